Source: an optimization exercise on an open RTL-to-GDS flow (aim: a short achievable clock period and low power). Production flows keep margins and buffers that such runs may drop.
Where RTL was checked, it was by simulation tests only, not by an equivalence proof against the original.
Order is by start time. A run may have started before the one above it ended, and the first run may already hold edits.
The series may have gaps, and a smaller design here may also do less where the tests do not look.
For runs 2 to 4, only the layout was checked, not whether the RTL still works.

### flow/run.sh
#!/bin/bash
# synth_recipe.tcl (not shown) runs the flow's synth.tcl, then flattens the netlist and writes it again
# the make line also repeats each setting of config.mk as NAME=value (left out here)
make -C /OpenROAD-flow-scripts/flow DESIGN_CONFIG=/design/flow/config.mk WORK_HOME=/design/flow/orfs CLKGATE_MAP_FILE= SYNTH_SCRIPT=/design/flow/synth_recipe.tcl finish
### flow/config.mk
export PLATFORM = sky130hd
export DESIGN_NAME = cpu_top
export DESIGN_NICKNAME = cpu_top
export VERILOG_FILES = /design/flow/design.v
export SDC_FILE = /design/flow/constraint.sdc
export NUM_CORES = 4
export LEC_CHECK = 0
export CAP_MARGIN = 20
export CORE_MARGIN = 2
export CORE_UTILIZATION = 40
export SLEW_MARGIN = 20
### flow/constraint.sdc
create_clock -name core_clock -period 7.0 [get_ports {clk}]
set_input_delay 1.4000 -clock core_clock [delete_from_list [all_inputs] [get_ports {clk}]]
set_output_delay 1.4000 -clock core_clock [all_outputs]
set_load 0.01 [all_outputs]
### flow/design.v
package cpu_pkg;
    typedef enum logic [7-1:0] {
        OP_MOV_A_B = 7'h00, OP_MOV_B_A = 7'h01, OP_MOV_A_LIT = 7'h02, OP_MOV_B_LIT = 7'h03,
        OP_ADD_A_B = 7'h04, OP_ADD_B_A = 7'h05, OP_ADD_A_LIT = 7'h06, OP_ADD_B_LIT = 7'h07,
        OP_SUB_A_B = 7'h08, OP_SUB_B_A = 7'h09, OP_SUB_A_LIT = 7'h0A, OP_SUB_B_LIT = 7'h0B,
        OP_AND_A_B = 7'h0C, OP_AND_B_A = 7'h0D, OP_AND_A_LIT = 7'h0E, OP_AND_B_LIT = 7'h0F,
        OP_OR_A_B  = 7'h10, OP_OR_B_A  = 7'h11, OP_OR_A_LIT  = 7'h12, OP_OR_B_LIT  = 7'h13,
        OP_NOT_A_A = 7'h14, OP_NOT_A_B = 7'h15, OP_NOT_B_A   = 7'h16, OP_NOT_B_B   = 7'h17,
        OP_XOR_A_B = 7'h18, OP_XOR_B_A = 7'h19, OP_XOR_A_LIT = 7'h1A, OP_XOR_B_LIT = 7'h1B,
        OP_SHL_A_A = 7'h1C, OP_SHL_A_B = 7'h1D, OP_SHL_B_A   = 7'h1E, OP_SHL_B_B   = 7'h1F,
        OP_SHR_A_A = 7'h20, OP_SHR_A_B = 7'h21, OP_SHR_B_A   = 7'h22, OP_SHR_B_B   = 7'h23,
        OP_INC_B   = 7'h24,
        OP_ADD_A_DIR = 7'h2C, OP_SUB_A_DIR = 7'h30, OP_AND_A_DIR = 7'h34,   
        OP_OR_A_DIR  = 7'h38, OP_XOR_A_DIR = 7'h3F,
        OP_NOT_DIR_A = 7'h3C, OP_SHL_DIR_A = 7'h43,                         
        OP_INC_DIR   = 7'h49, OP_RST_DIR   = 7'h4B
    } opcode_e;
    typedef enum logic [3:0] {
        ALU_ADD = 4'd0,
        ALU_SUB = 4'd1,
        ALU_AND = 4'd2,
        ALU_OR  = 4'd3,
        ALU_XOR = 4'd4,
        ALU_NOT = 4'd5,    
        ALU_SHL = 4'd6,
        ALU_SHR = 4'd7     
    } alu_op_e;
    typedef enum logic [1:0] {
        SRC_A_REG_A = 2'b00,
        SRC_A_REG_B = 2'b01,
        SRC_A_ZERO  = 2'b10,
        SRC_A_ONE   = 2'b11    
    } src_a_e;
    typedef enum logic [1:0] {
        SRC_B_REG_B = 2'b00,
        SRC_B_MEM   = 2'b01,   
        SRC_B_LIT   = 2'b10,
        SRC_B_ZERO  = 2'b11
    } src_b_e;
    typedef struct packed {
        logic z;
        logic n;
        logic c;
        logic v;
    } status_t;
endpackage
module control_unit (
    input  logic              instr_valid,
    input  cpu_pkg::opcode_e  opcode,
    output logic              load_a,
    output logic              load_b,
    output logic              mem_write,
    output logic              load_flags,
    output cpu_pkg::src_a_e   src_a,
    output cpu_pkg::src_b_e   src_b,
    output cpu_pkg::alu_op_e  alu_op
);
    logic    known;        
    logic    active;
    logic    dst_a;
    logic    dst_b;
    logic    dst_mem;
    cpu_pkg::src_a_e  sel_a;
    cpu_pkg::src_b_e  sel_b;
    cpu_pkg::alu_op_e op;
    always_comb begin
        known   = 1'b1;
        op      = cpu_pkg::ALU_ADD;
        sel_a   = cpu_pkg::SRC_A_REG_A;
        sel_b   = cpu_pkg::SRC_B_REG_B;   
        case (opcode)
            cpu_pkg::OP_MOV_A_B, cpu_pkg::OP_MOV_B_A, cpu_pkg::OP_MOV_A_LIT, cpu_pkg::OP_MOV_B_LIT,
            cpu_pkg::OP_ADD_A_B, cpu_pkg::OP_ADD_B_A, cpu_pkg::OP_ADD_A_LIT, cpu_pkg::OP_ADD_B_LIT, cpu_pkg::OP_ADD_A_DIR,
            cpu_pkg::OP_INC_B, cpu_pkg::OP_INC_DIR, cpu_pkg::OP_RST_DIR:                          op = cpu_pkg::ALU_ADD;
            cpu_pkg::OP_SUB_A_B, cpu_pkg::OP_SUB_B_A, cpu_pkg::OP_SUB_A_LIT, cpu_pkg::OP_SUB_B_LIT, cpu_pkg::OP_SUB_A_DIR: op = cpu_pkg::ALU_SUB;
            cpu_pkg::OP_AND_A_B, cpu_pkg::OP_AND_B_A, cpu_pkg::OP_AND_A_LIT, cpu_pkg::OP_AND_B_LIT, cpu_pkg::OP_AND_A_DIR: op = cpu_pkg::ALU_AND;
            cpu_pkg::OP_OR_A_B, cpu_pkg::OP_OR_B_A, cpu_pkg::OP_OR_A_LIT, cpu_pkg::OP_OR_B_LIT, cpu_pkg::OP_OR_A_DIR:      op = cpu_pkg::ALU_OR;
            cpu_pkg::OP_XOR_A_B, cpu_pkg::OP_XOR_B_A, cpu_pkg::OP_XOR_A_LIT, cpu_pkg::OP_XOR_B_LIT, cpu_pkg::OP_XOR_A_DIR: op = cpu_pkg::ALU_XOR;
            cpu_pkg::OP_NOT_A_A, cpu_pkg::OP_NOT_A_B, cpu_pkg::OP_NOT_B_A, cpu_pkg::OP_NOT_B_B, cpu_pkg::OP_NOT_DIR_A:     op = cpu_pkg::ALU_NOT;
            cpu_pkg::OP_SHL_A_A, cpu_pkg::OP_SHL_A_B, cpu_pkg::OP_SHL_B_A, cpu_pkg::OP_SHL_B_B, cpu_pkg::OP_SHL_DIR_A:     op = cpu_pkg::ALU_SHL;
            cpu_pkg::OP_SHR_A_A, cpu_pkg::OP_SHR_A_B, cpu_pkg::OP_SHR_B_A, cpu_pkg::OP_SHR_B_B:                   op = cpu_pkg::ALU_SHR;
            default:                                                   known = 1'b0;
        endcase
        case (opcode)
            cpu_pkg::OP_MOV_A_B, cpu_pkg::OP_MOV_A_LIT, cpu_pkg::OP_ADD_A_B, cpu_pkg::OP_ADD_A_LIT,
            cpu_pkg::OP_SUB_A_B, cpu_pkg::OP_SUB_A_LIT, cpu_pkg::OP_AND_A_B, cpu_pkg::OP_AND_A_LIT,
            cpu_pkg::OP_OR_A_B, cpu_pkg::OP_OR_A_LIT, cpu_pkg::OP_XOR_A_B, cpu_pkg::OP_XOR_A_LIT,
            cpu_pkg::OP_NOT_A_A, cpu_pkg::OP_NOT_A_B, cpu_pkg::OP_SHL_A_A, cpu_pkg::OP_SHL_A_B,
            cpu_pkg::OP_SHR_A_A, cpu_pkg::OP_SHR_A_B, cpu_pkg::OP_ADD_A_DIR, cpu_pkg::OP_SUB_A_DIR,
            cpu_pkg::OP_AND_A_DIR, cpu_pkg::OP_OR_A_DIR, cpu_pkg::OP_XOR_A_DIR:
                dst_a = 1'b1;
            default: dst_a = 1'b0;
        endcase
        case (opcode)
            cpu_pkg::OP_MOV_B_A, cpu_pkg::OP_MOV_B_LIT, cpu_pkg::OP_ADD_B_A, cpu_pkg::OP_ADD_B_LIT,
            cpu_pkg::OP_SUB_B_A, cpu_pkg::OP_SUB_B_LIT, cpu_pkg::OP_AND_B_A, cpu_pkg::OP_AND_B_LIT,
            cpu_pkg::OP_OR_B_A, cpu_pkg::OP_OR_B_LIT, cpu_pkg::OP_XOR_B_A, cpu_pkg::OP_XOR_B_LIT,
            cpu_pkg::OP_NOT_B_A, cpu_pkg::OP_NOT_B_B, cpu_pkg::OP_SHL_B_A, cpu_pkg::OP_SHL_B_B,
            cpu_pkg::OP_SHR_B_A, cpu_pkg::OP_SHR_B_B, cpu_pkg::OP_INC_B:
                dst_b = 1'b1;
            default: dst_b = 1'b0;
        endcase
        case (opcode)
            cpu_pkg::OP_NOT_DIR_A, cpu_pkg::OP_SHL_DIR_A, cpu_pkg::OP_INC_DIR, cpu_pkg::OP_RST_DIR:
                dst_mem = 1'b1;
            default: dst_mem = 1'b0;
        endcase
        case (opcode)
            cpu_pkg::OP_ADD_B_LIT, cpu_pkg::OP_SUB_B_LIT, cpu_pkg::OP_AND_B_LIT, cpu_pkg::OP_OR_B_LIT, cpu_pkg::OP_XOR_B_LIT,
            cpu_pkg::OP_NOT_A_B, cpu_pkg::OP_NOT_B_B, cpu_pkg::OP_SHL_A_B, cpu_pkg::OP_SHL_B_B, cpu_pkg::OP_SHR_A_B, cpu_pkg::OP_SHR_B_B:
                sel_a = cpu_pkg::SRC_A_REG_B;
            cpu_pkg::OP_MOV_A_B, cpu_pkg::OP_MOV_A_LIT, cpu_pkg::OP_MOV_B_LIT, cpu_pkg::OP_RST_DIR:
                sel_a = cpu_pkg::SRC_A_ZERO;   
            cpu_pkg::OP_INC_B, cpu_pkg::OP_INC_DIR:
                sel_a = cpu_pkg::SRC_A_ONE;
            default: ;
        endcase
        case (opcode)
            cpu_pkg::OP_MOV_A_LIT, cpu_pkg::OP_MOV_B_LIT, cpu_pkg::OP_ADD_A_LIT, cpu_pkg::OP_ADD_B_LIT, cpu_pkg::OP_SUB_A_LIT,
            cpu_pkg::OP_SUB_B_LIT, cpu_pkg::OP_AND_A_LIT, cpu_pkg::OP_AND_B_LIT, cpu_pkg::OP_OR_A_LIT, cpu_pkg::OP_OR_B_LIT,
            cpu_pkg::OP_XOR_A_LIT, cpu_pkg::OP_XOR_B_LIT:
                sel_b = cpu_pkg::SRC_B_LIT;
            cpu_pkg::OP_ADD_A_DIR, cpu_pkg::OP_SUB_A_DIR, cpu_pkg::OP_AND_A_DIR, cpu_pkg::OP_OR_A_DIR, cpu_pkg::OP_XOR_A_DIR,
            cpu_pkg::OP_INC_DIR:
                sel_b = cpu_pkg::SRC_B_MEM;
            cpu_pkg::OP_MOV_B_A, cpu_pkg::OP_RST_DIR:
                sel_b = cpu_pkg::SRC_B_ZERO;
            default: ;
        endcase
    end
    assign active     = instr_valid && known;   
    assign load_a     = active && dst_a;
    assign load_b     = active && dst_b;
    assign mem_write  = active && dst_mem;
    assign load_flags = active;
    assign src_a      = active ? sel_a : cpu_pkg::SRC_A_REG_A;
    assign src_b      = active ? sel_b : cpu_pkg::SRC_B_REG_B;
    assign alu_op     = active ? op : cpu_pkg::ALU_ADD;
endmodule
module execute_unit (
    input  cpu_pkg::src_a_e         src_a,
    input  cpu_pkg::src_b_e         src_b,
    input  cpu_pkg::alu_op_e        alu_op,
    input  logic [8-1:0]      reg_a,
    input  logic [8-1:0]      reg_b,
    input  logic [8-1:0]      literal,
    input  logic [8-1:0]      mem_rdata,
    output logic [8-1:0]      result,
    output cpu_pkg::status_t        next_flags
);
    localparam int MSB = 8 - 1;
    logic [8-1:0] op_x;
    logic [8-1:0] op_y;
    logic [8:0]   wide;     
    logic               carry;
    logic               ovf;
    always_comb begin
        case (src_a)
            cpu_pkg::SRC_A_REG_A: op_x = reg_a;
            cpu_pkg::SRC_A_REG_B: op_x = reg_b;
            cpu_pkg::SRC_A_ZERO:  op_x = '0;
            default:     op_x = {{MSB{1'b0}}, 1'b1};
        endcase
        case (src_b)
            cpu_pkg::SRC_B_REG_B: op_y = reg_b;
            cpu_pkg::SRC_B_MEM:   op_y = mem_rdata;
            cpu_pkg::SRC_B_LIT:   op_y = literal;
            default:     op_y = '0;
        endcase
    end
    always_comb begin
        wide   = '0;
        result = '0;
        carry  = 1'b0;
        ovf    = 1'b0;
        case (alu_op)
            cpu_pkg::ALU_ADD: begin
                wide   = {1'b0, op_x} + {1'b0, op_y};
                result = wide[MSB:0];
                carry  = wide[8];
                ovf    = (op_x[MSB] == op_y[MSB]) && (result[MSB] != op_x[MSB]);
            end
            cpu_pkg::ALU_SUB: begin
                wide   = {1'b0, op_x} - {1'b0, op_y};
                result = wide[MSB:0];
                carry  = wide[8];   
                ovf    = (op_x[MSB] != op_y[MSB]) && (result[MSB] != op_x[MSB]);
            end
            cpu_pkg::ALU_AND: result = op_x & op_y;
            cpu_pkg::ALU_OR:  result = op_x | op_y;
            cpu_pkg::ALU_XOR: result = op_x ^ op_y;
            cpu_pkg::ALU_NOT: result = ~op_x;
            cpu_pkg::ALU_SHL: begin
                result = {op_x[MSB-1:0], 1'b0};
                carry  = op_x[MSB];
            end
            cpu_pkg::ALU_SHR: begin
                result = {1'b0, op_x[MSB:1]};
                carry  = op_x[0];
            end
            default: ;
        endcase
    end
    assign next_flags = {(result == '0), result[MSB], carry, ovf};   
endmodule
module register_bank (
    input  logic                clk,
    input  logic                arst_n,
    input  logic                load_a,
    input  logic                load_b,
    input  logic                load_flags,
    input  logic [8-1:0]  result,
    input  cpu_pkg::status_t    next_flags,
    output logic [8-1:0]  reg_a,
    output logic [8-1:0]  reg_b,
    output cpu_pkg::status_t    flags
);
    always_ff @(posedge clk or negedge arst_n) begin
        if (!arst_n) begin
            reg_a <= '0;
        end else if (load_a) begin
            reg_a <= result;
        end
    end
    always_ff @(posedge clk or negedge arst_n) begin
        if (!arst_n) begin
            reg_b <= '0;
        end else if (load_b) begin
            reg_b <= result;
        end
    end
    always_ff @(posedge clk or negedge arst_n) begin
        if (!arst_n) begin
            flags <= '0;
        end else if (load_flags) begin
            flags <= next_flags;
        end
    end
endmodule
module data_memory (
    input  logic                clk,
    input  logic                mem_write,
    input  logic [8-1:0]  addr,
    input  logic [8-1:0]  wdata,
    output logic [8-1:0]  rdata
);
    logic [8-1:0] mem [256];
    assign rdata = mem[addr];   
    always_ff @(posedge clk) begin
        if (mem_write) begin
            mem[addr] <= wdata;
        end
    end
endmodule
module cpu_top (
    input  logic                clk,
    input  logic                arst_n,
    input  logic                instr_valid,
    input  logic [7-1:0] opcode,      
    input  logic [8-1:0]  literal,
    output logic [8-1:0]  reg_a,
    output logic [8-1:0]  reg_b,
    output logic [3:0]          flags         
);
    logic               load_a;
    logic               load_b;
    logic               mem_write;
    logic               load_flags;
    cpu_pkg::src_a_e src_a;
    cpu_pkg::src_b_e src_b;
    cpu_pkg::alu_op_e alu_op;
    logic [8-1:0] result;
    logic [8-1:0] mem_rdata;
    cpu_pkg::status_t next_flags;
    control_unit u_control (
        .instr_valid (instr_valid),
        .opcode      (cpu_pkg::opcode_e'(opcode)),
        .load_a      (load_a),
        .load_b      (load_b),
        .mem_write   (mem_write),
        .load_flags  (load_flags),
        .src_a       (src_a),
        .src_b       (src_b),
        .alu_op      (alu_op)
    );
    execute_unit u_execute (
        .src_a       (src_a),
        .src_b       (src_b),
        .alu_op      (alu_op),
        .reg_a       (reg_a),
        .reg_b       (reg_b),
        .literal     (literal),
        .mem_rdata   (mem_rdata),
        .result      (result),
        .next_flags  (next_flags)
    );
    register_bank u_regs (
        .clk         (clk),
        .arst_n      (arst_n),
        .load_a      (load_a),
        .load_b      (load_b),
        .load_flags  (load_flags),
        .result      (result),
        .next_flags  (next_flags),
        .reg_a       (reg_a),
        .reg_b       (reg_b),
        .flags       (flags)
    );
    data_memory u_dmem (
        .clk         (clk),
        .mem_write   (mem_write),
        .addr        (literal),
        .wdata       (result),
        .rdata       (mem_rdata)
    );
endmodule
==> metrics.md, run 1 <==
| Metric | Value |
|---|---|
| Largest net degree at the start of global routing | `157` |
| PostCTS Resize Cnt | `0` |
| Synth top area share | `75.0%` |
| Gr ovfl total | `0` |
| CTS sink count | `2068` |
| Post-synth top cells | `edfxtp_1, mux4_2, nor2_1, clkbuf_1, buf_2` |
| Sequential-to-total area share from yosys stat | `75.6%` |
| Synth top area cells | `edfxtp_1, mux4_2, nor2_1` |
| DRT Pass-1 Iters | `6` |
| Setup Buffers After CTS | `0` |
| Post-Route WL | `212000 um` |
| Synthesized instance count | `3698` |
| RSZ-0062 raised after global routing | `no` |
| Crit path DAT | `7.20 ns` |
| Final Hold Viols | `0` |
| Final worst hold slack | `0.515 ns` |
| Share of cells above drive strength 1 | `34.2%` |
| Worst Skew | `0.0509 ns` |
| Post-synth EDFFs | `2048` |
| Worst Hold Class | `register to register` |
| RR Startpoint | `u_dmem.mem[239][1]` |
| Row count | `166` |
| Max Clk Rate | `0.150 GHz` |
| Worst EP required | `7.54 ns` |
| DP Area | `89400 um^2` |
| R2r setup slk | `1.44 ns` |
| Worst-Skew Late Latency | `0.86 ns` |
| Wirelength per Cell | `30.1 um` |
| Worst slew pin tran | `1.10 ns` |
| Routability-driven placement congestion ratio | `0.886` |
| Critical Path Sink Type | `register` |
| Clock transition at path regs | `0.06 ns` |
| Status | `finished clean` |
| Initial DRC Count | `4832` |
| Layout Cells excl Fill | `7052` |
| MaxCap Viol Count | `0` |
| Min cycle time layout | `6.66 ns` |
| Syn nets | `3753` |
| Depth of the worst hold-timing path | `2` |
| Ys flop type | `edfxtp_1` |
| Worst Hold Path EP | `u_regs.flags[1]` |
| Antenna violations before repair | `3` |
| Worst Setup Start Kind | `primary input` |
| Yosys cell types | `82` |
| Cts hold-fix bufs | `0` |
| Fin crit share | `95.2%` |
| Detail Placement HPWL | `138000 um` |
| Worst-case reg-to-reg path depth | `18` |
| Placed insts | `6671` |
| FFs w/ async S/R, synth | `0.967%` |
| Final #Nets | `4245` |
| H-Tree Level Count | `4` |
| Core box area | `204000 um^2` |
| Overall routing resource usage | `20.3%` |
| Worst r2r dst | `u_dmem.mem[120][5]` |
| Die Wd | `457 um` |
| Initial Utilization | `40.2%` |
| Antenna-violating nets left | `0` |
| Die ar. | `209000 um^2` |
| PortBufs | `37` |
| Largest area contributor in the netlist | `edfxtp_1` |
| Most common cell in the synthesized netlist | `edfxtp_1` |
| Post-Syn Area | `82000 um^2` |
| Sum Neg Setup Slack | `0 ns` |
| Synth warnings | `4` |
| Max-slew headroom | `26.6%` |
| Die Span Y | `457 um` |
| Setup violators final | `0` |
| Ports | `38` |
| Total CTS buffers | `204` |
| Routed via count | `40500` |
| Crit Path Max Fanout | `128` |
| CTS max path bufs | `3` |
| Area grow syn2layout | `17.1%` |
| Avg Vias per Cell | `5.74` |
| First-pass GRT wire length | `306000 um` |
| Number of global-route vias before repair | `41100` |
| Fin area | `96100 um^2` |
| Drt drc | `0` |
| Slew Limit Fails | `0` |
| CTS Root Cell | `clkbuf_16` |
| Post-synthesis area per instance | `22.2 um^2` |
| Hold path start | `u_regs.flags[1]` |
| Crit Path Class | `primary input to register` |
| CTS tree | `done` |
| Number of synthesized register bits | `2068` |
## critical path, stage by stage
cell	delay [ns]
clkdlybuf4s50_1	0.59
inv_1	0.13
ha_1	0.29
and3b_2	0.28
a211oi_4	0.06
o31a_1	0.26
or3_1	0.50
buf_4	0.24
o21bai_1	0.19
nor4_1	0.74
a22o_1	0.24
a22oi_1	0.13
ha_1	0.42
buf_4	0.15
inv_1	0.05
o21bai_1	0.25
xnor2_1	0.19
a221oi_2	0.10
o21ai_4	0.40
buf_12	0.45
## routing by layer
layer,share of wire (%),global-route usage [%]
met1,42,28.8
met2,48,32.2
met3,7.5,3.90
met4,2.5,5.50
met5,0,0
## per-stage QoR
step	setup slack, ns	util (%)
5_1_grt	0.0735	47.1
4_1_cts	0.481	47.1
3_5_place_dp	-0.372	43.8
3_3_place_gp	-0.376	43.8
2_1_floorplan	-4.32	-
6_report	0.338	47.1
## sequential cells by signal (all words and copies together) (netlist names)
name	count
u_regs.reg_a	8
u_dmem.mem	2048
u_regs.flags	4
u_regs.reg_b	8
## area by class of cell
cell class                      instances  area, um^2
Tap cell                             2688        3360
Multi-Input combinational cell       1378       19100
Inverter                               33         139
Fill cell                           16600      108000
Clock inverter                        136        1380
Sequential cell                      2068       62000
Clock buffer                          240        5300
Timing Repair Buffer                  505        4820
Antenna cell                            4        10.0
## worst max path at each step
stage | startpoint | end | slack (ns) | cells after the start
after floorplan | opcode[2] | u_dmem.mem[0][3] | -4.32 | 11
after global placement | opcode[1] | u_dmem.mem[174][6] | -0.38 | 21
after detailed placement | opcode[0] | u_dmem.mem[122][6] | -0.37 | 20
after CTS | opcode[1] | u_dmem.mem[117][6] | 0.48 | 20
after global routing | opcode[1] | u_dmem.mem[117][6] | 0.07 | 20
final | opcode[1] | u_dmem.mem[117][6] | 0.34 | 20
## cells by family after synthesis
family / count (synthesis) / share of synthesized area [%]
mux: 683 / 18.3
flops: 2068 / 75.6
simple gates: 475 / 2.55
xor+xnor: 7 / 0.0747
compound gates: 176 / 1.62
fa+ha+maj: 37 / 0.583
buf+inv: 252 / 1.32
## cell usage in the layout (no fill, tap or decap), types with 8 or more instances in the layout
| master | count |
|---|---|
| nor3_1 | 13 |
| a22oi_1 | 9 |
| nand2_1 | 52 |
| mux2_2 | 21 |
| ha_1 | 32 |
| o31ai_1 | 9 |
| clkbuf_1 | 33 |
| nor2_1 | 292 |
| mux2i_1 | 12 |
| dfrtp_1 | 20 |
| nand2b_1 | 8 |
| inv_1 | 28 |
| clkinv_1 | 46 |
| o21ai_0 | 11 |
| o22ai_1 | 31 |
| clkdlybuf4s50_1 | 31 |
| clkbuf_16 | 207 |
| nor2b_1 | 18 |
| buf_12 | 74 |
| inv_6 | 10 |
| bufinv_16 | 24 |
| edfxtp_1 | 2048 |
| a21oi_1 | 28 |
| mux4_2 | 649 |
| buf_4 | 394 |
| nand4_1 | 13 |
| nand3_1 | 36 |
| clkinv_2 | 39 |
Power of run 1 is not shown: the default activity estimate is doubtful for this run.
==> run 2, diff against run 1 <==
==> flow/design.v (replaced) <==
module cpu_top (
    input  logic       clk,
    input  logic       arst_n,
    input  logic       instr_valid,
    input  logic [6:0] opcode,
    input  logic [7:0] literal,
    output logic [7:0] reg_a,
    output logic [7:0] reg_b,
    output logic [3:0] flags      
);
    localparam logic [2:0] F_ADD = 3'd0, F_SUB = 3'd1, F_AND = 3'd2, F_OR = 3'd3,
                           F_XOR = 3'd4, F_NOT = 3'd5, F_SHL = 3'd6, F_SHR = 3'd7;
    logic       k_main;       
    logic       k_mem;        
    logic       k_wr;         
    logic       d_b;          
    logic [2:0] fn;           
    logic       x_a, x_b, x_one;    
    logic       y_b, y_l;           
    logic [2:0] mfn;          
    logic [1:0] wfn;          
    always_comb begin
        k_main = 1'b0; k_mem = 1'b0; k_wr = 1'b0;
        d_b = 1'b0; fn = F_ADD;
        x_a = 1'b0; x_b = 1'b0; x_one = 1'b0;
        y_b = 1'b0; y_l = 1'b0;
        mfn = F_ADD; wfn = 2'd0;
        if (opcode <= 7'h1B && !(opcode[4:2] == 3'b101)) begin
            k_main = 1'b1;
            d_b    = opcode[0];
            case (opcode[4:2])
                3'b000:  fn = F_ADD;    
                3'b001:  fn = F_ADD;
                3'b010:  fn = F_SUB;
                3'b011:  fn = F_AND;
                3'b100:  fn = F_OR;
                default: fn = F_XOR;    
            endcase
            if (opcode[4:2] == 3'b000) begin
                case (opcode[1:0])
                    2'd0:    y_b = 1'b1;
                    2'd1:    x_a = 1'b1;
                    default: y_l = 1'b1;
                endcase
            end else begin
                case (opcode[1:0])
                    2'd0, 2'd1: begin x_a = 1'b1; y_b = 1'b1; end
                    2'd2:       begin x_a = 1'b1; y_l = 1'b1; end
                    default:    begin x_b = 1'b1; y_l = 1'b1; end
                endcase
            end
        end else if ((opcode >= 7'h14 && opcode <= 7'h17) ||
                     (opcode >= 7'h1C && opcode <= 7'h23)) begin
            k_main = 1'b1;
            d_b    = opcode[1];
            x_a    = !opcode[0];
            x_b    = opcode[0];
            if (opcode[5])           fn = F_SHR;
            else if (opcode[3])      fn = F_SHL;
            else                     fn = F_NOT;
        end else begin
            case (opcode)
                7'h24: begin k_main = 1'b1; d_b = 1'b1; x_one = 1'b1; y_b = 1'b1; fn = F_ADD; end
                7'h2C: begin k_mem = 1'b1; mfn = F_ADD; end
                7'h30: begin k_mem = 1'b1; mfn = F_SUB; end
                7'h34: begin k_mem = 1'b1; mfn = F_AND; end
                7'h38: begin k_mem = 1'b1; mfn = F_OR;  end
                7'h3F: begin k_mem = 1'b1; mfn = F_XOR; end
                7'h3C: begin k_wr = 1'b1; wfn = 2'd0; end
                7'h43: begin k_wr = 1'b1; wfn = 2'd1; end
                7'h49: begin k_wr = 1'b1; wfn = 2'd2; end
                7'h4B: begin k_wr = 1'b1; wfn = 2'd3; end
                default: ;
            endcase
        end
    end
    logic a_main, a_mem, a_wr;      
    assign a_main = instr_valid & k_main;
    assign a_mem  = instr_valid & k_mem;
    assign a_wr   = instr_valid & k_wr;
    logic [7:0] mem [0:255];
    logic [7:0] m;
    assign m = mem[literal];
    logic [7:0] x, y, yy, r_main;
    logic       sub, cin, c_main, v_main, z_main;
    logic [8:0] sum;
    assign x = ({8{a_main & x_a}} & reg_a) | ({8{a_main & x_b}} & reg_b) |
               {7'd0, a_main & x_one};
    assign y = ({8{a_main & y_b}} & reg_b) | ({8{a_main & y_l}} & literal);
    assign sub = (fn == F_SUB);
    assign yy  = y ^ {8{sub}};
    assign cin = sub;
    assign sum = {1'b0, x} + {1'b0, yy} + {8'd0, cin};
    always_comb begin
        r_main = sum[7:0];
        c_main = 1'b0;
        v_main = 1'b0;
        case (fn)
            F_ADD, F_SUB: begin
                r_main = sum[7:0];
                c_main = sum[8] ^ sub;    
                v_main = (x[7] == yy[7]) && (sum[7] != x[7]);
            end
            F_AND: r_main = x & y;
            F_OR:  r_main = x | y;
            F_XOR: r_main = x ^ y;
            F_NOT: r_main = ~x;
            F_SHL: begin r_main = {x[6:0], 1'b0}; c_main = x[7]; end
            default: begin r_main = {1'b0, x[7:1]}; c_main = x[0]; end
        endcase
    end
    assign z_main = (r_main == 8'd0);
    logic [7:0] ma, mm, r_mem, p_mem, t_mem;
    logic       msub, c_mem, v_mem, z_mem, z_arith;
    logic [8:0] msum;
    assign ma   = {8{a_mem}} & reg_a;
    assign mm   = m;
    assign msub = (mfn == F_SUB);
    assign t_mem = mm ^ {8{msub}};
    assign msum = {1'b0, ma} + {1'b0, t_mem} + {8'd0, msub};
    assign p_mem   = ma ^ t_mem;
    assign z_arith = (p_mem[0] == msub) &
                     (p_mem[7:1] == (ma[6:0] | t_mem[6:0]));
    always_comb begin
        r_mem = msum[7:0];
        c_mem = 1'b0;
        v_mem = 1'b0;
        z_mem = z_arith;
        case (mfn)
            F_ADD, F_SUB: begin
                r_mem = msum[7:0];
                c_mem = msum[8] ^ msub;
                v_mem = (ma[7] == t_mem[7]) && (msum[7] != ma[7]);
                z_mem = z_arith;
            end
            F_AND:   begin r_mem = ma & mm; z_mem = (r_mem == 8'd0); end
            F_OR:    begin r_mem = ma | mm; z_mem = (r_mem == 8'd0); end
            default: begin r_mem = ma ^ mm; z_mem = (r_mem == 8'd0); end
        endcase
    end
    logic [7:0] wa, wd, inc;
    logic       c_wr, v_wr, m_ones;
    assign wa     = {8{a_wr}} & reg_a;
    assign inc    = m + 8'd1;
    assign m_ones = (m == 8'hFF);
    always_comb begin
        wd   = 8'd0;
        c_wr = 1'b0;
        v_wr = 1'b0;
        if (a_wr) begin
            case (wfn)
                2'd0: wd = ~wa;
                2'd1: begin wd = {wa[6:0], 1'b0}; c_wr = wa[7]; end
                2'd2: begin wd = inc; c_wr = m_ones; v_wr = (m == 8'h7F); end
                default: ;
            endcase
        end
    end
    logic       ld_a, ld_b, ld_f;
    logic [7:0] res_a;
    logic [3:0] nflags;
    assign ld_a = (a_main & !d_b) | a_mem;
    assign ld_b = a_main & d_b;
    assign ld_f = a_main | a_mem | a_wr;
    assign res_a = a_mem ? r_mem : r_main;
    always_comb begin
        if (a_mem)
            nflags = {z_mem, r_mem[7], c_mem, v_mem};
        else if (a_wr)
            nflags = {(wd == 8'd0), wd[7], c_wr, v_wr};
        else
            nflags = {z_main, r_main[7], c_main, v_main};
    end
    always_ff @(posedge clk or negedge arst_n) begin
        if (!arst_n)   reg_a <= 8'd0;
        else if (ld_a) reg_a <= res_a;
    end
    always_ff @(posedge clk or negedge arst_n) begin
        if (!arst_n)   reg_b <= 8'd0;
        else if (ld_b) reg_b <= r_main;
    end
    always_ff @(posedge clk or negedge arst_n) begin
        if (!arst_n)   flags <= 4'd0;
        else if (ld_f) flags <= nflags;
    end
    always_ff @(posedge clk) begin
        if (a_wr) mem[literal] <= wd;
    end
endmodule
--- a/flow/config.mk
+++ b/flow/config.mk
@@ -10,2 +10,5 @@
 export CORE_UTILIZATION = 40
+export CTS_BUF_LIST = sky130_fd_sc_hd__clkbuf_16
+export CTS_CLUSTER_DIAMETER = 120
+export CTS_CLUSTER_SIZE = 30
 export SLEW_MARGIN = 20
==> run 2 against run 1 <==
  * Setup slack better by 0.38 ns
  * Register-to-register slack improved by 0.57 ns
  * Clock skew fell by 0.0050 ns
  * Critical path depth grew 2
  * Non-clock buffer count grew 19
  * Synthesized area is 2.9% higher
  * Flip-flop and latch count unchanged
  * Wire length up 18%
  * Worst hold slack better by 0.065 ns
  * Final area is 2.6% lower
  * Count of clock-buffer cells in the layout fell by 158
  * Critical endpoint is now flags[1]
  * Largest cell class unchanged
==> metrics.md, run 2 <==
| Metric | Value |
|---|---|
| Initial DRC Count | `6405 (was 4832)` |
| Commonest non-fill, non-tap cells in the layout | `edfxtp_1, buf_4, mux2i_1 (was edfxtp_1, mux4_2, buf_4)` |
| Crit Path Max Fanout | `23 (was 128)` |
| Antenna violations before repair | `7 (was 3)` |
| Drt drc | `0 (unchanged)` |
| R2r setup slk | `2.01 ns (was 1.44 ns)` |
| Gr ovfl total | `0 (unchanged)` |
| Worst path slowest cell | `or4b_2 (was nor4_1)` |
| Wirelength per Cell | `32.4 um (was 30.1 um)` |
| Ys flop type | `edfxtp_1 (unchanged)` |
| Die Span Y | `463 um (was 457 um)` |
| Setup Buffers After CTS | `0 (unchanged)` |
| Synth top area cells | `edfxtp_1, mux4_2, mux2i_1 (was edfxtp_1, mux4_2, nor2_1)` |
| Max reg flops | `2048 (unchanged)` |
| Worst Hold Class | `register to register (unchanged)` |
| Worst-path cell chain | `buf_2 -> buf_12 -> or4b_2 -> nor2_2 -> nand3_1 -> nand3_1 -> nor4_1 -> o2111ai_1 -> buf_4 -> nor2_4 -> mux2i_1 -> fa_1 -> nand2_1 -> nand2_1 -> a21o_1 -> a21o_1 -> a21oi_1 -> o21bai_1 -> a21oi_1 -> xnor2_1 -> o22a_1 -> o221ai_1 (was clkdlybuf4s50_1 -> inv_1 -> ha_1 -> and3b_2 -> a211oi_4 -> o31a_1 -> or3_1 -> buf_4 -> o21bai_1 -> nor4_1 -> a22o_1 -> a22oi_1 -> ha_1 -> buf_4 -> inv_1 -> o21bai_1 -> xnor2_1 -> a221oi_2 -> o21ai_4 -> buf_12)` |
| Core Util, Final | `44.6% (was 47.1%)` |
| Max-slew headroom | `21.0% (was 26.6%)` |
| Post-Route WL | `249000 um (was 212000 um)` |
| Worst slew pin tran | `1.17 ns (was 1.10 ns)` |
| Storage cell area | `62000 um^2 (unchanged)` |
| Post-synth top cells | `edfxtp_1, mux2i_1, mux4_2, nor2_1, a22oi_1 (was edfxtp_1, mux4_2, nor2_1, clkbuf_1, buf_2)` |
| Routability-driven placement congestion ratio | `0.929 (was 0.886)` |
| Slew Limit Fails | `0 (unchanged)` |
| Worst Slack Setup Final | `0.722 ns (was 0.338 ns)` |
| Worst r2r dst | `flags[3] (was u_dmem.mem[120][5])` |
| Crit path DAT | `6.89 ns (was 7.20 ns)` |
| Number of synthesized register bits | `2068 (unchanged)` |
| Core box area | `210000 um^2 (was 204000 um^2)` |
| Placed insts | `7590 (was 6671)` |
| RSZ-0062 raised after global routing | `no (unchanged)` |
| Post-synth EDFFs | `2048 (unchanged)` |
| Depth of the worst hold-timing path | `2 (unchanged)` |
| Final Hold Viols | `0 (unchanged)` |
| Ports | `38 (unchanged)` |
| Largest Register | `mem (was u_dmem.mem)` |
| CP top delay family | `simple AND/OR/NAND/NOR gates (was compound AO/OA/AOI/OAI gates)` |
| Critical Path Stages | `22 (was 20)` |
| Synth warnings | `1 (was 4)` |
| Avg Vias per Cell | `6.04 (was 5.74)` |
| CTS tree | `done (unchanged)` |
| Hold path start | `flags[0] (was u_regs.flags[1])` |
| MaxCap Viol Count | `0 (unchanged)` |
| Worst Setup Start Kind | `primary input (unchanged)` |
| Sequential-to-total area share from yosys stat | `73.4% (was 75.6%)` |
| Final #Nets | `4945 (was 4245)` |
| Status | `finished clean (unchanged)` |
| Syn nets | `4614 (was 3753)` |
| PortBufs | `37 (unchanged)` |
| Layout Cells excl Fill | `7695 (was 7052)` |
| Die ar. | `215000 um^2 (was 209000 um^2)` |
| RR Startpoint | `mem[217][1] (was u_dmem.mem[239][1])` |
| Fin crit share | `89.7% (was 95.2%)` |
| Yosys cell types | `95 (was 82)` |
| Worst Skew | `0.0459 ns (was 0.0509 ns)` |
| Largest net degree at the start of global routing | `81 (was 157)` |
| Multi-input gate area | `20600 um^2 (was 19100 um^2)` |
| Worst stage delay on the critical path | `0.98 ns (was 0.74 ns)` |
| Number of global-route vias before repair | `44700 (was 41100)` |
| Detail Placement HPWL | `172000 um (was 138000 um)` |
| CTS Root Cell | `clkbuf_16 (unchanged)` |
| Post-synthesis area per instance | `18.6 um^2 (was 22.2 um^2)` |
| FFs w/ async S/R, synth | `0.967% (unchanged)` |
| FILL cells | `18000 (was 16600)` |
| Antenna-violating nets left | `0 (unchanged)` |
| Clock transition at path regs | `0.11 ns (was 0.06 ns)` |
| Pre-CTS WS | `-0.0195 ns (was -0.372 ns)` |
| Largest area contributor in the netlist | `edfxtp_1 (unchanged)` |
| Setup violators final | `0 (unchanged)` |
| Initial Utilization | `40.2% (about the same)` |
| Worst Hold Path EP | `flags[0] (was u_regs.flags[1])` |
| CP bufs+invs | `3 (was 6)` |
| PostCTS Resize Cnt | `0 (unchanged)` |
| Min cycle time layout | `6.28 ns (was 6.66 ns)` |
| DRT Pass-1 Iters | `6 (unchanged)` |
| Die Wd | `463 um (was 457 um)` |
| Share of cells above drive strength 1 | `20.5% (was 34.2%)` |
| Routed via count | `46400 (was 40500)` |
| Synthesized instance count | `4537 (was 3698)` |
| CTS sink count | `2068 (unchanged)` |
| Row count | `168 (was 166)` |
| Critical Path Sink Type | `register (unchanged)` |
| Crit Path Class | `primary input to register (unchanged)` |
| Worst EP required | `7.61 ns (was 7.54 ns)` |
| Area grow syn2layout | `10.9% (was 17.1%)` |
| Worst-case reg-to-reg path depth | `18 (unchanged)` |
| Synth top area share | `72.8% (was 75.0%)` |
| Overall routing resource usage | `22.8% (was 20.3%)` |
| Total CTS buffers | `81 (was 204)` |
| Most common cell after layout, fill and taps aside | `edfxtp_1 (unchanged)` |
| CTS max path bufs | `3 (unchanged)` |
| Worst-Skew Late Latency | `0.77 ns (was 0.86 ns)` |
| H-Tree Level Count | `3 (was 4)` |
| Post-Syn Area | `84400 um^2 (was 82000 um^2)` |
| Max Clk Rate | `0.159 GHz (was 0.150 GHz)` |
| Most common cell in the synthesized netlist | `edfxtp_1 (unchanged)` |
| First-pass GRT wire length | `349000 um (was 306000 um)` |
| Cts hold-fix bufs | `0 (unchanged)` |
| Top flop regs | `mem: 2048 flops, reg_a: 8 flops, reg_b: 8 flops (was u_dmem.mem: 2048 flops, u_regs.reg_a: 8 flops, u_regs.reg_b: 8 flops)` |
==> run 2: cell types whose count changed after synthesis, moves of 35 or more <==
cell,delta
mux2i_1,+351
mux4_2,-301
a22oi_1,+202
nand3_1,+100
nand2_1,+87
a21oi_1,+50
nor2_1,+38
buf_6,+35
==> run 2: per-layer routing <==
metal | vias to the layer above | global-route usage [%] | part of all wire, %
met3 | 389 | 3.65 | 8.9
met5 | - | 0 | 0.0080
met2 | 2488 | 35.5 | 46
met1 | 24600 | 32.4 | 41
li1 | 19000 | - | -
met4 | 2 | 8.19 | 4.2
==> run 2: final cells by class <==
type | instances | share of cell area, %
Clock inverter | 18 | 0.218
Timing Repair Buffer | 524 | 5.26
Multi-Input combinational cell | 2132 | 22.1
Antenna cell | 5 | 0.0134
Clock buffer | 82 | 2.19
Inverter | 61 | 0.247
Tap cell | 2805 | 3.75
Sequential cell | 2068 | 66.3
==> run 2: kinds of logic (layout without fill, tap and decap cells) <==
| logic type | after synthesis | count (layout) | synth area share (%) |
|---|---|---|---|
| flops | 2068 | 2068 | 73.4 |
| simple gates | 781 | 781 | 4.35 |
| mux | 736 | 736 | 14.2 |
| compound gates | 515 | 515 | 4.43 |
| buf+inv | 337 | 685 | 2.31 |
| fa+ha+maj | 59 | 59 | 0.892 |
| xor+xnor | 41 | 41 | 0.425 |
| other cells | 0 | 5 | 0 |
==> run 2: worst max path at each step <==
stage	startpoint	slack, ns	end
after detailed placement	literal[5]	-0.02	flags[1]
after floorplan	literal[0]	-1.28	mem[0][1]
after global placement	literal[5]	-0.05	reg_a[6]
final	literal[5]	0.72	flags[1]
after global routing	literal[5]	0.64	reg_a[6]
after CTS	literal[5]	0.81	flags[1]
==> run 2: stage by stage <==
step	instance area [um^2]	setup TNS (ns)	hold WS, ns
2_1_floorplan	84500	-328.58	0.547
3_3_place_gp	91300	-0.0695	0.541
3_5_place_dp	91300	-0.0291	0.543
4_1_cts	93600	0	0.571
5_1_grt	93600	0	0.627
6_report	93600	0	0.580
==> run 2: tightest hold or removal path, cell delays in order (launching register included) <==
cell     delay [ns]
dfrtp_1        0.40
nor2_1         0.11
a31oi_1        0.05
Power of run 2 is not shown: the default activity estimate is doubtful for this run.
==> run 3, diff against run 2 <==
--- a/flow/design.v
+++ b/flow/design.v
@@ -82,3 +82,15 @@
     logic [7:0] m;
-    assign m = mem[literal];
+    logic [7:0] rd1 [0:63];
+    logic [7:0] rd2 [0:15];
+    logic [7:0] rd3 [0:3];
+    for (genvar i = 0; i < 64; i++) begin : g_rd1
+        assign rd1[i] = mem[4*i + literal[1:0]];
+    end
+    for (genvar i = 0; i < 16; i++) begin : g_rd2
+        assign rd2[i] = rd1[4*i + literal[3:2]];
+    end
+    for (genvar i = 0; i < 4; i++) begin : g_rd3
+        assign rd3[i] = rd2[4*i + literal[5:4]];
+    end
+    assign m = rd3[literal[7:6]];
     logic [7:0] x, y, yy, r_main;
@@ -92,3 +104,3 @@
     assign cin = sub;
-    assign sum = {1'b0, x} + {1'b0, yy} + {8'd0, cin};
+    add8 u_add_main (.a(x), .b(yy), .cin(cin), .s(sum[7:0]), .c7(), .cout(sum[8]));
     always_comb begin
@@ -119,3 +131,4 @@
     assign t_mem = mm ^ {8{msub}};
-    assign msum = {1'b0, ma} + {1'b0, t_mem} + {8'd0, msub};
+    logic mc7;
+    add8 u_add_mem (.a(ma), .b(t_mem), .cin(msub), .s(msum[7:0]), .c7(mc7), .cout(msum[8]));
     assign p_mem   = ma ^ t_mem;
@@ -132,3 +145,3 @@
                 c_mem = msum[8] ^ msub;
-                v_mem = (ma[7] == t_mem[7]) && (msum[7] != ma[7]);
+                v_mem = mc7 ^ msum[8];
                 z_mem = z_arith;
@@ -189 +202,34 @@
 endmodule
+module add8 (
+    input  logic [7:0] a,
+    input  logic [7:0] b,
+    input  logic       cin,
+    output logic [7:0] s,
+    output logic       c7,      
+    output logic       cout
+);
+    logic [7:0] p, g;
+    logic [7:0] g1, p1, g2, p2, g3, p3;
+    logic [8:0] c;
+    assign p = a ^ b;
+    assign g = a & b;
+    always_comb begin
+        for (int i = 0; i < 8; i++) begin
+            if (i >= 1) begin g1[i] = g[i] | (p[i] & g[i-1]); p1[i] = p[i] & p[i-1]; end
+            else        begin g1[i] = g[i];                  p1[i] = p[i]; end
+        end
+        for (int i = 0; i < 8; i++) begin
+            if (i >= 2) begin g2[i] = g1[i] | (p1[i] & g1[i-2]); p2[i] = p1[i] & p1[i-2]; end
+            else        begin g2[i] = g1[i];                    p2[i] = p1[i]; end
+        end
+        for (int i = 0; i < 8; i++) begin
+            if (i >= 4) begin g3[i] = g2[i] | (p2[i] & g2[i-4]); p3[i] = p2[i] & p2[i-4]; end
+            else        begin g3[i] = g2[i];                    p3[i] = p2[i]; end
+        end
+        c[0] = cin;
+        for (int i = 0; i < 8; i++) c[i+1] = g3[i] | (p3[i] & cin);
+    end
+    assign s    = p ^ c[7:0];
+    assign c7   = c[7];
+    assign cout = c[8];
+endmodule
--- a/flow/config.mk
+++ b/flow/config.mk
@@ -11,4 +11,4 @@
 export CTS_BUF_LIST = sky130_fd_sc_hd__clkbuf_16
-export CTS_CLUSTER_DIAMETER = 120
-export CTS_CLUSTER_SIZE = 30
+export CTS_CLUSTER_DIAMETER = 100
+export CTS_CLUSTER_SIZE = 25
 export SLEW_MARGIN = 20
==> run 3 against run 2 <==
  * Still clean
  * Synthesized cell count decreased by 3.6%
  * Synthesized area grew 0.44%
  * Register-to-register slack worse by 0.43 ns
  * Count of clock-buffer cells in the layout rose by 14
  * Flip-flop and latch count unchanged
  * Critical path depth fell by 1
  * First-iteration DRC count shrank 1.2%
  * Setup slack worse by 0.24 ns
  * Final area shrank 0.49%
  * Global-route usage decreased by 0.89 points
  * Utilization shrank 0.57 points
  * Critical path type unchanged
  * Critical endpoint is now flags[2]
  * Highest routed layer is now met4
==> metrics.md, run 3 <==
| Metric | Value |
|---|---|
| Worst Hold Class | `register to register (unchanged)` |
| Detail Placement HPWL | `159000 um (was 172000 um)` |
| PostCTS Resize Cnt | `0 (unchanged)` |
| First-pass GRT wire length | `339000 um (was 349000 um)` |
| Post-Syn Area | `84800 um^2 (was 84400 um^2)` |
| Area grow syn2layout | `9.82% (was 10.9%)` |
| Top flop regs | `mem: 2048 flops, reg_a: 8 flops, reg_b: 8 flops (unchanged)` |
| MaxCap Viol Count | `0 (unchanged)` |
| CTS tree | `done (unchanged)` |
| DRT Pass-1 Iters | `6 (unchanged)` |
| Final #Nets | `4740 (was 4945)` |
| Crit path DAT | `7.18 ns (was 6.89 ns)` |
| Post-synthesis area per instance | `19.4 um^2 (was 18.6 um^2)` |
| Initial DRC Count | `6328 (was 6405)` |
| Most used cell, CP | `a21oi_1` |
| Sequential-to-total area share from yosys stat | `73.1% (was 73.4%)` |
| Worst EP required | `7.66 ns (was 7.61 ns)` |
| Worst-case reg-to-reg path depth | `20 (was 18)` |
| Crit Path Class | `primary input to register (unchanged)` |
| Initial Utilization | `40.1% (was 40.2%)` |
| Final Hold Viols | `0 (unchanged)` |
| Worst Hold Path EP | `flags[2] (was flags[0])` |
| H-Tree Level Count | `3 (unchanged)` |
| Synth top area cells | `edfxtp_1, mux4_2, mux2i_1 (unchanged)` |
| Core Util, Final | `44.0% (was 44.6%)` |
| Slew Limit Fails | `0 (unchanged)` |
| Routability-driven placement congestion ratio | `0.923 (was 0.929)` |
| Worst r2r dst | `flags[2] (was flags[3])` |
| Worst-path cell chain | `buf_8 -> buf_12 -> buf_12 -> mux4_2 -> mux4_2 -> nor4_1 -> a21oi_1 -> o311ai_4 -> xor2_1 -> inv_1 -> ha_1 -> a41o_1 -> a21o_1 -> a21oi_1 -> o21bai_1 -> a21oi_1 -> o21ai_0 -> xor2_1 -> a21oi_1 -> nor3_1 -> o32a_1 (was buf_2 -> buf_12 -> or4b_2 -> nor2_2 -> nand3_1 -> nand3_1 -> nor4_1 -> o2111ai_1 -> buf_4 -> nor2_4 -> mux2i_1 -> fa_1 -> nand2_1 -> nand2_1 -> a21o_1 -> a21o_1 -> a21oi_1 -> o21bai_1 -> a21oi_1 -> xnor2_1 -> o22a_1 -> o221ai_1)` |
| Wirelength per Cell | `32.0 um (was 32.4 um)` |
| Most common cell after layout, fill and taps aside | `edfxtp_1 (unchanged)` |
| Worst slew pin tran | `1.19 ns (was 1.17 ns)` |
| FFs w/ async S/R, synth | `0.967% (unchanged)` |
| Synth warnings | `5 (was 1)` |
| Antenna violations before repair | `10 (was 7)` |
| Ports | `38 (unchanged)` |
| Antenna-violating nets left | `0 (unchanged)` |
| Ys flop type | `edfxtp_1 (unchanged)` |
| Worst Setup Start Kind | `primary input (unchanged)` |
| RR Startpoint | `mem[44][0] (was mem[217][1])` |
| Die ar. | `216000 um^2 (was 215000 um^2)` |
| Commonest non-fill, non-tap cells in the layout | `edfxtp_1, mux4_2, buf_4 (was edfxtp_1, buf_4, mux2i_1)` |
| R2r setup slk | `1.58 ns (was 2.01 ns)` |
| Max Clk Rate | `0.153 GHz (was 0.159 GHz)` |
| Worst-Skew Late Latency | `0.77 ns (about the same)` |
| Row count | `169 (was 168)` |
| Number of synthesized register bits | `2068 (unchanged)` |
| Avg Vias per Cell | `6.01 (was 6.04)` |
| Max reg flops | `2048 (unchanged)` |
| Post-synth EDFFs | `2048 (unchanged)` |
| CTS max path bufs | `3 (unchanged)` |
| Cts hold-fix bufs | `0 (unchanged)` |
| Worst path slowest cell | `nor4_1 (was or4b_2)` |
| Post-synth top cells | `edfxtp_1, mux4_2, nor2_1, mux2i_1, nand2_1 (was edfxtp_1, mux2i_1, mux4_2, nor2_1, a22oi_1)` |
| Synth top area share | `72.5% (was 72.8%)` |
| Synthesized instance count | `4373 (was 4537)` |
| Number of global-route vias before repair | `44000 (was 44700)` |
| Yosys cell types | `98 (was 95)` |
| Fin crit share | `93.2% (was 89.7%)` |
| Worst Skew | `0.0507 ns (was 0.0459 ns)` |
| Setup violators final | `0 (unchanged)` |
| Clock transition at path regs | `0.09 ns (was 0.11 ns)` |
| CTS sink count | `2068 (unchanged)` |
| Share of cells above drive strength 1 | `21.7% (was 20.5%)` |
| Status | `finished clean (unchanged)` |
| Critical Path Sink Type | `register (unchanged)` |
| Max-slew headroom | `20.7% (was 21.0%)` |
| RSZ-0062 raised after global routing | `no (unchanged)` |
| Total CTS buffers | `94 (was 81)` |
| Worst stage delay on the critical path | `0.92 ns (was 0.98 ns)` |
| Syn nets | `4451 (was 4614)` |
| Post-Route WL | `240000 um (was 249000 um)` |
| PortBufs | `37 (unchanged)` |
| Routed via count | `45200 (was 46400)` |
| Depth of the worst hold-timing path | `1 (was 2)` |
| Drt drc | `0 (unchanged)` |
| Crit Path Max Fanout | `22 (was 23)` |
| CTS Root Cell | `clkbuf_16 (unchanged)` |
| Most common cell in the synthesized netlist | `edfxtp_1 (unchanged)` |
| Overall routing resource usage | `21.9% (was 22.8%)` |
| Die Wd | `464 um (was 463 um)` |
| Die Span Y | `464 um (was 463 um)` |
| Largest Register | `mem (unchanged)` |
| Setup Buffers After CTS | `0 (unchanged)` |
| Core box area | `211000 um^2 (was 210000 um^2)` |
| Gr ovfl total | `0 (unchanged)` |
| Hold path start | `flags[2] (was flags[0])` |
| Min cycle time layout | `6.52 ns (was 6.28 ns)` |
| Largest area contributor in the netlist | `edfxtp_1 (unchanged)` |
| Largest net degree at the start of global routing | `209 (was 81)` |
==> run 3: changes by cell type in the layout (fill, tap and decap cells not counted), sizes merged, moves of 15 or more <==
cell | previous run | this run
buf | 495 | 419
a22oi | 211 | 136
mux2 | 12 | 45
mux4 | 361 | 433
o22ai | 20 | 38
o21ai | 37 | 52
nand3 | 137 | 43
a21oi | 78 | 93
mux2i | 363 | 219
==> run 3: worst max path at each step <==
stage / startpoint / end / slack, ns / cells after the start
floorplan: literal[0] / mem[0][5] / -4.83 / 11
global placement: literal[0] / flags[2] / -0.21 / 21
detailed placement: literal[0] / flags[2] / -0.23 / 21
CTS: literal[0] / flags[2] / 0.61 / 21
global route: literal[0] / flags[2] / 0.41 / 21
finish: literal[0] / flags[2] / 0.48 / 21
==> run 3: cell families after synthesis <==
logic type               share of synthesized area, %
AO/OA/AOI/OAI                                    4.24
XOR/XNOR                                        0.454
adder cells (fa/ha/maj)                         0.885
buffers and inverters                            2.77
flip-flops                                       73.1
multiplexers                                     14.9
AND/OR/NAND/NOR                                  3.61
==> run 3: area by class of cell <==
type	count	area, um^2
Inverter	62	238
Sequential cell	2068	62000
Multi-Input combinational cell	1988	20700
Fill cell	18200	118000
Antenna cell	6	15.0
Timing Repair Buffer	448	4140
Clock inverter	18	140
Tap cell	2821	3530
Clock buffer	96	2400
==> run 3: critical path: cells and delay by family <==
kind            cells  cell delay, ns
fa+ha+maj           1            0.29
simple gates        2            0.99
xor+xnor            2            0.43
buf+inv             4            0.84
mux                 2            1.10
compound gates     10            2.01
==> run 3: layer usage <==
metal  vias to the layer above  track usage [%]  wire, um
li1                      18400                -         -
met1                     24100             31.9    100000
met2                      2286             34.1    112000
met3                       353             3.39     20800
met4                         0             6.48      7210
met5                         -                0         0
==> run 3: stage by stage <==
step | hold WS (ns) | worst slack, ns | TNS (ns) | std cells | cell area, um^2
4_1_cts | 0.544 | 0.614 | 0 | 7499 | 93100
6_report | 0.540 | 0.477 | 0 | 7507 | 93100
2_1_floorplan | 0.540 | -4.83 | -4416.27 | 4373 | 84900
5_1_grt | 0.561 | 0.409 | 0 | 7502 | 93100
3_3_place_gp | 0.514 | -0.209 | -0.265 | 7385 | 90500
3_5_place_dp | 0.522 | -0.229 | -0.347 | 7385 | 90500
Power of run 3 is not shown: the default activity estimate is doubtful for this run.
==> run 4, diff against run 3 <==
--- a/flow/design.v
+++ b/flow/design.v
@@ -198,4 +198,16 @@
     end
-    always_ff @(posedge clk) begin
-        if (a_wr) mem[literal] <= wd;
+    logic       a_clr;
+    logic [255:0] sel;
+    assign a_clr = a_wr & (wfn == 2'd3);
+    always_comb begin
+        sel = 256'd0;
+        sel[literal] = 1'b1;
+    end
+    for (genvar i = 0; i < 256; i++) begin : g_word
+        logic keep, load;
+        assign keep = ~(a_wr & sel[i]);
+        assign load = a_wr & ~a_clr & sel[i];
+        always_ff @(posedge clk) begin
+            mem[i] <= (mem[i] & {8{keep}}) | (wd & {8{load}});
+        end
     end
--- a/flow/config.mk
+++ b/flow/config.mk
@@ -7,5 +7,6 @@
 export LEC_CHECK = 0
+export ABC_CLOCK_PERIOD_IN_PS = 3500
 export CAP_MARGIN = 20
 export CORE_MARGIN = 2
-export CORE_UTILIZATION = 40
+export CORE_UTILIZATION = 50
 export CTS_BUF_LIST = sky130_fd_sc_hd__clkbuf_16
@@ -13,2 +14,4 @@
 export CTS_CLUSTER_SIZE = 25
+export SETUP_SLACK_MARGIN = 3.0
 export SLEW_MARGIN = 20
+export TNS_END_PERCENT = 5
==> run 4 against run 3 <==
  * Cell count increased by 63%
  * Flip-flop and latch count unchanged
  * Critical path depth increased by 6
  * Critical endpoint unchanged
  * Worst hold slack got worse by 0.091 ns
  * Count of clock-buffer cells in the layout decreased by 2
  * Via count increased by 73%
  * Sequential share of layout area decreased by 23 points
  * Non-clock buffer count increased by 610
  * Synthesized cell count increased by 120%
  * Register-to-register slack improved by 0.20 ns
  * Setup slack improved by 0.37 ns
==> metrics.md, run 4 <==
| Metric | Value |
|---|---|
| Status | `finished clean (unchanged)` |
| Worst Skew | `0.0416 ns (was 0.0507 ns)` |
| Largest area contributor in the netlist | `dfxtp_1 (was edfxtp_1)` |
| CP top delay family | `compound AO/OA/AOI/OAI gates (unchanged)` |
| Syn nets | `9854 (was 4451)` |
| Sequential-to-total area share from yosys stat | `50.6% (was 73.1%)` |
| Number of global-route vias before repair | `70500 (was 44000)` |
| Worst slew pin tran | `1.17 ns (was 1.19 ns)` |
| Total CTS buffers | `94 (unchanged)` |
| Worst Slack Setup Final | `0.850 ns (was 0.477 ns)` |
| CTS max path bufs | `3 (unchanged)` |
| Crit path DAT | `6.79 ns (was 7.18 ns)` |
| Slew Limit Fails | `0 (unchanged)` |
| Largest net degree at the start of global routing | `114 (was 209)` |
| Antenna violations before repair | `24 (was 10)` |
| CTS tree | `done (unchanged)` |
| Max reg flops | `2048 (unchanged)` |
| H-Tree Level Count | `3 (unchanged)` |
| Synth top area share | `50.0% (was 72.5%)` |
| Post-Syn Area | `82100 um^2 (was 84800 um^2)` |
| Row count | `148 (was 169)` |
| Placed insts | `12000 (was 7385)` |
| Synth warnings | `6 (was 5)` |
| Final #Nets | `10100 (was 4740)` |
| Initial Utilization | `50.4% (was 40.1%)` |
| Min cycle time layout | `6.15 ns (was 6.52 ns)` |
| Number of synthesized register bits | `2068 (unchanged)` |
| Max Clk Rate | `0.163 GHz (was 0.153 GHz)` |
| Share of cells above drive strength 1 | `13.9% (was 21.7%)` |
| Routability-driven placement congestion ratio | `1.06 (was 0.923)` |
| Initial DRC Count | `10500 (was 6328)` |
| R2r setup slk | `1.78 ns (was 1.58 ns)` |
| Clock transition at path regs | `0.09 ns (about the same)` |
| Setup violators final | `0 (unchanged)` |
| Die Span Y | `409 um (was 464 um)` |
| Post-Route WL | `354000 um (was 240000 um)` |
| Post-synth EDFFs | `0 (was 2048)` |
| Top flop regs | `mem: 2048 flops, reg_a: 8 flops, reg_b: 8 flops (unchanged)` |
| Post-synthesis area per instance | `8.40 um^2 (was 19.4 um^2)` |
| Worst-Skew Late Latency | `0.80 ns (was 0.77 ns)` |
| Gr ovfl total | `0 (unchanged)` |
| Worst Hold Class | `register to register (unchanged)` |
| Crit Path Class | `primary input to register (unchanged)` |
| Worst EP required | `7.64 ns (was 7.66 ns)` |
| Max-slew headroom | `21.4% (was 20.7%)` |
| Most common cell in the synthesized netlist | `nand2_1 (was edfxtp_1)` |
| FFs w/ async S/R, synth | `0.967% (unchanged)` |
| Overall routing resource usage | `39.9% (was 21.9%)` |
| Drt drc | `0 (unchanged)` |
| Detail Placement HPWL | `242000 um (was 159000 um)` |
| Final Hold Viols | `0 (unchanged)` |
| CP bufs+invs | `8 (was 4)` |
| Critical Path Sink Type | `register (unchanged)` |
| Ports | `38 (unchanged)` |
| Worst Setup Start Kind | `primary input (unchanged)` |
| Die Wd | `409 um (was 464 um)` |
| Fin crit share | `87.9% (was 93.2%)` |
| Synth top area cells | `dfxtp_1, o21ai_0, nand2_1 (was edfxtp_1, mux4_2, mux2i_1)` |
| Commonest non-fill, non-tap cells in the layout | `nand2_1, dfxtp_1, o21ai_0 (was edfxtp_1, mux4_2, buf_4)` |
| Layout Cells excl Fill | `12300 (was 7507)` |
| CTS sink count | `2068 (unchanged)` |
| Core Util, Final | `58.4% (was 44.0%)` |
| Die ar. | `167000 um^2 (was 216000 um^2)` |
| MaxCap Viol Count | `0 (unchanged)` |
| Wirelength per Cell | `28.8 um (was 32.0 um)` |
| Final worst hold slack | `0.449 ns (was 0.540 ns)` |
| First-pass GRT wire length | `496000 um (was 339000 um)` |
| Most common cell after layout, fill and taps aside | `nand2_1 (was edfxtp_1)` |
| Worst stage delay on the critical path | `0.64 ns (was 0.92 ns)` |
| Core box area | `163000 um^2 (was 211000 um^2)` |
| DRT Pass-1 Iters | `7 (was 6)` |
| RSZ-0062 raised after global routing | `yes (was no)` |
| Routed via count | `78300 (was 45200)` |
| Area grow syn2layout | `15.9% (was 9.82%)` |
| CTS Root Cell | `clkbuf_16 (unchanged)` |
| Avg Vias per Cell | `6.39 (was 6.01)` |
| Antenna-violating nets left | `0 (unchanged)` |
| Worst path slowest cell | `a221oi_1 (was nor4_1)` |
| Post-synth top cells | `nand2_1, dfxtp_1, o21ai_0, a22oi_1, clkbuf_1 (was edfxtp_1, mux4_2, nor2_1, mux2i_1, nand2_1)` |
| Crit Path Max Fanout | `31 (was 22)` |
| Pre-CTS WS | `-0.764 ns (was -0.229 ns)` |
| Largest Register | `mem (unchanged)` |
| PortBufs | `37 (unchanged)` |
| Ys flop type | `dfxtp_1 (was edfxtp_1)` |
| Synthesized instance count | `9771 (was 4373)` |
| Yosys cell types | `97 (was 98)` |
[run 4: through the flow]
| stage | TNS [ns] | cell area, um^2 |
|---|---|---|
| 2_1_floorplan | 0 | 82300 |
| 3_3_place_gp | -1211.13 | 90000 |
| 3_5_place_dp | -743.69 | 90000 |
| 4_1_cts | 0 | 93700 |
| 5_1_grt | 0 | 95100 |
| 6_report | 0 | 95100 |
[run 4: routing by layer]
metal / GRT usage, % / wire (um) / vias to the layer above
li1: - / - / 35300
met5: 0.316 / 228 / -
met1: 52.3 / 141000 / 37200
met4: 24.6 / 26900 / 20
met2: 58.1 / 146000 / 4465
met3: 11.0 / 40100 / 1222
[run 4: final timing paths]
| check | startpoint | depth (start not counted) | to |
|---|---|---|---|
| max in group asynchronous | arst_n | 1 | reg_b[6] |
| worst max register to register | mem[0][0] | 22 | mem[60][4] |
| min in group asynchronous | arst_n | 1 | reg_b[7] |
| worst max-delay path | literal[0] | 27 | flags[2] |
| worst min-delay path | mem[10][7] | 2 | mem[10][7] |
| worst min register to register | mem[10][7] | 2 | mem[10][7] |
[run 4: cell families (layout without fill, tap and decap cells)]
group	count (synthesis)	count (layout)	share of synthesized area, %
AOI/OAI and AO/OA	3790	3790	28.4
xor gates and xnor gates	44	44	0.470
adders and majority gates	65	65	0.991
buffers and inverters	942	1231	5.21
DFF	2068	2068	50.6
muxes	24	24	0.323
other	0	22	0
and+or+nand+nor	2838	2838	14.1
[run 4: worst reg2reg max path: cells and delay by family, from the launching register on]
| kind | cells | cell delay [ns] |
|---|---|---|
| buffers and inverters | 11 | 1.88 |
| adder cells (fa/ha/maj) | 1 | 0.13 |
| AND/OR/NAND/NOR | 5 | 0.98 |
| flip-flops | 1 | 1.04 |
| AO/OA/AOI/OAI | 5 | 1.03 |
[run 4: area by class of cell]
type	instances	area, um^2
tap	2175	2720
sequential	2068	41500
inverter	63	262
clock buffer	94	2350
timing repair buffer	1058	10500
clock inverter	16	215
multi-input combinational	6761	37500
antenna	22	55.1
fill	14700	67800
[run 4: what timing repair did]
item | in CTS | in global routing
cloned | 3 | 25
endpoints found under the setup margin | 2068 | 2068
gates resized for setup | 160 | 188
endpoints found under the hold margin | 0 | 0
setup buffers | 27 | 28
hold buffers | 0 | 0
pin swaps | 35 | 77
Power of run 4 is not shown: the default activity estimate is doubtful for this run.
==> run 5, diff against run 4 <==
--- a/flow/design.v
+++ b/flow/design.v
@@ -81,16 +81,21 @@
     logic [7:0] mem [0:255];
+    logic [15:0] lo, hi;
+    always_comb begin
+        for (int i = 0; i < 16; i++) begin
+            lo[i] = (literal[3:0] == i[3:0]);
+            hi[i] = (literal[7:4] == i[3:0]);
+        end
+    end
     logic [7:0] m;
-    logic [7:0] rd1 [0:63];
-    logic [7:0] rd2 [0:15];
-    logic [7:0] rd3 [0:3];
-    for (genvar i = 0; i < 64; i++) begin : g_rd1
-        assign rd1[i] = mem[4*i + literal[1:0]];
-    end
-    for (genvar i = 0; i < 16; i++) begin : g_rd2
-        assign rd2[i] = rd1[4*i + literal[3:2]];
-    end
-    for (genvar i = 0; i < 4; i++) begin : g_rd3
-        assign rd3[i] = rd2[4*i + literal[5:4]];
-    end
-    assign m = rd3[literal[7:6]];
+    logic [7:0] grp [0:15];
+    always_comb begin
+        for (int h = 0; h < 16; h++) begin
+            grp[h] = 8'd0;
+            for (int l = 0; l < 16; l++)
+                grp[h] = grp[h] | (mem[16*h + l] & {8{lo[l]}});
+        end
+        m = 8'd0;
+        for (int h = 0; h < 16; h++)
+            m = m | (grp[h] & {8{hi[h]}});
+    end
     logic [7:0] x, y, yy, r_main;
@@ -202,4 +207,3 @@
     always_comb begin
-        sel = 256'd0;
-        sel[literal] = 1'b1;
+        for (int i = 0; i < 256; i++) sel[i] = lo[i % 16] & hi[i / 16];
     end
==> run 5 against run 4 <==
  * Cell count decreased by 0.74%
  * Critical path depth down 5
  * Worst hold slack better by 0.0012 ns
  * Wire length is 32% higher
  * Clock skew grew 0.031 ns
  * Largest cell class is now multi-input combinational cells
  * Sequential share of layout area down 2.8 points
  * Critical endpoint is now mem[93][7]
  * Utilization rose by 1.7 points
  * Synthesized cell count shrank 2.0%
  * Via count is 8.8% higher
  * Final area rose by 7.0%
  * Flip-flop and latch count stayed put
  * Global-route usage grew 11 points
==> metrics.md, run 5 <==
| Metric | Value |
|---|---|
| Worst slew pin tran | `1.23 ns (was 1.17 ns)` |
| Max reg flops | `2048 (unchanged)` |
| Final Hold Viols | `0 (unchanged)` |
| Crit Path Class | `primary input to register (unchanged)` |
| Post-synthesis area per instance | `8.91 um^2 (was 8.40 um^2)` |
| Routability-driven placement congestion ratio | `1.08 (was 1.06)` |
| Critical Path Sink Type | `register (unchanged)` |
| Commonest non-fill, non-tap cells in the layout | `nand2_1, dfxtp_1, o21ai_0 (unchanged)` |
| Post-synth EDFFs | `0 (unchanged)` |
| Synthesized instance count | `9579 (was 9771)` |
| Worst stage delay on the critical path | `0.93 ns (was 0.64 ns)` |
| Sequential-to-total area share from yosys stat | `48.6% (was 50.6%)` |
| Max Clk Rate | `0.178 GHz (was 0.163 GHz)` |
| Top flop regs | `mem: 2048 flops, reg_a: 8 flops, reg_b: 8 flops (unchanged)` |
| Wirelength per Cell | `38.3 um (was 28.8 um)` |
| Gr ovfl total | `0 (unchanged)` |
| DRT Pass-1 Iters | `7 (unchanged)` |
| Core box area | `169000 um^2 (was 163000 um^2)` |
| Ports | `38 (unchanged)` |
| Antenna violations before repair | `51 (was 24)` |
| Largest area contributor in the netlist | `dfxtp_1 (unchanged)` |
| Overall routing resource usage | `51.2% (was 39.9%)` |
| First-pass GRT wire length | `620000 um (was 496000 um)` |
| Worst Setup Start Kind | `primary input (unchanged)` |
| Most common cell in the synthesized netlist | `nand2_1 (unchanged)` |
| Routed via count | `85200 (was 78300)` |
| Final worst hold slack | `0.450 ns (was 0.449 ns)` |
| FILL cells | `15000 (was 14700)` |
| Initial DRC Count | `14200 (was 10500)` |
| MaxCap Viol Count | `0 (unchanged)` |
| Largest net degree at the start of global routing | `166 (was 114)` |
| H-Tree Level Count | `3 (unchanged)` |
| CTS max path bufs | `3 (unchanged)` |
| Crit path DAT | `6.31 ns (was 6.79 ns)` |
| RSZ-0062 raised after global routing | `yes (unchanged)` |
| Die Span Y | `417 um (was 409 um)` |
| Worst Hold Class | `register to register (unchanged)` |
| CTS tree | `done (unchanged)` |
| Worst EP required | `7.69 ns (was 7.64 ns)` |
| Placed insts | `11700 (was 12000)` |
| Ys flop type | `dfxtp_1 (unchanged)` |
| Synth warnings | `4 (was 6)` |
| PortBufs | `37 (unchanged)` |
| Initial Utilization | `50.4% (about the same)` |
| Largest Register | `mem (unchanged)` |
| Drt drc | `0 (unchanged)` |
| Detail Placement HPWL | `310000 um (was 242000 um)` |
| Worst-path cell chain | `buf_16 -> buf_8 -> nor2b_4 -> buf_12 -> buf_4 -> a22o_1 -> a21oi_1 -> o221ai_1 -> o21ai_0 -> nand3_2 -> nor4_4 -> buf_4 -> buf_6 -> nor4_4 -> mux2_4 -> nor2_4 -> buf_6 -> buf_12 -> buf_12 -> buf_12 -> clkbuf_16 -> o21ai_0` |
| Crit Path Max Fanout | `8 (was 31)` |
| Die ar. | `174000 um^2 (was 167000 um^2)` |
| Hold path start | `mem[225][7] (was mem[10][7])` |
| Worst Hold Path EP | `mem[225][7] (was mem[10][7])` |
| RR Startpoint | `mem[64][0] (was mem[0][0])` |
| Status | `finished clean (unchanged)` |
| Yosys cell types | `94 (was 97)` |
| Slew Limit Fails | `0 (unchanged)` |
| Die Wd | `417 um (was 409 um)` |
| Row count | `151 (was 148)` |
| Total CTS buffers | `93 (was 94)` |
| Cts hold-fix bufs | `0 (unchanged)` |
| CTS Root Cell | `clkbuf_16 (unchanged)` |
| Synth top area cells | `dfxtp_1, nand2_1, o21ai_0 (was dfxtp_1, o21ai_0, nand2_1)` |
| CTS sink count | `2068 (unchanged)` |
| Fin crit share | `80.3% (was 87.9%)` |
| FFs w/ async S/R, synth | `0.967% (unchanged)` |
| Worst r2r dst | `reg_a[6] (was mem[60][4])` |
| Min cycle time layout | `5.62 ns (was 6.15 ns)` |
| Number of synthesized register bits | `2068 (unchanged)` |
| Clock transition at path regs | `0.11 ns (was 0.09 ns)` |
| Final #Nets | `9962 (was 10100)` |
| Share of cells above drive strength 1 | `19.7% (was 13.9%)` |
| Max-slew headroom | `17.6% (was 21.4%)` |
| Depth of the worst hold-timing path | `2 (unchanged)` |
| Area grow syn2layout | `19.2% (was 15.9%)` |
| Synth top area share | `48.0% (was 50.0%)` |
| Worst-Skew Late Latency | `0.84 ns (was 0.80 ns)` |
| Layout Cells excl Fill | `12200 (was 12300)` |
| Post-Syn Area | `85400 um^2 (was 82100 um^2)` |
| Most used cell, CP | `buf_12` |
| Post-synth top cells | `nand2_1, dfxtp_1, o21ai_0, clkbuf_1, o31ai_1 (was nand2_1, dfxtp_1, o21ai_0, a22oi_1, clkbuf_1)` |
| Number of global-route vias before repair | `74600 (was 70500)` |
| Antenna-violating nets left | `0 (unchanged)` |
| Setup violators final | `0 (unchanged)` |
| Avg Vias per Cell | `7.00 (was 6.39)` |
| Worst Skew | `0.0722 ns (was 0.0416 ns)` |
| R2r setup slk | `2.19 ns (was 1.78 ns)` |
| Worst-case reg-to-reg path depth | `21 (was 22)` |
| Post-Route WL | `466000 um (was 354000 um)` |
| Syn nets | `9657 (was 9854)` |
| Worst path slowest cell | `o21ai_0 (was a221oi_1)` |
| Most common cell after layout, fill and taps aside | `nand2_1 (unchanged)` |
==> run 5: cell types whose count changed in the layout (fill, tap and decap cells not counted), sizes merged, moves of 44 or more <==
cell | before | now
o21ai | 2160 | 1401
o31ai | 11 | 527
mux2 | 10 | 327
mux2i | 13 | 278
a221oi | 325 | 105
a21oi | 288 | 135
a22oi | 514 | 369
nand2 | 2334 | 2210
nand3 | 111 | 37
o22ai | 80 | 146
a22o | 168 | 124
nor4 | 77 | 33
==> run 5: how the worst max path moves through the flow <==
stage | startpoint | to | slack (ns) | cells after the start
after floorplan | literal[2] | flags[3] | 1.64 | 22
after global placement | literal[0] | flags[2] | -0.50 | 22
after detailed placement | literal[0] | flags[3] | -0.43 | 18
after CTS | literal[3] | flags[3] | 1.57 | 22
after global routing | literal[0] | flags[3] | 1.48 | 19
final | literal[1] | mem[93][7] | 1.38 | 22
==> run 5: what timing repair did <==
item | 4_1_cts | 5_1_grt
cloned | 46 | 20
setup buffers | 132 | 110
pin swaps | 58 | 101
setup endpoints to repair | 2068 | 2068
gates resized for setup | 354 | 358
==> run 5: layer usage <==
layer,wire [um],vias to the layer above,GRT usage [%]
li1,-,35000,-
met1,167000,40700,63.4
met2,180000,7156,69.2
met3,71700,2255,21.1
met4,47300,30,40.9
met5,351,-,0.556
==> run 5: cell families after synthesis <==
| family | after synthesis | synth area share (%) |
|---|---|---|
| fa+ha+maj | 60 | 0.879 |
| simple gates | 2675 | 13.0 |
| mux | 625 | 8.10 |
| compound gates | 3158 | 23.9 |
| buf+inv | 954 | 5.13 |
| flops | 2068 | 48.6 |
| xor+xnor | 39 | 0.400 |
==> run 5: layout make-up <==
cell class	count	area [um^2]	share of cell area [%]
clock inverters	10	97.6	0.0959
clock buffers	96	2400	2.36
flip-flops and latches	2068	41500	40.8
diodes	53	133	0.130
well taps	2218	2780	2.73
repair buffers	1105	12400	12.2
inverters	59	236	0.232
multi-input cells	6557	42200	41.5
==> run 5: critical path: cells and delay by family <==
family / cells / cell delay, ns
simple gates: 5 / 1.17
compound gates: 5 / 1.62
buf+inv: 11 / 1.77
mux: 1 / 0.29
==> run 5: metrics by stage <==
stage	setup WS [ns]	TNS [ns]	instance area (um^2)	utilization, %
final	1.38	0	102000	60.0
after global routing	1.48	0	102000	60.0
after CTS	1.57	0	98600	58.2
after detailed placement	-0.426	-42.10	92100	54.3
after global placement	-0.503	-41.62	92000	54.3
after floorplan	1.64	0	86000	-
Power of run 5 is not shown: the default activity estimate is doubtful for this run.
==> run 6, diff against run 5 <==
--- a/flow/design.v
+++ b/flow/design.v
@@ -158,19 +158,33 @@
     end
-    logic [7:0] wa, wd, inc;
-    logic       c_wr, v_wr, m_ones;
-    assign wa     = {8{a_wr}} & reg_a;
-    assign inc    = m + 8'd1;
-    assign m_ones = (m == 8'hFF);
+    logic [7:0] wa, wd;
+    logic       z_wr, n_wr, c_wr, v_wr, m_ones, m_low_ones;
+    assign wa         = {8{a_wr}} & reg_a;
+    assign m_low_ones = (m[6:0] == 7'h7F);
+    assign m_ones     = m_low_ones & m[7];
     always_comb begin
         wd   = 8'd0;
+        z_wr = 1'b1;
+        n_wr = 1'b0;
         c_wr = 1'b0;
         v_wr = 1'b0;
-        if (a_wr) begin
-            case (wfn)
-                2'd0: wd = ~wa;
-                2'd1: begin wd = {wa[6:0], 1'b0}; c_wr = wa[7]; end
-                2'd2: begin wd = inc; c_wr = m_ones; v_wr = (m == 8'h7F); end
-                default: ;
-            endcase
-        end
+        case (wfn)
+            2'd0: begin
+                wd   = ~wa;
+                z_wr = (wa == 8'hFF);
+                n_wr = ~wa[7];
+            end
+            2'd1: begin
+                wd   = {wa[6:0], 1'b0};
+                z_wr = (wa[6:0] == 7'd0);
+                n_wr = wa[6];
+                c_wr = wa[7];
+            end
+            2'd2: begin
+                z_wr = m_ones;
+                n_wr = m[7] ^ m_low_ones;
+                c_wr = m_ones;
+                v_wr = m_low_ones & ~m[7];
+            end
+            default: ;
+        endcase
     end
@@ -187,3 +201,3 @@
         else if (a_wr)
-            nflags = {(wd == 8'd0), wd[7], c_wr, v_wr};
+            nflags = {z_wr, n_wr, c_wr, v_wr};
         else
@@ -203,5 +217,6 @@
     end
-    logic       a_clr;
+    logic         op_wd, op_inc;
     logic [255:0] sel;
-    assign a_clr = a_wr & (wfn == 2'd3);
+    assign op_wd  = a_wr & ~wfn[1];
+    assign op_inc = a_wr & (wfn == 2'd2);
     always_comb begin
@@ -210,7 +225,13 @@
     for (genvar i = 0; i < 256; i++) begin : g_word
-        logic keep, load;
+        logic       keep, ldw, ldi;
+        logic [7:0] q, q_inc;
+        assign q    = mem[i];
         assign keep = ~(a_wr & sel[i]);
-        assign load = a_wr & ~a_clr & sel[i];
+        assign ldw  = op_wd & sel[i];
+        assign ldi  = op_inc & sel[i];
+        always_comb begin
+            for (int k = 0; k < 8; k++) q_inc[k] = q[k] ^ (&(q | ~((8'd1 << k) - 8'd1)));
+        end
         always_ff @(posedge clk) begin
-            mem[i] <= (mem[i] & {8{keep}}) | (wd & {8{load}});
+            mem[i] <= (q & {8{keep}}) | (wd & {8{ldw}}) | (q_inc & {8{ldi}});
         end
==> flow/flow/run.sh (new file) <==
#!/bin/bash
# Own layout flow: the standard synthesis, then the combinational logic
# re-mapped onto simple cells (registers kept as synthesised), then the
# standard ORFS layout from that netlist.
set -euo pipefail
WORK=$(pwd)
R=$WORK/orfs/results/${FLOW_PLATFORM}/cpu_top/base
LIB=$FLOW_HOME/platforms/sky130hd/lib/sky130_fd_sc_hd__tt_025C_1v80.lib

bash standard.sh synth > $WORK/1_standard_synth.log 2>&1

cp $R/1_2_yosys.v $WORK/standard_netlist.v
printf 'set_driving_cell sky130_fd_sc_hd__buf_1\nset_load 5\n' > $WORK/remap.constr
IN=$WORK/standard_netlist.v OUT=$WORK/remapped.v STAT=$WORK/remap_stat.txt \
  LIB=$LIB SEQ=$WORK/flow/seq.txt DONT=$WORK/flow/dontuse.txt TOP=$FLOW_TOP \
  ABC_D=${REMAP_ABC_D:-2000} CONSTR=$WORK/remap.constr \
  ABC_SCRIPT=$FLOW_HOME/scripts/abc_speed.script \
  yosys -c $WORK/flow/remap.tcl > $WORK/2_remap.log 2>&1

cp $WORK/remapped.v $R/1_2_yosys.v
rm -f $R/1_synth.odb $R/1_synth.sdc
touch $R/1_2_yosys.v $R/1_2_yosys.sdc

bash standard.sh > $WORK/3_layout.log 2>&1
==> flow/flow/dontuse.txt (new file) <==
sky130_fd_sc_hd__a2111o_1
sky130_fd_sc_hd__a2111o_2
sky130_fd_sc_hd__a2111o_4
sky130_fd_sc_hd__a2111oi_0
sky130_fd_sc_hd__a2111oi_1
sky130_fd_sc_hd__a2111oi_2
sky130_fd_sc_hd__a2111oi_4
sky130_fd_sc_hd__a211o_1
sky130_fd_sc_hd__a211o_2
sky130_fd_sc_hd__a211o_4
sky130_fd_sc_hd__a211oi_1
sky130_fd_sc_hd__a211oi_2
sky130_fd_sc_hd__a211oi_4
sky130_fd_sc_hd__a21bo_1
sky130_fd_sc_hd__a21bo_2
sky130_fd_sc_hd__a21bo_4
sky130_fd_sc_hd__a21o_1
sky130_fd_sc_hd__a21o_2
sky130_fd_sc_hd__a21o_4
sky130_fd_sc_hd__a221o_1
sky130_fd_sc_hd__a221o_2
sky130_fd_sc_hd__a221o_4
sky130_fd_sc_hd__a221oi_1
sky130_fd_sc_hd__a221oi_2
sky130_fd_sc_hd__a221oi_4
sky130_fd_sc_hd__a222oi_1
sky130_fd_sc_hd__a22o_1
sky130_fd_sc_hd__a22o_2
sky130_fd_sc_hd__a22o_4
sky130_fd_sc_hd__a2bb2o_1
sky130_fd_sc_hd__a2bb2o_2
sky130_fd_sc_hd__a2bb2o_4
sky130_fd_sc_hd__a2bb2oi_1
sky130_fd_sc_hd__a2bb2oi_2
sky130_fd_sc_hd__a2bb2oi_4
sky130_fd_sc_hd__a311o_1
sky130_fd_sc_hd__a311o_2
sky130_fd_sc_hd__a311o_4
sky130_fd_sc_hd__a311oi_1
sky130_fd_sc_hd__a311oi_2
sky130_fd_sc_hd__a311oi_4
sky130_fd_sc_hd__a31o_1
sky130_fd_sc_hd__a31o_2
sky130_fd_sc_hd__a31o_4
sky130_fd_sc_hd__a31oi_1
sky130_fd_sc_hd__a31oi_2
sky130_fd_sc_hd__a31oi_4
sky130_fd_sc_hd__a32o_1
sky130_fd_sc_hd__a32o_2
sky130_fd_sc_hd__a32o_4
sky130_fd_sc_hd__a32oi_1
sky130_fd_sc_hd__a32oi_2
sky130_fd_sc_hd__a32oi_4
sky130_fd_sc_hd__a41o_1
sky130_fd_sc_hd__a41o_2
sky130_fd_sc_hd__a41o_4
sky130_fd_sc_hd__a41oi_1
sky130_fd_sc_hd__a41oi_2
sky130_fd_sc_hd__a41oi_4
sky130_fd_sc_hd__and2_0
sky130_fd_sc_hd__and2_1
sky130_fd_sc_hd__and2_2
sky130_fd_sc_hd__and2_4
sky130_fd_sc_hd__and2b_1
sky130_fd_sc_hd__and2b_2
sky130_fd_sc_hd__and2b_4
sky130_fd_sc_hd__and3_1
sky130_fd_sc_hd__and3_2
sky130_fd_sc_hd__and3_4
sky130_fd_sc_hd__and3b_1
sky130_fd_sc_hd__and3b_2
sky130_fd_sc_hd__and3b_4
sky130_fd_sc_hd__and4_1
sky130_fd_sc_hd__and4_2
sky130_fd_sc_hd__and4_4
sky130_fd_sc_hd__and4b_1
sky130_fd_sc_hd__and4b_2
sky130_fd_sc_hd__and4b_4
sky130_fd_sc_hd__and4bb_1
sky130_fd_sc_hd__and4bb_2
sky130_fd_sc_hd__and4bb_4
sky130_fd_sc_hd__bufbuf_16
sky130_fd_sc_hd__bufbuf_8
sky130_fd_sc_hd__bufinv_16
sky130_fd_sc_hd__bufinv_8
sky130_fd_sc_hd__clkdlybuf4s15_1
sky130_fd_sc_hd__clkdlybuf4s15_2
sky130_fd_sc_hd__clkdlybuf4s18_1
sky130_fd_sc_hd__clkdlybuf4s18_2
sky130_fd_sc_hd__clkdlybuf4s25_1
sky130_fd_sc_hd__clkdlybuf4s25_2
sky130_fd_sc_hd__clkdlybuf4s50_1
sky130_fd_sc_hd__clkdlybuf4s50_2
sky130_fd_sc_hd__clkinvlp_2
sky130_fd_sc_hd__clkinvlp_4
sky130_fd_sc_hd__decap_12
sky130_fd_sc_hd__decap_3
sky130_fd_sc_hd__decap_4
sky130_fd_sc_hd__decap_6
sky130_fd_sc_hd__decap_8
sky130_fd_sc_hd__diode_2
sky130_fd_sc_hd__dlygate4sd1_1
sky130_fd_sc_hd__dlygate4sd2_1
sky130_fd_sc_hd__dlygate4sd3_1
sky130_fd_sc_hd__dlymetal6s2s_1
sky130_fd_sc_hd__dlymetal6s4s_1
sky130_fd_sc_hd__dlymetal6s6s_1
sky130_fd_sc_hd__ebufn_1
sky130_fd_sc_hd__ebufn_2
sky130_fd_sc_hd__ebufn_4
sky130_fd_sc_hd__ebufn_8
sky130_fd_sc_hd__einvn_0
sky130_fd_sc_hd__einvn_1
sky130_fd_sc_hd__einvn_2
sky130_fd_sc_hd__einvn_4
sky130_fd_sc_hd__einvn_8
sky130_fd_sc_hd__einvp_1
sky130_fd_sc_hd__einvp_2
sky130_fd_sc_hd__einvp_4
sky130_fd_sc_hd__einvp_8
sky130_fd_sc_hd__fa_1
sky130_fd_sc_hd__fa_2
sky130_fd_sc_hd__fa_4
sky130_fd_sc_hd__fah_1
sky130_fd_sc_hd__fahcin_1
sky130_fd_sc_hd__fahcon_1
sky130_fd_sc_hd__ha_1
sky130_fd_sc_hd__ha_2
sky130_fd_sc_hd__ha_4
sky130_fd_sc_hd__lpflow_bleeder_1
sky130_fd_sc_hd__lpflow_clkbufkapwr_1
sky130_fd_sc_hd__lpflow_clkbufkapwr_16
sky130_fd_sc_hd__lpflow_clkbufkapwr_2
sky130_fd_sc_hd__lpflow_clkbufkapwr_4
sky130_fd_sc_hd__lpflow_clkbufkapwr_8
sky130_fd_sc_hd__lpflow_clkinvkapwr_1
sky130_fd_sc_hd__lpflow_clkinvkapwr_16
sky130_fd_sc_hd__lpflow_clkinvkapwr_2
sky130_fd_sc_hd__lpflow_clkinvkapwr_4
sky130_fd_sc_hd__lpflow_clkinvkapwr_8
sky130_fd_sc_hd__lpflow_decapkapwr_12
sky130_fd_sc_hd__lpflow_decapkapwr_3
sky130_fd_sc_hd__lpflow_decapkapwr_4
sky130_fd_sc_hd__lpflow_decapkapwr_6
sky130_fd_sc_hd__lpflow_decapkapwr_8
sky130_fd_sc_hd__lpflow_inputiso0n_1
sky130_fd_sc_hd__lpflow_inputiso0p_1
sky130_fd_sc_hd__lpflow_inputiso1n_1
sky130_fd_sc_hd__lpflow_inputiso1p_1
sky130_fd_sc_hd__lpflow_isobufsrc_1
sky130_fd_sc_hd__lpflow_isobufsrc_16
sky130_fd_sc_hd__lpflow_isobufsrc_2
sky130_fd_sc_hd__lpflow_isobufsrc_4
sky130_fd_sc_hd__lpflow_isobufsrc_8
sky130_fd_sc_hd__lpflow_isobufsrckapwr_16
sky130_fd_sc_hd__lpflow_lsbuf_lh_hl_isowell_tap_1
sky130_fd_sc_hd__lpflow_lsbuf_lh_hl_isowell_tap_2
sky130_fd_sc_hd__lpflow_lsbuf_lh_hl_isowell_tap_4
sky130_fd_sc_hd__lpflow_lsbuf_lh_isowell_4
sky130_fd_sc_hd__lpflow_lsbuf_lh_isowell_tap_1
sky130_fd_sc_hd__lpflow_lsbuf_lh_isowell_tap_2
sky130_fd_sc_hd__lpflow_lsbuf_lh_isowell_tap_4
sky130_fd_sc_hd__macro_sparecell
sky130_fd_sc_hd__maj3_1
sky130_fd_sc_hd__maj3_2
sky130_fd_sc_hd__maj3_4
sky130_fd_sc_hd__mux4_1
sky130_fd_sc_hd__mux4_2
sky130_fd_sc_hd__mux4_4
sky130_fd_sc_hd__nand3b_1
sky130_fd_sc_hd__nand3b_2
sky130_fd_sc_hd__nand3b_4
sky130_fd_sc_hd__nand4_1
sky130_fd_sc_hd__nand4_2
sky130_fd_sc_hd__nand4_4
sky130_fd_sc_hd__nand4b_1
sky130_fd_sc_hd__nand4b_2
sky130_fd_sc_hd__nand4b_4
sky130_fd_sc_hd__nand4bb_1
sky130_fd_sc_hd__nand4bb_2
sky130_fd_sc_hd__nand4bb_4
sky130_fd_sc_hd__nor3b_1
sky130_fd_sc_hd__nor3b_2
sky130_fd_sc_hd__nor3b_4
sky130_fd_sc_hd__nor4_1
sky130_fd_sc_hd__nor4_2
sky130_fd_sc_hd__nor4_4
sky130_fd_sc_hd__nor4b_1
sky130_fd_sc_hd__nor4b_2
sky130_fd_sc_hd__nor4b_4
sky130_fd_sc_hd__nor4bb_1
sky130_fd_sc_hd__nor4bb_2
sky130_fd_sc_hd__nor4bb_4
sky130_fd_sc_hd__o2111a_1
sky130_fd_sc_hd__o2111a_2
sky130_fd_sc_hd__o2111a_4
sky130_fd_sc_hd__o2111ai_1
sky130_fd_sc_hd__o2111ai_2
sky130_fd_sc_hd__o2111ai_4
sky130_fd_sc_hd__o211a_1
sky130_fd_sc_hd__o211a_2
sky130_fd_sc_hd__o211a_4
sky130_fd_sc_hd__o211ai_1
sky130_fd_sc_hd__o211ai_2
sky130_fd_sc_hd__o211ai_4
sky130_fd_sc_hd__o21a_1
sky130_fd_sc_hd__o21a_2
sky130_fd_sc_hd__o21a_4
sky130_fd_sc_hd__o21ai_0
sky130_fd_sc_hd__o21ba_1
sky130_fd_sc_hd__o21ba_2
sky130_fd_sc_hd__o21ba_4
sky130_fd_sc_hd__o221a_1
sky130_fd_sc_hd__o221a_2
sky130_fd_sc_hd__o221a_4
sky130_fd_sc_hd__o221ai_1
sky130_fd_sc_hd__o221ai_2
sky130_fd_sc_hd__o221ai_4
sky130_fd_sc_hd__o22a_1
sky130_fd_sc_hd__o22a_2
sky130_fd_sc_hd__o22a_4
sky130_fd_sc_hd__o2bb2a_1
sky130_fd_sc_hd__o2bb2a_2
sky130_fd_sc_hd__o2bb2a_4
sky130_fd_sc_hd__o2bb2ai_1
sky130_fd_sc_hd__o2bb2ai_2
sky130_fd_sc_hd__o2bb2ai_4
sky130_fd_sc_hd__o311a_1
sky130_fd_sc_hd__o311a_2
sky130_fd_sc_hd__o311a_4
sky130_fd_sc_hd__o311ai_0
sky130_fd_sc_hd__o311ai_1
sky130_fd_sc_hd__o311ai_2
sky130_fd_sc_hd__o311ai_4
sky130_fd_sc_hd__o31a_1
sky130_fd_sc_hd__o31a_2
sky130_fd_sc_hd__o31a_4
sky130_fd_sc_hd__o31ai_1
sky130_fd_sc_hd__o31ai_2
sky130_fd_sc_hd__o31ai_4
sky130_fd_sc_hd__o32a_1
sky130_fd_sc_hd__o32a_2
sky130_fd_sc_hd__o32a_4
sky130_fd_sc_hd__o32ai_1
sky130_fd_sc_hd__o32ai_2
sky130_fd_sc_hd__o32ai_4
sky130_fd_sc_hd__o41a_1
sky130_fd_sc_hd__o41a_2
sky130_fd_sc_hd__o41a_4
sky130_fd_sc_hd__o41ai_1
sky130_fd_sc_hd__o41ai_2
sky130_fd_sc_hd__o41ai_4
sky130_fd_sc_hd__or2_0
sky130_fd_sc_hd__or2_1
sky130_fd_sc_hd__or2_2
sky130_fd_sc_hd__or2_4
sky130_fd_sc_hd__or2b_1
sky130_fd_sc_hd__or2b_2
sky130_fd_sc_hd__or2b_4
sky130_fd_sc_hd__or3_1
sky130_fd_sc_hd__or3_2
sky130_fd_sc_hd__or3_4
sky130_fd_sc_hd__or3b_1
sky130_fd_sc_hd__or3b_2
sky130_fd_sc_hd__or3b_4
sky130_fd_sc_hd__or4_1
sky130_fd_sc_hd__or4_2
sky130_fd_sc_hd__or4_4
sky130_fd_sc_hd__or4b_1
sky130_fd_sc_hd__or4b_2
sky130_fd_sc_hd__or4b_4
sky130_fd_sc_hd__or4bb_1
sky130_fd_sc_hd__or4bb_2
sky130_fd_sc_hd__or4bb_4
sky130_fd_sc_hd__probe_p_8
sky130_fd_sc_hd__probec_p_8
sky130_fd_sc_hd__xnor3_1
sky130_fd_sc_hd__xnor3_2
sky130_fd_sc_hd__xnor3_4
sky130_fd_sc_hd__xor3_1
sky130_fd_sc_hd__xor3_2
sky130_fd_sc_hd__xor3_4
==> flow/flow/remap.tcl (new file) <==
# Re-map the combinational logic of the standard synthesis onto a set of
# simple, fast cells. The registers stay as they are: same cells, same names.
yosys -import
set lib $::env(LIB)
set seq [split [string trim [read [open $::env(SEQ)]]] "\n"]
set dont [split [string trim [read [open $::env(DONT)]]] "\n"]
# Cell functions: combinational cells as logic, registers as black boxes
read_liberty -ignore_miss_func $lib
foreach c $seq { catch { blackbox $c } }
read_verilog $::env(IN)
hierarchy -top $::env(TOP)
flatten
opt_clean
set args [list -liberty $lib -D $::env(ABC_D) -constr $::env(CONSTR) -script $::env(ABC_SCRIPT)]
foreach c $dont { lappend args -dont_use $c }
abc {*}$args
# The memory words' flip-flops in their strongest drive: it has the
# lowest clock-pin switching energy of the plain flip-flops.
chtype -map sky130_fd_sc_hd__dfxtp_1 sky130_fd_sc_hd__dfxtp_4
splitnets
opt_clean -purge
hilomap -singleton -hicell sky130_fd_sc_hd__conb_1 HI -locell sky130_fd_sc_hd__conb_1 LO
insbuf -buf sky130_fd_sc_hd__buf_4 A X
check
tee -o $::env(STAT) stat -liberty $lib
write_verilog -noattr -nohex -nodec $::env(OUT)
==> flow/flow/seq.txt (new file) <==
sky130_fd_sc_hd__dfbbn_1
sky130_fd_sc_hd__dfbbn_2
sky130_fd_sc_hd__dfbbp_1
sky130_fd_sc_hd__dfrbp_1
sky130_fd_sc_hd__dfrbp_2
sky130_fd_sc_hd__dfrtn_1
sky130_fd_sc_hd__dfrtp_1
sky130_fd_sc_hd__dfrtp_2
sky130_fd_sc_hd__dfrtp_4
sky130_fd_sc_hd__dfsbp_1
sky130_fd_sc_hd__dfsbp_2
sky130_fd_sc_hd__dfstp_1
sky130_fd_sc_hd__dfstp_2
sky130_fd_sc_hd__dfstp_4
sky130_fd_sc_hd__dfxbp_1
sky130_fd_sc_hd__dfxbp_2
sky130_fd_sc_hd__dfxtp_1
sky130_fd_sc_hd__dfxtp_2
sky130_fd_sc_hd__dfxtp_4
sky130_fd_sc_hd__dlclkp_1
sky130_fd_sc_hd__dlclkp_2
sky130_fd_sc_hd__dlclkp_4
sky130_fd_sc_hd__dlrbn_1
sky130_fd_sc_hd__dlrbn_2
sky130_fd_sc_hd__dlrbp_1
sky130_fd_sc_hd__dlrbp_2
sky130_fd_sc_hd__dlrtn_1
sky130_fd_sc_hd__dlrtn_2
sky130_fd_sc_hd__dlrtn_4
sky130_fd_sc_hd__dlrtp_1
sky130_fd_sc_hd__dlrtp_2
sky130_fd_sc_hd__dlrtp_4
sky130_fd_sc_hd__dlxbn_1
sky130_fd_sc_hd__dlxbn_2
sky130_fd_sc_hd__dlxbp_1
sky130_fd_sc_hd__dlxtn_1
sky130_fd_sc_hd__dlxtn_2
sky130_fd_sc_hd__dlxtn_4
sky130_fd_sc_hd__dlxtp_1
sky130_fd_sc_hd__edfxbp_1
sky130_fd_sc_hd__edfxtp_1
sky130_fd_sc_hd__lpflow_inputisolatch_1
sky130_fd_sc_hd__sdfbbn_1
sky130_fd_sc_hd__sdfbbn_2
sky130_fd_sc_hd__sdfbbp_1
sky130_fd_sc_hd__sdfrbp_1
sky130_fd_sc_hd__sdfrbp_2
sky130_fd_sc_hd__sdfrtn_1
sky130_fd_sc_hd__sdfrtp_1
sky130_fd_sc_hd__sdfrtp_2
sky130_fd_sc_hd__sdfrtp_4
sky130_fd_sc_hd__sdfsbp_1
sky130_fd_sc_hd__sdfsbp_2
sky130_fd_sc_hd__sdfstp_1
sky130_fd_sc_hd__sdfstp_2
sky130_fd_sc_hd__sdfstp_4
sky130_fd_sc_hd__sdfxbp_1
sky130_fd_sc_hd__sdfxbp_2
sky130_fd_sc_hd__sdfxtp_1
sky130_fd_sc_hd__sdfxtp_2
sky130_fd_sc_hd__sdfxtp_4
sky130_fd_sc_hd__sdlclkp_1
sky130_fd_sc_hd__sdlclkp_2
sky130_fd_sc_hd__sdlclkp_4
sky130_fd_sc_hd__sedfxbp_1
sky130_fd_sc_hd__sedfxbp_2
sky130_fd_sc_hd__sedfxtp_1
sky130_fd_sc_hd__sedfxtp_2
sky130_fd_sc_hd__sedfxtp_4
==> flow/standard.sh (new file) <==
#!/bin/bash
# synth_recipe.tcl (not shown) runs the flow's synth.tcl, then flattens the netlist and writes it again
# the make line also repeats each setting of config.mk as NAME=value (left out here)
make -C /OpenROAD-flow-scripts/flow DESIGN_CONFIG=/design/flow/config.mk WORK_HOME=/design/flow/orfs CLKGATE_MAP_FILE= SYNTH_SCRIPT=/design/flow/synth_recipe.tcl "${@:-finish}"
--- a/flow/config.mk
+++ b/flow/config.mk
@@ -10,7 +10,7 @@
 export CORE_MARGIN = 2
-export CORE_UTILIZATION = 50
+export CORE_UTILIZATION = 40
 export CTS_BUF_LIST = sky130_fd_sc_hd__clkbuf_16
-export CTS_CLUSTER_DIAMETER = 100
-export CTS_CLUSTER_SIZE = 25
-export SETUP_SLACK_MARGIN = 3.0
+export CTS_CLUSTER_DIAMETER = 200
+export CTS_CLUSTER_SIZE = 20
+export SETUP_SLACK_MARGIN = 3.5
 export SLEW_MARGIN = 20
removed: flow/run.sh
==> run 6 against run 5 <==
  * Global-route usage decreased by 11 points
  * Synthesized area up 51%
  * Worst hold slack worse by 0.034 ns
  * Die area grew 87%
  * Critical endpoint is now flags[0]
  * Still clean
==> metrics.md, run 6 <==
| Metric | Value |
|---|---|
| Status | `finished clean (unchanged)` |
| Max-slew headroom | `18.1% (was 17.6%)` |
| Antenna violations before repair | `71 (was 51)` |
| First-pass GRT wire length | `947000 um (was 620000 um)` |
| Syn nets | `18700 (was 9657)` |
| Antenna-violating nets left | `0 (unchanged)` |
| Worst path slowest cell | `a21oi_1 (was o21ai_0)` |
| Drt drc | `0 (unchanged)` |
| Initial Utilization | `40.1% (was 50.4%)` |
| Fin crit share | `67.0% (was 80.3%)` |
| Worst-Skew Late Latency | `1.03 ns (was 0.84 ns)` |
| Worst Hold Class | `primary input to asynchronous set/reset pin (was register to register)` |
| DRT Pass-1 Iters | `11 (was 7)` |
| Ports | `38 (unchanged)` |
| Routed via count | `145000 (was 85200)` |
| Crit Path Class | `primary input to register (unchanged)` |
| Largest net degree at the start of global routing | `141 (was 166)` |
| Die Wd | `571 um (was 417 um)` |
| Detail Placement HPWL | `465000 um (was 310000 um)` |
| Avg Vias per Cell | `6.35 (was 7.00)` |
| Worst stage delay on the critical path | `0.93 ns (about the same)` |
| Commonest non-fill, non-tap cells in the layout | `nor2_1, o21ai_1, dfxtp_4 (was nand2_1, dfxtp_1, o21ai_0)` |
| CTS Root Cell | `clkbuf_16 (unchanged)` |
| RSZ-0062 raised after global routing | `yes (unchanged)` |
| Sum Neg Setup Slack | `0 ns (unchanged)` |
| Slew Limit Fails | `0 (unchanged)` |
| Post-synthesis area per instance | `6.90 um^2 (was 8.91 um^2)` |
| Post-Route WL | `694000 um (was 466000 um)` |
| Row count | `208 (was 151)` |
| Most used cell, CP | `nand3_4 (was buf_12)` |
| Max Clk Rate | `0.213 GHz (was 0.178 GHz)` |
| DP Area | `136000 um^2 (was 92100 um^2)` |
| H-Tree Level Count | `3 (unchanged)` |
| Synth warnings | `4 (unchanged)` |
| Synthesized instance count | `18600 (was 9579)` |
| Final #Nets | `18500 (was 9962)` |
| Cts hold-fix bufs | `0 (unchanged)` |
| Final Hold Viols | `0 (unchanged)` |
| CTS tree | `done (unchanged)` |
| Layout Cells excl Fill | `22900 (was 12200)` |
| PortBufs | `37 (unchanged)` |
| Share of cells above drive strength 1 | `20.8% (was 19.7%)` |
| Total CTS buffers | `117 (was 93)` |
| Most common cell after layout, fill and taps aside | `nor2_1 (was nand2_1)` |
| Max reg flops | `2048 (unchanged)` |
| Worst EP required | `7.84 ns (was 7.69 ns)` |
| Setup violators final | `0 (unchanged)` |
| Worst Skew | `0.0839 ns (was 0.0722 ns)` |
| Crit path DAT | `5.54 ns (was 6.31 ns)` |
| Initial DRC Count | `23100 (was 14200)` |
| CTS sink count | `2068 (unchanged)` |
| CTS max path bufs | `4 (was 3)` |
| Critical Path Sink Type | `register (unchanged)` |
| Gr ovfl total | `0 (unchanged)` |
| Number of global-route vias before repair | `121000 (was 74600)` |
| Largest Register | `mem (unchanged)` |
| Overall routing resource usage | `40.4% (was 51.2%)` |
| Min cycle time layout | `4.69 ns (was 5.62 ns)` |
| Crit Path Max Fanout | `19 (was 8)` |
| Routability-driven placement congestion ratio | `1.11 (was 1.08)` |
| Worst Setup Start Kind | `primary input (unchanged)` |
| Fin area | `147000 um^2 (was 102000 um^2)` |
| Worst slew pin tran | `1.23 ns (about the same)` |
| Final worst hold slack | `0.416 ns (was 0.450 ns)` |
| Die ar. | `326000 um^2 (was 174000 um^2)` |
| Top flop regs | `mem: 2048 flops, reg_a: 8 flops, reg_b: 8 flops (unchanged)` |
| Wirelength per Cell | `30.4 um (was 38.3 um)` |
| Post-Syn Area | `129000 um^2 (was 85400 um^2)` |
| Clock transition at path regs | `0.10 ns (was 0.11 ns)` |
| Core box area | `320000 um^2 (was 169000 um^2)` |
| Worst-path cell chain | `bufbuf_16 -> nor2b_4 -> buf_6 -> a22oi_1 -> o22ai_1 -> nor3_1 -> a21oi_1 -> nor3_2 -> nand3_4 -> mux2i_4 -> inv_2 -> nor3_4 -> o21ai_2 -> nand3_4 -> mux2i_1 -> o21ai_1 (was buf_16 -> buf_8 -> nor2b_4 -> buf_12 -> buf_4 -> a22o_1 -> a21oi_1 -> o221ai_1 -> o21ai_0 -> nand3_2 -> nor4_4 -> buf_4 -> buf_6 -> nor4_4 -> mux2_4 -> nor2_4 -> buf_6 -> buf_12 -> buf_12 -> buf_12 -> clkbuf_16 -> o21ai_0)` |
| Area grow syn2layout | `14.4% (was 19.2%)` |
| MaxCap Viol Count | `0 (unchanged)` |
| Placed insts | `22300 (was 11700)` |
| Die Span Y | `571 um (was 417 um)` |
run 6: cell types whose count changed in the layout (fill, tap and decap cells not counted), sizes merged, moves of 613 or more:
cell / previous run / this run
nor2: 125 / 3595
inv: 62 / 857
nor3: 60 / 1537
o22ai: 146 / 759
a21oi: 135 / 2003
o21ai: 1401 / 3154
run 6: routing by layer:
metal	track usage, %	up-vias	part of all wire (%)
li1	-	64500	-
met1	50.5	67200	37
met2	54.2	10500	38
met3	16.8	2933	15
met4	30.8	39	9.6
met5	2.26	-	0.19
run 6: layout make-up:
type / count / area [um^2]
Fill cell: 32100 / 173000
Multi-Input combinational cell: 14500 / 75400
Sequential cell: 2068 / 49200
Timing Repair Buffer: 899 / 10500
Tap cell: 4305 / 5390
Inverter: 836 / 3240
Clock buffer: 118 / 2950
Antenna cell: 86 / 215
Clock inverter: 26 / 128
Timing Repair inverter: 4 / 42.5
run 6: critical path: cells and delay by family:
kind | cells | cell delay, ns
compound gates | 5 | 1.47
simple gates | 6 | 1.25
mux | 2 | 0.49
buf+inv | 3 | 0.86
run 6: worst paths after layout:
kind | start | to | slack (ns) | cells after the start
worst max-delay path | literal[1] | flags[0] | 2.31 | 16
worst min-delay path | arst_n | reg_b[5] | 0.42 | 1
worst max register to register | mem[238][0] | flags[0] | 3.16 | 18
worst min register to register | mem[43][7] | mem[43][7] | 0.49 | 2
max in group asynchronous | arst_n | reg_a[3] | 6.20 | 1
min in group core_clock | mem[43][7] | mem[43][7] | 0.49 | 2
run 6: what timing repair did:
item | in CTS | in global routing
gates cloned | 32 | 10
setup buffers | 212 | 89
pin swaps | 103 | 87
endpoints found under the setup margin | 2077 | 1958
gates resized for setup | 601 | 321
run 6: metrics by stage:
step,worst slack (ns),util [%]
floorplan,2.78,-
global placement,0.311,42.4
detailed placement,0.320,42.4
CTS,2.68,45.1
global route,2.46,45.8
finish,2.31,45.9
Power of run 6 is not shown: the default activity estimate is doubtful for this run.
==> run 7, diff against run 6 <==
--- a/flow/config.mk
+++ b/flow/config.mk
@@ -9,2 +9,4 @@
 export CAP_MARGIN = 20
+export CELL_PAD_IN_SITES_DETAIL_PLACEMENT = 1
+export CELL_PAD_IN_SITES_GLOBAL_PLACEMENT = 1
 export CORE_MARGIN = 2
@@ -14,2 +16,3 @@
 export CTS_CLUSTER_SIZE = 20
+export PLACE_DENSITY = 0.45
 export SETUP_SLACK_MARGIN = 3.5
==> run 7 against run 6 <==
  * Synthesized cell count unchanged
  * Via count increased by 3.3%
  * Final area increased by 3.4%
  * Clock skew increased by 0.022 ns
  * Synthesized area unchanged
  * Wire length increased by 15%
  * Global-route usage increased by 6.0 points
  * Worst hold slack improved by 0.079 ns
  * Flip-flop and latch count unchanged
  * Register-to-register slack got worse by 0.21 ns
  * Highest routed layer unchanged
==> metrics.md, run 7 <==
| Metric | Value |
|---|---|
| Status | `finished clean (unchanged)` |
| Antenna-violating nets left | `0 (unchanged)` |
| Crit Path Max Fanout | `22 (was 19)` |
| Ports | `38 (unchanged)` |
| Initial Utilization | `40.1% (unchanged)` |
| First-pass GRT wire length | `1080000 um (was 947000 um)` |
| Number of global-route vias before repair | `134000 (was 121000)` |
| Worst r2r dst | `flags[0] (unchanged)` |
| Core box area | `320000 um^2 (unchanged)` |
| Worst Setup Start Kind | `primary input (unchanged)` |
| Setup violators final | `0 (unchanged)` |
| Critical Path Sink Type | `register (unchanged)` |
| Worst path slowest cell | `nor3_4 (was a21oi_1)` |
| Clock transition at path regs | `0.11 ns (was 0.10 ns)` |
| Sum Neg Setup Slack | `0 ns (unchanged)` |
| Avg Vias per Cell | `6.50 (was 6.35)` |
| Largest Register | `mem (unchanged)` |
| Initial DRC Count | `20400 (was 23100)` |
| Worst-path cell chain | `buf_2 -> buf_4 -> nand2b_2 -> nor2_4 -> buf_6 -> o21ai_1 -> nand2_2 -> nor3_4 -> nand3_4 -> mux2i_4 -> inv_2 -> nor3_4 -> nand2_2 -> nand3_4 -> mux2i_1 -> o21ai_1 (was bufbuf_16 -> nor2b_4 -> buf_6 -> a22oi_1 -> o22ai_1 -> nor3_1 -> a21oi_1 -> nor3_2 -> nand3_4 -> mux2i_4 -> inv_2 -> nor3_4 -> o21ai_2 -> nand3_4 -> mux2i_1 -> o21ai_1)` |
| Worst Hold Path EP | `mem[172][7]` |
| Crit path DAT | `5.51 ns (was 5.54 ns)` |
| Overall routing resource usage | `46.4% (was 40.4%)` |
| Post-Route WL | `799000 um (was 694000 um)` |
| Crit Path Class | `primary input to register (unchanged)` |
| Min cycle time layout | `4.70 ns (was 4.69 ns)` |
| Worst-case reg-to-reg path depth | `19 (was 18)` |
| Max-slew headroom | `23.6% (was 18.1%)` |
| CTS max path bufs | `4 (unchanged)` |
| Post-synthesis area per instance | `6.90 um^2 (unchanged)` |
| Worst EP required | `7.81 ns (was 7.84 ns)` |
| R2r setup slk | `2.95 ns (was 3.16 ns)` |
| Row count | `208 (unchanged)` |
| Share of cells above drive strength 1 | `22.9% (was 20.8%)` |
| Die Wd | `571 um (unchanged)` |
| Hold path start | `mem[172][7]` |
| Worst-Skew Late Latency | `1.02 ns (was 1.03 ns)` |
| Area grow syn2layout | `18.3% (was 14.4%)` |
| Max Clk Rate | `0.213 GHz (about the same)` |
| Total CTS buffers | `117 (unchanged)` |
| Depth of the worst hold-timing path | `2` |
| PortBufs | `37 (unchanged)` |
| Die Span Y | `571 um (unchanged)` |
| Wirelength per Cell | `34.7 um (was 30.4 um)` |
| RSZ-0062 raised after global routing | `yes (unchanged)` |
| Drt drc | `0 (unchanged)` |
| Detail Placement HPWL | `533000 um (was 465000 um)` |
| Top flop regs | `mem: 2048 flops, reg_a: 8 flops, reg_b: 8 flops (unchanged)` |
| Gr ovfl total | `0 (unchanged)` |
| Antenna violations before repair | `60 (was 71)` |
| Worst slew pin tran | `1.14 ns (was 1.23 ns)` |
| Max reg flops | `2048 (unchanged)` |
| CTS tree | `done (unchanged)` |
| Cts hold-fix bufs | `0 (unchanged)` |
| H-Tree Level Count | `3 (unchanged)` |
| Commonest non-fill, non-tap cells in the layout | `nor2_1, o21ai_1, dfxtp_4 (unchanged)` |
| Slew Limit Fails | `0 (unchanged)` |
| Synthesized instance count | `18600 (unchanged)` |
| Worst Hold Class | `register to register (was primary input to asynchronous set/reset pin)` |
| RR Startpoint | `mem[121][0] (was mem[238][0])` |
| Synth warnings | `4 (unchanged)` |
| Most common cell after layout, fill and taps aside | `nor2_1 (unchanged)` |
| Routed via count | `150000 (was 145000)` |
| Syn nets | `18700 (unchanged)` |
| Largest net degree at the start of global routing | `161 (was 141)` |
| Core Util, Final | `47.5% (was 45.9%)` |
| Routability-driven placement congestion ratio | `1.06 (was 1.11)` |
| Worst Skew | `0.106 ns (was 0.0839 ns)` |
| Die ar. | `326000 um^2 (unchanged)` |
| MaxCap Viol Count | `0 (unchanged)` |
| Final #Nets | `18700 (was 18500)` |
| CTS Root Cell | `clkbuf_16 (unchanged)` |
| CTS sink count | `2068 (unchanged)` |
| DRT Pass-1 Iters | `7 (was 11)` |
| Final Hold Viols | `0 (unchanged)` |
| Fin crit share | `67.2% (was 67.0%)` |
| Worst stage delay on the critical path | `0.43 ns (was 0.93 ns)` |
| Post-Syn Area | `129000 um^2 (unchanged)` |
-- run 7: layout make-up --
| type | count | area (um^2) |
|---|---|---|
| flip-flops and latches | 2068 | 49200 |
| well taps | 4305 | 5390 |
| repair inverters | 7 | 85.1 |
| fillers | 39700 | 168000 |
| diodes | 55 | 138 |
| clock inverters | 24 | 125 |
| clock buffers | 118 | 2950 |
| repair buffers | 1143 | 14100 |
| multi-input cells | 14500 | 76900 |
| inverters | 836 | 3210 |
-- run 7: worst max path at each step --
stage | startpoint | end | slack [ns] | cells after the start
3_3_place_gp | literal[1] | flags[0] | -0.03 | 19
4_1_cts | opcode[3] | flags[0] | 2.56 | 17
3_5_place_dp | literal[1] | flags[0] | 0.02 | 19
2_1_floorplan | literal[0] | flags[0] | 2.78 | 19
6_report | literal[5] | flags[0] | 2.30 | 16
5_1_grt | literal[3] | flags[0] | 2.36 | 23
-- run 7: routing by layer --
layer  global-route usage [%]  part of all wire [%]  routed length [um]  vias up
met1                     58.4                    39              309000    73200
met5                    0.720                 0.057                 454        -
met3                     16.0                    13              102000     2867
met2                     64.6                    39              314000     8962
met4                     34.8                   9.2               73400       32
li1                         -                     -                   -    64900
-- run 7: worst max-delay path: cells and delay by family --
| family | cells | cell delay [ns] |
|---|---|---|
| multiplexers | 2 | 0.49 |
| AO/OA/AOI/OAI | 2 | 0.33 |
| buffers and inverters | 4 | 1.03 |
| AND/OR/NAND/NOR | 8 | 2.18 |
-- run 7: stage by stage --
stage | instance area [um^2] | hold WS [ns] | worst slack (ns) | std cells
2_1_floorplan | 131000 | 0.456 | 2.78 | 18600
3_3_place_gp | 137000 | 0.471 | -0.0263 | 22300
5_1_grt | 152000 | 0.512 | 2.36 | 23000
6_report | 152000 | 0.495 | 2.30 | 23100
4_1_cts | 149000 | 0.499 | 2.56 | 22900
3_5_place_dp | 137000 | 0.476 | 0.0158 | 22300
-- run 7: repair_timing --
action / 4_1_cts / 5_1_grt
endpoints found under the hold margin: 0 / 0
setup endpoints to repair: 2075 / 2027
setup buffers: 324 / 135
pin swaps: 160 / 136
gates resized for setup: 999 / 382
gates cloned: 60 / 19
Power of run 7 is not shown: the default activity estimate is doubtful for this run.

-- what the ideal ports hide --
The results above use ideal ports. As a check the final layouts listed here were re-extracted and re-timed, cells and wires unchanged. Step 1: set_driving_cell puts a clkbuf_16 on clk and a buf_2 on each other input, an assumption about the parent block. Step 2, shift: input delay + t, output delay - t, t = (earliest + latest rising clock arrival at the registers) / 2. This alone moves slack from input paths to output paths. Three values: no drivers, after step 1, after step 2; two values: the first two.
run	t (ns)	setup slack, ns	worst hold slack (ns)
run 1	0.917	0.338 / 0.391 / -0.527	0.515 / 0.515 / 0.515
run 2	0.837	0.722 / 0.751 / -0.086	0.580 / 0.580 / 0.580
run 3	0.831	0.477 / 0.495 / -0.336	0.540 / 0.540 / 0.540
run 4	0.870	0.850 / 0.892 / 0.022	0.449 / 0.449 / 0.449
run 5	0.893	1.379 / 1.224 / 0.331	0.450 / 0.450 / 0.450
run 6	1.092	2.307 / 2.048 / 0.956	0.416 / 0.318 / 0.494
run 7	1.080	2.296 / 2.042 / 0.962	0.495 / 0.495 / 0.495
Met with ideal ports but missed after step 2: setup timing in run 1, run 2 and run 3. For run 6, which loses most, drivers alone change the setup slack by -0.259 ns; drivers and shift together by -1.351 ns.
